This design comes from an exercise in tuning for small area on the open sky130 flow, not from production work. At most, simulation tests tie the RTL to the original design; equivalence was not proved. The runs stand in the order in which they began. Some may have run side by side, so a run need not build on the results above it, and the first need not be the original design. Not every run is shown, and edits may drop behaviour that the tests do not exercise. No functional check of the RTL was part of runs 2 to 5. Power and IR drop assume default switching activity.

--- flow/constraint.sdc ---
create_clock -name core_clock -period 10.0 [get_ports {AD9222_FCO_P}]
set_input_delay 2.0000 -clock core_clock [delete_from_list [all_inputs] [get_ports {AD9222_FCO_P}]]
set_output_delay 2.0000 -clock core_clock [all_outputs]
set_load 0.01 [all_outputs]
--- flow/config.mk ---
export PLATFORM = sky130hd
export DESIGN_NAME = drs_readout_top
export DESIGN_NICKNAME = drs_readout_top
export VERILOG_FILES = /design/flow/design.v
export SDC_FILE = /design/flow/constraint.sdc
export NUM_CORES = 4
export LEC_CHECK = 0
export CAP_MARGIN = 20
export CORE_MARGIN = 2
export CORE_UTILIZATION = 40
export SLEW_MARGIN = 20
--- flow/run.sh ---
#!/bin/bash
# synth_recipe.tcl (not shown) runs the flow's synth.tcl, then flattens the netlist and writes it again
# the make line also repeats each setting of config.mk as NAME=value (left out here)
make -C /OpenROAD-flow-scripts/flow DESIGN_CONFIG=/design/flow/config.mk WORK_HOME=/design/flow/orfs CLKGATE_MAP_FILE= SYNTH_SCRIPT=/design/flow/synth_recipe.tcl finish
--- flow/design.v ---
package drs_readout_pkg;
	localparam int N_CHIP = 8;
	localparam int CELL_W = 10;
	localparam int ADC_W = 12;
	localparam int READ_DEPTH = 30;
	localparam int ADC_LATENCY = 17;
	localparam logic [7:0] HEADER_BYTE = 8'hEB;
	localparam logic [7:0] TRAILER_BYTE = 8'h75;
	localparam int EVENT_BYTES = 2 + 2 * N_CHIP + 2 * N_CHIP * READ_DEPTH + 1;
	typedef logic [ADC_W-1:0] adc_sample_t;
	typedef logic [CELL_W-1:0] stop_cell_t;
	typedef logic [$clog2(READ_DEPTH)-1:0] sample_index_t;
	typedef logic [$clog2(N_CHIP)-1:0] chip_index_t;
endpackage
`timescale 1ns/1ns
import drs_readout_pkg::*;
module readout_sequencer (
	input logic AD9222_FCO_P,
	input logic rst,
	input logic trig,
	input logic tx_full,
	output logic drs_rsrload,
	output logic drs_srclk,
	output logic busy,
	output logic tx_wr,
	output logic cell_shift,
	output logic row_write,
	output logic fmt,
	output logic [4:0] pos,
	output logic [8:0] byte_cnt,
	output logic [7:0] event_cnt
);
	localparam logic [2:0] ST_IDLE = 3'd0;
	localparam logic [2:0] ST_RUN0 = 3'd1;
	localparam logic [2:0] ST_RUN1 = 3'd2;
	localparam logic [2:0] ST_FMT = 3'd3;
	localparam logic [2:0] ST_DONE = 3'd4;
	logic [2:0] state;
	logic trig_q;
	logic pos_end;
	logic last_byte;
	assign pos_end = (pos == 5'd29);
	assign last_byte = (byte_cnt[8:4] == 5'd30) & ~byte_cnt[3];
	assign busy = (state != ST_IDLE);
	assign fmt = (state == ST_FMT);
	assign tx_wr = fmt & ~tx_full;
	assign row_write = (state == ST_RUN1);
	assign drs_rsrload = (state == ST_RUN0) & (pos == 5'd3);
	assign drs_srclk = ((state == ST_RUN0) & (pos != 5'd3)) | ((state == ST_RUN1) & (pos <= 5'd12));
	assign cell_shift = (state == ST_RUN0) & (pos >= 5'd4) & (pos <= 5'd13);
	always_ff @(posedge AD9222_FCO_P) begin
		if (rst) begin
			state <= ST_IDLE;
			trig_q <= 1'b0;
			pos <= '0;
			byte_cnt <= '0;
			event_cnt <= '0;
		end else begin
			trig_q <= trig;
			pos <= pos_end ? 5'd0 : pos + 5'd1;
			case (state)
				ST_IDLE: begin
					if (trig & ~trig_q) begin
						pos <= 5'd3;
						byte_cnt <= 9'd494;
						state <= ST_RUN0;
					end
				end
				ST_RUN0: begin
					if (pos_end) state <= ST_RUN1;
				end
				ST_RUN1: begin
					if (pos_end) state <= ST_FMT;
				end
				ST_FMT: begin
					if (tx_wr) begin
						byte_cnt <= byte_cnt + 9'd1;
						if (last_byte) state <= ST_DONE;
					end
				end
				ST_DONE: begin
					event_cnt <= event_cnt + 8'd1;
					state <= ST_IDLE;
				end
				default: begin
					state <= ST_IDLE;
				end
			endcase
		end
	end
endmodule
`timescale 1ns/1ns
`timescale 1ns/1ns
`timescale 1ns/1ns
import drs_readout_pkg::*;
module sample_buffer (
	input logic AD9222_FCO_P,
	input logic [drs_readout_pkg::N_CHIP-1:0][drs_readout_pkg::ADC_W-1:0] adc_data,
	input logic [drs_readout_pkg::N_CHIP-1:0] drs_srout,
	input logic row_write,
	input logic cell_shift,
	input logic fmt,
	input logic tx_wr,
	input logic [4:0] pos,
	input logic [8:0] byte_cnt,
	output logic [drs_readout_pkg::ADC_W-1:0] rd_word
);
	localparam int HALF = READ_DEPTH / 2;
	logic [READ_DEPTH-1:0][N_CHIP-1:0][ADC_W-1:0] ring;
	logic [N_CHIP-1:0][ADC_W-1:0] stage;
	logic [4:0] row;
	logic [4:0] row_next;
	logic [2:0] chip;
	logic lo_sel;
	logic [4:0] pos_half;
	logic at0_cur, at0_next, at1_cur, at1_next;
	always_ff @(posedge AD9222_FCO_P) begin
		for (int i = 0; i < READ_DEPTH - 1; i++) begin
			ring[i] <= ring[i+1];
		end
		ring[READ_DEPTH-1] <= row_write ? adc_data : ring[0];
	end
	assign row = byte_cnt[8:4];
	assign row_next = row + 5'd1;
	assign chip = byte_cnt[3:1];
	assign lo_sel = byte_cnt[0];
	assign pos_half = (pos < 5'd15) ? pos + 5'd15 : pos - 5'd15;
	assign at0_cur = (pos == row);
	assign at0_next = (pos == row_next);
	assign at1_cur = (pos_half == row);
	assign at1_next = (pos_half == row_next);
	always_ff @(posedge AD9222_FCO_P) begin
		for (int c = 0; c < N_CHIP; c++) begin
			if (cell_shift) begin
				stage[c] <= {stage[c][ADC_W-2:0], drs_srout[c]};
			end else if (fmt) begin
				if (c < chip || (c == chip && lo_sel && tx_wr)) begin
					if (at0_next) begin
						stage[c] <= ring[0][c];
					end else if (at1_next) begin
						stage[c] <= ring[HALF][c];
					end
				end else begin
					if (at0_cur) begin
						stage[c] <= ring[0][c];
					end else if (at1_cur) begin
						stage[c] <= ring[HALF][c];
					end
				end
			end
		end
	end
	assign rd_word = stage[chip];
endmodule
`timescale 1ns/1ns
import drs_readout_pkg::*;
module event_formatter (
	input logic [8:0] byte_cnt,
	input logic [7:0] event_cnt,
	input drs_readout_pkg::adc_sample_t rd_word,
	output logic [7:0] tx_data
);
	logic [4:0] row;
	assign row = byte_cnt[8:4];
	always_comb begin
		if (row == 5'd30) begin
			if (!byte_cnt[3]) begin
				tx_data = TRAILER_BYTE;
			end else if (!byte_cnt[0]) begin
				tx_data = HEADER_BYTE;
			end else begin
				tx_data = event_cnt;
			end
		end else if (byte_cnt[0]) begin
			tx_data = rd_word[7:0];
		end else if (row == 5'd31) begin
			tx_data = {6'b0, rd_word[9:8]};
		end else begin
			tx_data = {4'b0, rd_word[11:8]};
		end
	end
endmodule
`timescale 1ns/1ns
import drs_readout_pkg::*;
module drs_readout_top (
	input logic AD9222_FCO_P,
	input logic rst,
	input logic trig,
	input logic [drs_readout_pkg::N_CHIP-1:0] drs_srout,
	input logic [drs_readout_pkg::N_CHIP-1:0][drs_readout_pkg::ADC_W-1:0] adc_data,
	input logic tx_full,
	output logic drs_rsrload,
	output logic drs_srclk,
	output logic [7:0] tx_data,
	output logic tx_wr,
	output logic busy
);
	logic cell_shift;
	logic row_write;
	logic fmt;
	logic [4:0] pos;
	logic [8:0] byte_cnt;
	logic [7:0] event_cnt;
	drs_readout_pkg::adc_sample_t rd_word;
	readout_sequencer readout_sequencer_i (
		.AD9222_FCO_P(AD9222_FCO_P),
		.rst(rst),
		.trig(trig),
		.tx_full(tx_full),
		.drs_rsrload(drs_rsrload),
		.drs_srclk(drs_srclk),
		.busy(busy),
		.tx_wr(tx_wr),
		.cell_shift(cell_shift),
		.row_write(row_write),
		.fmt(fmt),
		.pos(pos),
		.byte_cnt(byte_cnt),
		.event_cnt(event_cnt)
	);
	sample_buffer sample_buffer_i (
		.AD9222_FCO_P(AD9222_FCO_P),
		.adc_data(adc_data),
		.drs_srout(drs_srout),
		.row_write(row_write),
		.cell_shift(cell_shift),
		.fmt(fmt),
		.tx_wr(tx_wr),
		.pos(pos),
		.byte_cnt(byte_cnt),
		.rd_word(rd_word)
	);
	event_formatter event_formatter_i (
		.byte_cnt(byte_cnt),
		.event_cnt(event_cnt),
		.rd_word(rd_word),
		.tx_data(tx_data)
	);
endmodule
==> results.sh, run 1 <==
export IMPL_fin_crit_sh_pct=57.31
export IMPL_min_delay_path_depth=0
export IMPL_synthFlopType="dfxtp_1"
export IMPL_setup_slack_ns=4.269
export IMPL_grt_total_usage_pct=11.83
export IMPL_rr_worst_depth=8
export IMPL_layout_drive_gt1_share_pct=13.82
export IMPL_p_per_area_nw_per_um2=285.0
export IMPL_maxCapViolations=0
export IMPL_grt_pass1_vias=25670
export IMPL_hold_viol=0
export IMPL_max_freq_mhz=174.5
export IMPL_placed_area_um2=70320
export IMPL_h_tree_depth=5
export IMPL_antenna_found_initial=11
export IMPL_port_buffers=119
export IMPL_cp_required_ns=8.00
export IMPL_critPathMaxFanout=28
export IMPL_cts_buffers=285
export IMPL_yosys_area_top_type="dfxtp_1"
export IMPL_yosysSeqAreaShare_pct=91.66
export IMPL_boundaryPins=120
export IMPL_hpwl_mm=62.45
export IMPL_drtPass1Iterations=6
export IMPL_die_x_um=412.1
export IMPL_synthTopCellsByCount="dfxtp_1 (2,906), nand2_1 (106), mux2_2 (100)"
export IMPL_max_stage_delay_ns=0.89
export IMPL_die_area_um2=169800
export IMPL_status="complete, no violations"
export IMPL_ys_warn_count=3
export IMPL_nets=4201
export IMPL_place_gp_congestion=0.8206
export IMPL_synthDistinctLibCells=63
export IMPL_core_um2=165200
export IMPL_area_growth_pct=19.59
export IMPL_numClockSinks=3002
export IMPL_setup_viol=0
export IMPL_avgSynthCellArea_um2=17.82
export IMPL_worst_pin_slew_ns=1.098
export IMPL_initial_core_util_pct=40.33
export IMPL_ys_seq_elements=3002
export IMPL_yosysTopAreaCellShare_pct=87.33
export IMPL_final_max_slew_viol_count=0
export IMPL_vias=26030
export IMPL_wirelength_mm=100.3
export IMPL_synth_nets=3855
export IMPL_cp_top_family="flip-flops"
export IMPL_syn_area_um2=66610
export IMPL_end_kind="output pin"
export IMPL_fp_row_count=149
export IMPL_skew_ns=0.05304
export IMPL_wl_per_cell_um=15.48
export IMPL_clk_pin_slew_worst_paths_ns=0.06
export IMPL_path_buf_inv=1
export IMPL_ant_nets=0
export IMPL_clockBufferDepth=4
export IMPL_critical_path_slowest_cell="dfxtp_2"
export IMPL_finalSetupTns_ns=0
export IMPL_crit_arrival_ns=3.73
export IMPL_dieHeight_um=412.1
export IMPL_drt_iter0_markers=1534
export IMPL_postCtsSetupBuffers=0
export IMPL_drc=0
export IMPL_path_cells="mux4_2 -> mux2i_1 -> nor3_1 -> a21oi_1 -> o221ai_1 -> clkdlybuf4s50_1"
export IMPL_utilization_pct=48.23
export IMPL_dp_cells=5987
export IMPL_synth_area_leaders="dfxtp_1 (87%), edfxtp_1 (4.3%), mux2_2 (1.7%)"
export IMPL_clockRootBuffer="clkbuf_16"
export IMPL_cts_hold_buffers=0
export IMPL_grt_overflow=0
export IMPL_p_leak_nw=31.76
export IMPL_finalNonFillerCells=6479
export IMPL_cts_tree="done"
export IMPL_final_cell_area_um2=79660
export IMPL_syn_inst=3739
export IMPL_setup_worst_path_start_class="flip-flop"
export IMPL_clk_latency_ns=0.88
export IMPL_pre_cts_slack_ns=4.438
export IMPL_cts_resized=0
export IMPL_max_slew_margin_pct=26.62
export IMPL_rsz0062_at_grt="false"
export IMPL_period_needed_ns=5.731
export IMPL_synth_edf_count=96
export IMPL_critPathKind="flip-flop to output pin"
export IMPL_yosysMostFrequentCell="dfxtp_1"
export IMPL_grt_max_degree=91
export IMPL_grt_pass1_wl_mm=150.5
export IMPL_cp_depth=6
export IMPL_peakVddDrop_uv=168.9
export IMPL_min_path_type="flip-flop to flip-flop"
export IMPL_async_reset_ff_share_pct=0
export IMPL_routed_via_density=4.017
[kinds of logic after synthesis]
family,share of synthesized area [%]
fa+ha+maj,0.1503
simple gates,1.531
buf+inv,0.6198
flops,91.66
xor+xnor,0.5053
mux,3.956
compound gates,1.578
[worst register-to-register path, stage by stage, from the launching register on]
cell and delay [ns]:
dfxtp_1 0.55, ha_1 0.46, nand3_4 0.12, or4_4 0.44, o211ai_2 0.12, xnor2_1 0.15, nor4b_4 0.49, nor3_2 0.22
a211oi_2 0.95
[state kept, by name, indices dropped and copies added, names as in the netlist]
name,count
sample_buffer_i.ring,2880
readout_sequencer_i.trig_q,1
readout_sequencer_i.pos,5
readout_sequencer_i.state,3
readout_sequencer_i.byte_cnt,9
sample_buffer_i.stage,96
readout_sequencer_i.event_cnt,8
[layout make-up]
class	instances	area [um^2]
clock inverter	77	883.3
fill	13710	85510
inverter	19	71.32
clock buffer	410	8438
sequential	3002	61060
multi-input combinational	647	5189
tap	2189	2739
timing repair buffer	130	1269
antenna	5	12.51
[per-layer routing]
layer  up-vias  GRT usage, %  part of all wire, %
met5         -             0                0.023
met4         4         4.713                  2.8
met3       212         3.578                  5.4
met2       527         17.22                   42
met1     12430         16.44                   49
li1      12850             -                    -
[placed cells by master (no fill, tap or decap), types with 18 or more instances in the layout]
master / synthesis / layout
a21oi_1: 40 / 40
nand2_1: 106 / 106
o21ai_0: 38 / 38
xnor2_1: 18 / 18
dfxtp_1: 2906 / 2904
nor3_1: 20 / 19
mux2_2: 100 / 100
o21ai_1: 37 / 37
clkdlybuf4s50_1: 0 / 118
clkinv_2: 0 / 35
mux4_2: 25 / 25
mux2i_1: 93 / 93
clkbuf_8: 0 / 56
edfxtp_1: 96 / 96
clkbuf_1: 27 / 56
nor2_1: 40 / 40
clkbuf_16: 0 / 298
[through the flow]
step	total power [mW]	hold WS, ns
after floorplan	12.44	0.3096
after global placement	12.54	0.3095
after detailed placement	12.54	0.3121
after CTS	22.98	0.2814
after global routing	23.47	0.2831
final	22.70	0.2820
[report_power, final]
group / leakage (nW) / total, mW / switching (mW) / internal [mW]
combinational: 2.89 / 0.233 / 0.125 / 0.109
sequential: 24.3 / 12.0 / 0.0199 / 12.0
clock: 4.58 / 10.4 / 4.16 / 6.28
[path summary, 6_finish.rpt]
| kind | from | to | slack (ns) |
|---|---|---|---|
| worst max-delay path | readout_sequencer_i.byte_cnt[1] | tx_data[3] | 4.27 |
| worst min register to register | sample_buffer_i.ring[1563] | sample_buffer_i.ring[1467] | 0.28 |
| worst max register to register | readout_sequencer_i.pos[0] | sample_buffer_i.stage[75] | 6.09 |
| worst min-delay path | sample_buffer_i.ring[1563] | sample_buffer_i.ring[1467] | 0.28 |
==> run 2, diff against run 1 <==
--- a/flow/design.v
+++ b/flow/design.v
@@ -51,2 +51,13 @@
 	always_ff @(posedge AD9222_FCO_P) begin
+		if (state == ST_IDLE) begin
+			pos <= 5'd3;
+			byte_cnt <= 9'd494;
+		end else begin
+			pos <= pos_end ? 5'd0 : pos + 5'd1;
+			if (tx_wr) begin
+				byte_cnt <= byte_cnt + 9'd1;
+			end
+		end
+	end
+	always_ff @(posedge AD9222_FCO_P) begin
 		if (rst) begin
@@ -54,4 +65,2 @@
 			trig_q <= 1'b0;
-			pos <= '0;
-			byte_cnt <= '0;
 			event_cnt <= '0;
@@ -59,3 +68,2 @@
 			trig_q <= trig;
-			pos <= pos_end ? 5'd0 : pos + 5'd1;
 			case (state)
@@ -63,4 +71,2 @@
 					if (trig & ~trig_q) begin
-						pos <= 5'd3;
-						byte_cnt <= 9'd494;
 						state <= ST_RUN0;
@@ -76,3 +82,2 @@
 					if (tx_wr) begin
-						byte_cnt <= byte_cnt + 9'd1;
 						if (last_byte) state <= ST_DONE;
--- a/flow/config.mk
+++ b/flow/config.mk
@@ -9,3 +9,4 @@
 export CORE_MARGIN = 2
-export CORE_UTILIZATION = 40
+export CORE_UTILIZATION = 70
+export CTS_BUF_LIST = sky130_fd_sc_hd__clkbuf_4
 export SLEW_MARGIN = 20
==> run 2 against run 1 <==
  * Still clean
  * Cell count down 3.3%
  * Register-to-register slack about the same
  * Clock power down 12%
  * Area after synthesis up 1.8%
  * Via count up 16%
  * Routed wire length up 22%
  * Highest routed layer unchanged
==> results.sh, run 2 <==
export IMPL_area_growth_pct=15.78
export IMPL_p_leak_nw=33.00
export IMPL_ys_warn_count=3
export IMPL_skew_ns=0.1209
export IMPL_postCtsSetupBuffers=0
export IMPL_grt_max_degree=75
export IMPL_clk_pin_slew_worst_paths_ns=0.06
export IMPL_synthFlopType="dfxtp_1"
export IMPL_vias=30150
export IMPL_die_area_um2=99420
export IMPL_hp_start="sample_buffer_i.ring[818]"
export IMPL_async_reset_ff_share_pct=0
export IMPL_worstReg2RegEnd="sample_buffer_i.stage[27]"
export IMPL_largest_reg_flops=2880
export IMPL_min_path_type="flip-flop to flip-flop"
export IMPL_period_needed_ns=6.410
export IMPL_startpoint="readout_sequencer_i.byte_cnt[3]"
export IMPL_rsz0062_at_grt="false"
export IMPL_avgSynthCellArea_um2=17.68
export IMPL_hold_viol=0
export IMPL_cts_resized=0
export IMPL_fin_crit_sh_pct=64.10
export IMPL_yosysSeqAreaShare_pct=90.01
export IMPL_timing_rr_start="readout_sequencer_i.pos[0]"
export IMPL_nets=4662
export IMPL_synthDistinctLibCells=63
export IMPL_min_delay_path_depth=0
export IMPL_yosysMostFrequentCell="dfxtp_1"
export IMPL_dieHeight_um=315.3
export IMPL_ant_nets=0
export IMPL_synthTopCellsByCount="dfxtp_1 (2,906), mux2i_1 (192), nand2_1 (119)"
export IMPL_numClockSinks=3002
export IMPL_drc=0
export IMPL_yosys_area_top_type="dfxtp_1"
export IMPL_setup_slack_ns=3.590
export IMPL_final_max_slew_viol_count=0
export IMPL_clockBufferDepth=4
export IMPL_clk_latency_ns=1.27
export IMPL_cp_required_ns=8.00
export IMPL_antenna_found_initial=12
export IMPL_layout_drive_gt1_share_pct=23.56
export IMPL_drtPass1Iterations=5
export IMPL_hpwl_mm=68.13
export IMPL_setup_viol=0
export IMPL_end_kind="output pin"
export IMPL_regToRegSetupSlack_ns=6.10
export IMPL_cts_buffers=660
export IMPL_syn_area_um2=67840
export IMPL_initial_core_util_pct=70.35
export IMPL_cts_hold_buffers=0
export IMPL_p_per_area_nw_per_um2=270.8
export IMPL_finalSetupTns_ns=0
export IMPL_endpoint="tx_data[2]"
export IMPL_critPathMaxFanout=27
export IMPL_grt_pass1_vias=33700
export IMPL_h_tree_depth=6
export IMPL_max_slew_margin_pct=26.51
export IMPL_setup_worst_path_start_class="flip-flop"
export IMPL_core_um2=96420
export IMPL_worst_pin_slew_ns=1.101
export IMPL_grt_overflow=0
export IMPL_max_freq_mhz=156.0
export IMPL_critPathKind="flip-flop to output pin"
export IMPL_grt_total_usage_pct=25.34
export IMPL_port_buffers=119
export IMPL_synth_edf_count=96
export IMPL_clockRootBuffer="clkbuf_4"
export IMPL_syn_inst=3838
export IMPL_ys_seq_elements=3002
export IMPL_fp_row_count=114
export IMPL_crit_arrival_ns=4.41
export IMPL_boundaryPins=120
export IMPL_wl_per_cell_um=19.57
export IMPL_pre_cts_slack_ns=4.224
export IMPL_routed_via_density=4.811
export IMPL_rr_worst_depth=7
export IMPL_place_gp_congestion=0.9034
export IMPL_grt_pass1_wl_mm=188.3
export IMPL_regMostFlops="sample_buffer_i.ring"
export IMPL_reg_largest_list="sample_buffer_i.ring (2880), sample_buffer_i.stage (96), readout_sequencer_i.byte_cnt (9)"
export IMPL_layout_commonest_cell="dfxtp_1"
export IMPL_cts_tree="done"
export IMPL_die_x_um=315.3
export IMPL_status="complete, no violations"
export IMPL_peakVddDrop_uv=213.6
export IMPL_layout_common_cells="dfxtp_1 (2,905), clkbuf_4 (961), mux2i_1 (191)"
export IMPL_wirelength_mm=122.6
export IMPL_drt_iter0_markers=1417
export IMPL_synth_nets=3954
export IMPL_yosysTopAreaCellShare_pct=85.76
export IMPL_maxCapViolations=0
export IMPL_synth_area_leaders="dfxtp_1 (86%), edfxtp_1 (4.2%), mux2i_1 (2.8%)"
-- run 2: cell count changes in the layout (fill, tap and decap cells not counted), sizes merged, moves of 7 or more --
| cell | previous run | this run |
|---|---|---|
| xnor2 | 19 | 12 |
| clkbuf | 410 | 961 |
| nor3 | 20 | 10 |
| o221ai | 14 | 86 |
| nor2 | 40 | 25 |
| clkinv | 43 | 104 |
| a21oi | 41 | 9 |
| o21ai | 75 | 32 |
| mux2i | 93 | 192 |
| a222oi | 12 | 0 |
| nand2 | 106 | 122 |
-- run 2: worst min path at each step --
stage               slack (ns)                    endpoint
floorplan                 0.31     sample_buffer_i.ring[0]
global placement          0.31  sample_buffer_i.ring[1610]
detailed placement        0.31     sample_buffer_i.ring[0]
CTS                       0.24   sample_buffer_i.ring[722]
global route              0.26   sample_buffer_i.ring[722]
finish                    0.26   sample_buffer_i.ring[722]
-- run 2: cells by family (layout without fill, tap and decap cells) --
| family | count (synthesis) | in the layout | share of synthesized area, % |
|---|---|---|---|
| xor gates and xnor gates | 31 | 31 | 0.4224 |
| other | 0 | 9 | 0 |
| buffers and inverters | 102 | 1247 | 0.7285 |
| muxes | 312 | 312 | 5.223 |
| adders and majority gates | 8 | 8 | 0.1476 |
| AOI/OAI and AO/OA | 161 | 161 | 1.918 |
| and+or+nand+nor | 222 | 222 | 1.553 |
| DFF | 3002 | 3002 | 90.01 |
-- run 2: report_power, final --
| part | switching (mW) | internal (mW) |
|---|---|---|
| clock network | 4.41 | 4.72 |
| logic | 0.0584 | 0.0602 |
| registers | 0.00964 | 12.0 |
-- run 2: area by class of cell --
class                      instances  area, um^2
tap                             1276        1597
inverter                          17       63.81
sequential                      3002       61060
clock buffer                     961        7214
fill                            4581       17880
clock inverter                   138       952.2
multi-input combinational        734        6349
antenna                            9       22.52
timing repair buffer             131        1281
-- run 2: routing by layer --
layer	GRT usage, %	wire length (um)	vias to the layer above	share of wire [%]
li1	-	-	14440	-
met1	31.16	51550	14630	42
met2	41.93	61650	829	50
met3	6.920	5918	247	4.8
met4	11.73	3478	6	2.8
met5	0	41	-	0.033
-- run 2: critical path, cell delays in order (launching register included) --
cell	delay, ns
dfxtp_1	1.05
inv_1	0.54
a22oi_1	0.43
nand3_1	0.11
o21ai_0	0.13
o21ai_0	0.31
clkdlybuf4s50_1	0.62
-- run 2: metrics by stage --
stage	cells	utilization, %	total power, mW	hold slack (ns)	area [um^2]
after detailed placement	5158	72.94	12.41	0.3121	70340
after CTS	6257	81.41	21.55	0.2433	78500
after global placement	5158	72.94	12.41	0.3095	70340
after global routing	6266	81.45	22.10	0.2583	78530
after floorplan	3838	-	12.34	0.3096	67840
final	6268	81.45	21.27	0.2579	78540
==> run 3, diff against run 2 <==
--- a/flow/config.mk
+++ b/flow/config.mk
@@ -10,3 +10,3 @@
 export CORE_UTILIZATION = 70
-export CTS_BUF_LIST = sky130_fd_sc_hd__clkbuf_4
+export CTS_BUF_LIST = sky130_fd_sc_hd__clkbuf_8
 export SLEW_MARGIN = 20
==> run 3 against run 2 <==
  * Sequential cell count unchanged
  * Highest routed layer unchanged
  * Largest cell class unchanged
  * Clock-buffer cell count is 435 lower
  * Critical endpoint unchanged
  * Via count decreased by 6.1%
==> results.sh, run 3 <==
export IMPL_synth_edf_count=96
export IMPL_grt_pass1_vias=31150
export IMPL_synthFlopType="dfxtp_1"
export IMPL_antenna_found_initial=13
export IMPL_finalSetupTns_ns=0
export IMPL_period_needed_ns=6.128
export IMPL_yosysMostFrequentCell="dfxtp_1"
export IMPL_end_kind="output pin"
export IMPL_routed_via_density=4.823
export IMPL_wirelength_mm=118.2
export IMPL_drt_iter0_markers=1526
export IMPL_grt_total_usage_pct=24.44
export IMPL_cts_buffers=410
export IMPL_die_x_um=315.3
export IMPL_max_freq_mhz=163.2
export IMPL_cts_tree="done"
export IMPL_hold_viol=0
export IMPL_vias=28330
export IMPL_core_um2=96420
export IMPL_avgSynthCellArea_um2=17.68
export IMPL_hpwl_mm=68.13
export IMPL_initial_core_util_pct=70.35
export IMPL_cts_hold_buffers=0
export IMPL_dieHeight_um=315.3
export IMPL_syn_inst=3838
export IMPL_clk_latency_ns=1.01
export IMPL_critical_path_slowest_cell="dfxtp_1"
export IMPL_postCtsSetupBuffers=0
export IMPL_clockRootBuffer="clkbuf_8"
export IMPL_maxCapViolations=0
export IMPL_cp_required_ns=8.00
export IMPL_numClockSinks=3002
export IMPL_critPathKind="flip-flop to output pin"
export IMPL_regMostFlops="sample_buffer_i.ring"
export IMPL_layout_drive_gt1_share_pct=16.48
export IMPL_critPathMaxFanout=27
export IMPL_nets=4411
export IMPL_ant_nets=0
export IMPL_async_reset_ff_share_pct=0
export IMPL_use_met2_pct=40.62
export IMPL_layout_common_cells="dfxtp_1 (2,905), clkbuf_8 (526), mux2i_1 (191)"
export IMPL_utilization_pct=81.55
export IMPL_fin_crit_sh_pct=61.28
export IMPL_clockBufferDepth=4
export IMPL_synthDistinctLibCells=63
export IMPL_whs_ns=0.2719
export IMPL_yosys_area_top_type="dfxtp_1"
export IMPL_max_slew_margin_pct=25.88
export IMPL_min_path_type="flip-flop to flip-flop"
export IMPL_yosysSeqAreaShare_pct=90.01
export IMPL_yosysTopAreaCellShare_pct=85.76
export IMPL_grt_overflow=0
export IMPL_h_tree_depth=5
export IMPL_largest_reg_flops=2880
export IMPL_grt_pass1_wl_mm=181.3
export IMPL_met1_usage_pct=31.50
export IMPL_p_leak_nw=32.88
export IMPL_area_growth_pct=15.92
export IMPL_reg_largest_list="sample_buffer_i.ring (2880), sample_buffer_i.stage (96), readout_sequencer_i.byte_cnt (9)"
export IMPL_fillers=4248
export IMPL_final_max_slew_viol_count=0
export IMPL_setup_worst_path_start_class="flip-flop"
export IMPL_skew_ns=0.1041
export IMPL_die_area_um2=99420
export IMPL_port_buffers=119
export IMPL_setup_viol=0
export IMPL_syn_area_um2=67840
export IMPL_power_total_mw=21.30
export IMPL_clk_pin_slew_worst_paths_ns=0.06
export IMPL_synth_nets=3954
export IMPL_p_per_area_nw_per_um2=270.9
export IMPL_boundaryPins=120
export IMPL_ys_seq_elements=3002
export IMPL_layout_commonest_cell="dfxtp_1"
export IMPL_drtPass1Iterations=7
export IMPL_fp_row_count=114
export IMPL_peakVddDrop_uv=251.0
export IMPL_use_met3_pct=5.322
export IMPL_synthTopCellsByCount="dfxtp_1 (2,906), mux2i_1 (192), nand2_1 (119)"
export IMPL_grt_max_degree=75
export IMPL_path_cells="inv_1 -> a22oi_1 -> nand3_1 -> o21ai_0 -> o21ai_0 -> clkdlybuf4s50_1"
export IMPL_max_stage_delay_ns=1.05
export IMPL_crit_arrival_ns=4.13
export IMPL_drc=0
export IMPL_synth_area_leaders="dfxtp_1 (86%), edfxtp_1 (4.2%), mux2i_1 (2.8%)"
export IMPL_rsz0062_at_grt="false"
export IMPL_grt_busiest_layer="met2"
export IMPL_wl_per_cell_um=20.13
export IMPL_cts_resized=0
export IMPL_ys_warn_count=3
export IMPL_cpMostUsedCell="o21ai_0"
export IMPL_status="complete, no violations"
export IMPL_place_gp_congestion=0.9034
export IMPL_worst_pin_slew_ns=1.110
run 3: changes by cell type in the layout (fill, tap and decap cells not counted), sizes merged:
cell,before,now
clkbuf,961,526
inv,29,138
clkinv,104,55
clkinvlp,10,2
bufinv,12,7
diode,9,4
buf,12,11
run 3: cell type report:
class | count | area [um^2] | area share, %
antenna | 4 | 10.01 | 0.01273
timing repair buffer | 130 | 1274 | 1.620
tap | 1276 | 1597 | 2.030
sequential | 3002 | 61060 | 77.65
inverter | 17 | 63.81 | 0.08115
multi-input combinational | 734 | 6349 | 8.073
clock inverter | 185 | 1044 | 1.327
clock buffer | 526 | 7239 | 9.206
run 3: report_power, final:
part,leakage (nW),total [mW],switching [mW],internal [mW]
clock network,4.75,9.16,4.26,4.90
logic,3.84,0.118,0.0581,0.0602
registers,24.3,12.0,0.00969,12.0
total,32.9,21.3,4.33,17.0
run 3: cell families (layout without fill, tap and decap cells):
family | count (synthesis) | after routing | share of synthesized area [%]
adders and majority gates | 8 | 8 | 0.1476
other | 0 | 4 | 0
and+or+nand+nor | 222 | 222 | 1.553
xor gates and xnor gates | 31 | 31 | 0.4224
DFF | 3002 | 3002 | 90.01
buffers and inverters | 102 | 858 | 0.7285
AOI/OAI and AO/OA | 161 | 161 | 1.918
muxes | 312 | 312 | 5.223
run 3: metrics by stage:
stage	cells	worst slack [ns]	cell area [um^2]
6_report	5874	3.872	78640
5_1_grt	5874	3.578	78640
4_1_cts	5869	3.828	78620
3_5_place_dp	5158	4.224	70340
3_3_place_gp	5158	4.286	70340
2_1_floorplan	3838	5.634	67840
run 3: critical path: cells and delay by family (launching register included):
kind,cells,cell delay (ns)
DFF,1,1.05
AOI/OAI and AO/OA,3,0.84
and+or+nand+nor,1,0.11
buffers and inverters,2,1.17
run 3: layer usage:
layer | up-vias | share of wire, %
met4 | 8 | 2.7
met1 | 13760 | 43
li1 | 13620 | -
met2 | 704 | 49
met5 | - | 0.037
met3 | 236 | 4.3
run 3: worst paths after layout:
| path | start | to | slack [ns] | depth (start not counted) |
|---|---|---|---|---|
| max | readout_sequencer_i.byte_cnt[3] | tx_data[2] | 3.87 | 6 |
| min | sample_buffer_i.ring[2361] | sample_buffer_i.ring[2265] | 0.27 | 0 |
| max reg2reg | readout_sequencer_i.pos[0] | sample_buffer_i.stage[25] | 6.10 | 7 |
| min reg2reg | sample_buffer_i.ring[2361] | sample_buffer_i.ring[2265] | 0.27 | 0 |
==> run 4, diff against run 3 <==
==> flow/flow/run.sh (new file) <==
#!/bin/bash
# Standard layout, with small port buffers and no dummy clock loads in CTS.
set -euo pipefail
export BUFFER_PORTS_ARGS="-buffer_cell sky130_fd_sc_hd__buf_1"
export CTS_ARGS="-sink_clustering_enable -repair_clock_nets -dont_use_dummy_load -sink_clustering_size 30"
bash standard.sh > standard.log 2>&1
==> flow/standard.sh (new file) <==
#!/bin/bash
# synth_recipe.tcl (not shown) runs the flow's synth.tcl, then flattens the netlist and writes it again
# the make line also repeats each setting of config.mk as NAME=value (left out here)
make -C /OpenROAD-flow-scripts/flow DESIGN_CONFIG=/design/flow/config.mk WORK_HOME=/design/flow/orfs CLKGATE_MAP_FILE= SYNTH_SCRIPT=/design/flow/synth_recipe.tcl "${@:-finish}"
--- a/flow/config.mk
+++ b/flow/config.mk
@@ -9,4 +9,3 @@
 export CORE_MARGIN = 2
-export CORE_UTILIZATION = 70
-export CTS_BUF_LIST = sky130_fd_sc_hd__clkbuf_8
+export CORE_UTILIZATION = 40
 export SLEW_MARGIN = 20
removed: flow/run.sh
==> run 4 against run 3 <==
  * Setup slack improved by 0.54 ns
  * Clock power fell by 2.6%
  * Sequential cell count did not move
  * Sequential power is essentially flat
  * Critical endpoint is now tx_data[7]
  * Highest routed layer is now met4
==> results.sh, run 4 <==
export IMPL_hold_viol=0
export IMPL_fin_crit_sh_pct=55.92
export IMPL_cp_required_ns=8.00
export IMPL_maxCapViolations=0
export IMPL_postCtsSetupBuffers=0
export IMPL_cts_hold_buffers=0
export IMPL_reg_largest_list="sample_buffer_i.ring (2880), sample_buffer_i.stage (96), readout_sequencer_i.byte_cnt (9)"
export IMPL_regMostFlops="sample_buffer_i.ring"
export IMPL_crit_arrival_ns=3.59
export IMPL_yosys_area_top_type="dfxtp_1"
export IMPL_initial_core_util_pct=40.16
export IMPL_synth_area_leaders="dfxtp_1 (86%), edfxtp_1 (4.2%), mux2i_1 (2.8%)"
export IMPL_max_slew_margin_pct=24.21
export IMPL_setup_worst_path_start_class="flip-flop"
export IMPL_final_max_slew_viol_count=0
export IMPL_dieHeight_um=415.8
export IMPL_synthTopCellsByCount="dfxtp_1 (2,906), mux2i_1 (192), nand2_1 (119)"
export IMPL_synth_nets=3954
export IMPL_grt_pass1_vias=26900
export IMPL_avgSynthCellArea_um2=17.68
export IMPL_clk_latency_ns=0.88
export IMPL_die_area_um2=172900
export IMPL_place_gp_congestion=0.8314
export IMPL_placed_area_um2=70770
export IMPL_final_cell_area_um2=78090
export IMPL_synthDistinctLibCells=63
export IMPL_min_path_type="flip-flop to flip-flop"
export IMPL_yosysMostFrequentCell="dfxtp_1"
export IMPL_yosysSeqAreaShare_pct=90.01
export IMPL_cts_resized=0
export IMPL_cts_buffers=291
export IMPL_die_x_um=415.8
export IMPL_finalSetupTns_ns=0
export IMPL_area_growth_pct=15.11
export IMPL_clockRootBuffer="clkbuf_16"
export IMPL_ys_seq_elements=3002
export IMPL_rsz0062_at_grt="false"
export IMPL_largest_reg_flops=2880
export IMPL_routed_via_density=4.215
export IMPL_critPathKind="flip-flop to output pin"
export IMPL_p_per_area_nw_per_um2=269.6
export IMPL_layout_drive_gt1_share_pct=10.79
export IMPL_boundaryPins=120
export IMPL_setup_viol=0
export IMPL_ys_warn_count=3
export IMPL_fp_row_count=151
export IMPL_end_kind="output pin"
export IMPL_syn_area_um2=67840
export IMPL_numClockSinks=3002
export IMPL_vias=26960
export IMPL_ant_nets=0
export IMPL_grt_pass1_wl_mm=159.8
export IMPL_hpwl_mm=68.73
export IMPL_clockBufferDepth=4
export IMPL_max_freq_mhz=178.8
export IMPL_startpoint="readout_sequencer_i.byte_cnt[3]"
export IMPL_period_needed_ns=5.592
export IMPL_skew_ns=0.08552
export IMPL_drt_iter0_markers=1562
export IMPL_synth_edf_count=96
export IMPL_critPathMaxFanout=27
export IMPL_status="complete, no violations"
export IMPL_antenna_found_initial=15
export IMPL_clk_pin_slew_worst_paths_ns=0.06
export IMPL_grt_max_degree=108
export IMPL_grt_overflow=0
export IMPL_p_leak_nw=31.39
export IMPL_port_buffers=119
export IMPL_layout_common_cells="dfxtp_1 (2,905), clkbuf_16 (291), mux2i_1 (191)"
export IMPL_layout_commonest_cell="dfxtp_1"
export IMPL_h_tree_depth=5
export IMPL_synthFlopType="dfxtp_1"
export IMPL_drtPass1Iterations=5
export IMPL_utilization_pct=46.23
export IMPL_wl_per_cell_um=16.65
export IMPL_syn_inst=3838
export IMPL_drc=0
export IMPL_yosysTopAreaCellShare_pct=85.76
export IMPL_nets=4290
export IMPL_worst_pin_slew_ns=1.137
export IMPL_hp_start="sample_buffer_i.ring[1957]"
export IMPL_timing_rr_start="readout_sequencer_i.pos[1]"
export IMPL_wirelength_mm=106.5
export IMPL_core_um2=168900
export IMPL_async_reset_ff_share_pct=0
export IMPL_cts_tree="done"
export IMPL_peakVddDrop_uv=151.8
export IMPL_power_total_mw=21.05
export IMPL_grt_total_usage_pct=12.31
run 4: cell types whose count changed in the layout (fill, tap and decap cells not counted), moves of 3 or more:
| cell | change |
|---|---|
| buf_1 | +119 |
| bufinv_16 | -7 |
| clkbuf_16 | +291 |
| clkbuf_8 | -526 |
| clkdlybuf4s50_1 | -119 |
| clkinv_2 | -50 |
| clkinv_4 | -3 |
| inv_1 | -113 |
| inv_8 | -6 |
run 4: routing by layer:
| layer | wire, um | vias up | track usage, % |
|---|---|---|---|
| li1 | - | 13150 | - |
| met1 | 49200 | 13040 | 15.91 |
| met2 | 48530 | 520 | 19.31 |
| met3 | 4510 | 248 | 2.948 |
| met4 | 4221 | 0 | 6.194 |
| met5 | 0 | - | 0 |
run 4: cell families after synthesis:
group           count (synthesis)  synth area share, %
flops                        3002                90.01
mux                           312                5.223
simple gates                  222                1.553
compound gates                161                1.918
buf+inv                       102               0.7285
xor+xnor                       31               0.4224
fa+ha+maj                       8               0.1476
run 4: through the flow:
step / setup slack [ns] / cells / hold WS (ns)
2_1_floorplan: 5.634 / 3838 / 0.3096
3_3_place_gp: 5.088 / 6098 / 0.3095
3_5_place_dp: 5.096 / 6098 / 0.3121
4_1_cts: 4.339 / 6389 / 0.2603
5_1_grt: 4.305 / 6393 / 0.2741
6_report: 4.408 / 6395 / 0.2668
run 4: path summary, 6_finish.rpt:
| path | endpoint | slack (ns) | depth (start not counted) |
|---|---|---|---|
| setup / recovery | tx_data[7] | 4.41 | 3 |
| hold / removal | sample_buffer_i.ring[1861] | 0.27 | 0 |
| setup reg to reg | sample_buffer_i.stage[37] | 6.15 | 7 |
| hold reg to reg | sample_buffer_i.ring[1861] | 0.27 | 0 |
run 4: final cells by class:
cell class              instances  area [um^2]
repair buffers                128        514.2
clock buffers                 291         7282
flip-flops and latches       3002        61060
fillers                     14420        90820
diodes                          5        12.51
inverters                      17        63.81
well taps                    2218         2775
multi-input cells             734         6381
run 4: report_power, final:
group	switching, mW	leakage [nW]	internal [mW]
clock network	3.82	3.59	5.10
logic	0.0622	3.51	0.0314
registers	0.00945	24.3	12.0
run 4: critical path: stages (launching register included):
cell	delay, ns
dfxtp_1	1.01
inv_1	0.53
o32ai_1	0.93
buf_1	0.22
==> run 5, diff against run 4 <==
==> flow/flow/run.sh (replaced) <==
#!/bin/bash
# Standard layout, with small port buffers and no dummy clock loads in CTS.
set -euo pipefail
export BUFFER_PORTS_ARGS="-buffer_cell sky130_fd_sc_hd__buf_1"
export CTS_ARGS="-sink_clustering_enable -repair_clock_nets -dont_use_dummy_load"
bash standard.sh > standard.log 2>&1
==> run 5 against run 4 <==
  * Register-to-register slack barely moved
  * Largest power group unchanged
  * Clock skew did not move
  * Synthesized cell count did not move
  * Via count did not move
  * Total power did not move
  * Setup slack did not move
  * Global-route usage did not move
  * Routed wire length did not move
  * Sequential share of layout area did not move
==> results.sh, run 5 <==
export IMPL_utilization_pct=46.23
export IMPL_hold_viol=0
export IMPL_min_path_type="flip-flop to flip-flop"
export IMPL_synthFlopType="dfxtp_1"
export IMPL_drt_iter0_markers=1562
export IMPL_max_stage_delay_ns=1.01
export IMPL_place_gp_congestion=0.8314
export IMPL_peakVddDrop_uv=151.8
export IMPL_syn_inst=3838
export IMPL_p_sw_share_pct=18.50
export IMPL_regMostFlops="sample_buffer_i.ring"
export IMPL_core_um2=168900
export IMPL_ant_nets=0
export IMPL_period_needed_ns=5.592
export IMPL_clockRootBuffer="clkbuf_16"
export IMPL_drtPass1Iterations=5
export IMPL_boundaryPins=120
export IMPL_drc=0
export IMPL_postCtsSetupBuffers=0
export IMPL_startpoint="readout_sequencer_i.byte_cnt[3]"
export IMPL_layout_commonest_cell="dfxtp_1"
export IMPL_yosysSeqAreaShare_pct=90.01
export IMPL_fp_row_count=151
export IMPL_numClockSinks=3002
export IMPL_cts_tree="done"
export IMPL_p_leak_nw=31.39
export IMPL_p_per_area_nw_per_um2=269.6
export IMPL_synth_nets=3954
export IMPL_yosysMostFrequentCell="dfxtp_1"
export IMPL_timing_rr_start="readout_sequencer_i.pos[1]"
export IMPL_grt_max_degree=108
export IMPL_grt_overflow=0
export IMPL_clk_latency_ns=0.88
export IMPL_synth_area_leaders="dfxtp_1 (86%), edfxtp_1 (4.2%), mux2i_1 (2.8%)"
export IMPL_setup_worst_path_start_class="flip-flop"
export IMPL_clockBufferDepth=4
export IMPL_finalNonFillerCells=6395
export IMPL_yosysTopAreaCellShare_pct=85.76
export IMPL_fillers=14420
export IMPL_worst_pin_slew_ns=1.137
export IMPL_crit_arrival_ns=3.59
export IMPL_whs_ns=0.2668
export IMPL_cts_hold_buffers=0
export IMPL_grt_pass1_wl_mm=159.8
export IMPL_final_max_slew_viol_count=0
export IMPL_grt_total_usage_pct=12.31
export IMPL_fin_crit_sh_pct=55.92
export IMPL_h_tree_depth=5
export IMPL_finalSetupTns_ns=0
export IMPL_yosys_area_top_type="dfxtp_1"
export IMPL_rsz0062_at_grt="false"
export IMPL_status="complete, no violations"
export IMPL_largest_reg_flops=2880
export IMPL_avgSynthCellArea_um2=17.68
export IMPL_wl_per_cell_um=16.65
export IMPL_wirelength_mm=106.5
export IMPL_path_cells="inv_1 -> o32ai_1 -> buf_1"
export IMPL_cp_required_ns=8.00
export IMPL_critical_path_slowest_cell="dfxtp_1"
export IMPL_setup_viol=0
export IMPL_hpwl_mm=68.73
export IMPL_area_growth_pct=15.11
export IMPL_cts_buffers=291
export IMPL_clk_pin_slew_worst_paths_ns=0.06
export IMPL_dieHeight_um=415.8
export IMPL_critPathKind="flip-flop to output pin"
export IMPL_synth_edf_count=96
export IMPL_antenna_found_initial=15
export IMPL_hp_start="sample_buffer_i.ring[1957]"
export IMPL_max_slew_margin_pct=24.21
export IMPL_power_total_mw=21.05
export IMPL_p_int_mw=17.15
export IMPL_ys_seq_elements=3002
export IMPL_port_buffers=119
export IMPL_layout_common_cells="dfxtp_1 (2,905), clkbuf_16 (291), mux2i_1 (191)"
export IMPL_grt_pass1_vias=26900
export IMPL_syn_area_um2=67840
export IMPL_async_reset_ff_share_pct=0
export IMPL_dp_cells=6098
export IMPL_initial_core_util_pct=40.16
export IMPL_synthTopCellsByCount="dfxtp_1 (2,906), mux2i_1 (192), nand2_1 (119)"
export IMPL_maxCapViolations=0
export IMPL_critPathMaxFanout=27
export IMPL_path_buf_inv=2
export IMPL_cts_resized=0
export IMPL_pwr_share_clk_pct=42.4
export IMPL_die_area_um2=172900
export IMPL_layout_drive_gt1_share_pct=10.79
export IMPL_synthDistinctLibCells=63
export IMPL_ys_warn_count=3
export IMPL_max_freq_mhz=178.8
export IMPL_end_kind="output pin"
export IMPL_skew_ns=0.08552
export IMPL_nets=4290
export IMPL_routed_via_density=4.215
export IMPL_p_switching_mw=3.895
export IMPL_cp_top_family="flip-flops"
export IMPL_power_frac_seq_pct=57.2
export IMPL_vias=26960
export IMPL_die_x_um=415.8
export IMPL_reg_largest_list="sample_buffer_i.ring (2880), sample_buffer_i.stage (96), readout_sequencer_i.byte_cnt (9)"
export IMPL_combPwrFrac_pct=0.4
## run 5: cell counts after synthesis
No cell type changed its count.
## run 5: final timing paths
kind | end | slack [ns] | cells past startpoint
worst max-delay path | tx_data[7] | 4.41 | 3
worst min-delay path | sample_buffer_i.ring[1861] | 0.27 | 0
worst max register to register | sample_buffer_i.stage[37] | 6.15 | 7
worst min register to register | sample_buffer_i.ring[1861] | 0.27 | 0
## run 5: worst register-to-register path: stages (launching register included)
cell	delay, ns
dfxtp_1	0.64
ha_1	0.45
xor2_1	0.15
a2111oi_0	0.45
a41oi_1	0.13
a2111oi_4	0.30
a21oi_2	0.28
a221oi_2	0.99
## run 5: cell type report
cell class	instances	area, um^2	area share, %
sequential	3002	61060	78.19
clock buffer	291	7282	9.325
multi-input combinational	734	6381	8.172
tap	2218	2775	3.554
timing repair buffer	128	514.2	0.6585
inverter	17	63.81	0.08172
antenna	5	12.51	0.01602
## run 5: routing by layer
metal | track usage [%] | vias up | part of all wire (%)
met4 | 6.194 | 0 | 4.0
met5 | 0 | - | 0
li1 | - | 13150 | -
met3 | 2.948 | 248 | 4.2
met2 | 19.31 | 520 | 46
met1 | 15.91 | 13040 | 46
## run 5: power by group through the flow
stage          sequential, mW  combinational [mW]  clock [mW]
6_report                 12.0              0.0936        8.92
3_3_place_gp             12.3              0.0964           0
4_1_cts                  12.0              0.0977        9.20
2_1_floorplan            12.3              0.0579           0
5_1_grt                  12.0               0.103        9.66
3_5_place_dp             12.3              0.0970           0
## run 5: cell families (layout without fill, tap and decap cells)
group	count (synthesis)	after routing	synth area share [%]
compound gates	161	161	1.918
other cells	0	5	0
buf+inv	102	436	0.7285
flops	3002	3002	90.01
fa+ha+maj	8	8	0.1476
xor+xnor	31	31	0.4224
mux	312	312	5.223
simple gates	222	222	1.553
## run 5: stage by stage
stage | area [um^2] | setup WS, ns
3_3_place_gp | 70770 | 5.088
3_5_place_dp | 70770 | 5.096
4_1_cts | 78050 | 4.339
2_1_floorplan | 67840 | 5.634
6_report | 78090 | 4.408
5_1_grt | 78080 | 4.305
==> run 6, diff against run 5 <==
--- a/flow/design.v
+++ b/flow/design.v
@@ -136,22 +136,22 @@
 	assign at1_next = (pos_half == row_next);
-	always_ff @(posedge AD9222_FCO_P) begin
+	logic [N_CHIP-1:0] take;
+	logic [N_CHIP-1:0] sel;
+	logic [N_CHIP-1:0][ADC_W-1:0] stage_d;
+	always_comb begin
 		for (int c = 0; c < N_CHIP; c++) begin
-			if (cell_shift) begin
-				stage[c] <= {stage[c][ADC_W-2:0], drs_srout[c]};
-			end else if (fmt) begin
-				if (c < chip || (c == chip && lo_sel && tx_wr)) begin
-					if (at0_next) begin
-						stage[c] <= ring[0][c];
-					end else if (at1_next) begin
-						stage[c] <= ring[HALF][c];
-					end
-				end else begin
-					if (at0_cur) begin
-						stage[c] <= ring[0][c];
-					end else if (at1_cur) begin
-						stage[c] <= ring[HALF][c];
-					end
-				end
+			if (c < chip || (c == chip && lo_sel && tx_wr)) begin
+				take[c] = fmt & (at0_next | at1_next);
+				sel[c] = cell_shift | (fmt & ~at0_next & at1_next);
+			end else begin
+				take[c] = fmt & (at0_cur | at1_cur);
+				sel[c] = cell_shift | (fmt & ~at0_cur & at1_cur);
 			end
-		end
+			stage_d[c] = ({ADC_W{~take[c] & ~sel[c]}} & stage[c])
+				| ({ADC_W{~take[c] & sel[c]}} & {stage[c][ADC_W-2:0], drs_srout[c]})
+				| ({ADC_W{take[c] & ~sel[c]}} & ring[0][c])
+				| ({ADC_W{take[c] & sel[c]}} & ring[HALF][c]);
+		end
+	end
+	always_ff @(posedge AD9222_FCO_P) begin
+		stage <= stage_d;
 	end
==> flow/flow/run.sh (replaced) <==
#!/bin/bash
# Standard layout, with small port buffers and a leaner clock tree (no dummy loads).
set -euo pipefail
export BUFFER_PORTS_ARGS="-buffer_cell sky130_fd_sc_hd__buf_1"
export CTS_ARGS="-sink_clustering_enable -repair_clock_nets -dont_use_dummy_load -buf_list sky130_fd_sc_hd__clkbuf_4 -sink_buffer_max_cap_derate 0.1 -sink_clustering_size 10 -sink_clustering_max_diameter 40"
bash standard.sh > standard.log 2>&1
--- a/flow/config.mk
+++ b/flow/config.mk
@@ -9,3 +9,4 @@
 export CORE_MARGIN = 2
-export CORE_UTILIZATION = 40
+export CORE_UTILIZATION = 65
+export PLACE_DENSITY = 0.75
 export SLEW_MARGIN = 20
==> run 6 against run 5 <==
  * Still clean
  * Utilization grew 24 points
  * Register-to-register slack lost 0.18 ns
  * Via count shrank 3.7%
  * Die area shrank 40%
  * Global-route usage grew 6.5 points
  * Largest power group unchanged
  * Highest routed layer is now met5
==> results.sh, run 6 <==
export IMPL_status="complete, no violations"
export IMPL_critPathMaxFanout=30
export IMPL_finalNonFillerCells=5375
export IMPL_cts_resized=0
export IMPL_final_max_slew_viol_count=0
export IMPL_ant_nets=0
export IMPL_numClockSinks=3002
export IMPL_critPathKind="flip-flop to output pin"
export IMPL_port_buffers=119
export IMPL_async_reset_ff_share_pct=0
export IMPL_cts_buffers=355
export IMPL_syn_area_um2=65590
export IMPL_hold_viol=0
export IMPL_finalSetupTns_ns=0
export IMPL_boundaryPins=120
export IMPL_drc=0
export IMPL_grt_max_degree=81
export IMPL_reg_largest_list="sample_buffer_i.ring (2880), sample_buffer_i.stage (96), readout_sequencer_i.byte_cnt (9)"
export IMPL_synthTopCellsByCount="dfxtp_1 (3,002), mux2_2 (97), a221o_1 (96), a22o_1 (96), clkbuf_1 (57)"
export IMPL_max_slew_margin_pct=20.80
export IMPL_power_total_mw=17.22
export IMPL_hpwl_mm=62.21
export IMPL_maxCapViolations=0
export IMPL_die_x_um=321.7
export IMPL_layout_drive_gt1_share_pct=12.29
export IMPL_ys_warn_count=3
export IMPL_synthMuxAreaShare_pct=2.791
export IMPL_wl_per_cell_um=17.76
export IMPL_clk_latency_ns=1.20
export IMPL_skew_ns=0.1236
export IMPL_antenna_found_initial=16
export IMPL_grt_pass1_wl_mm=144.4
export IMPL_routed_via_density=4.832
export IMPL_p_leak_nw=27.97
export IMPL_synth_simple_area_share_pct=1.036
export IMPL_dp_cells=5009
export IMPL_largest_reg_flops=2880
export IMPL_regMostFlops="sample_buffer_i.ring"
export IMPL_clk_pin_slew_worst_paths_ns=0.10
export IMPL_yosys_area_top_type="dfxtp_1"
export IMPL_dieHeight_um=321.7
export IMPL_cts_tree="done"
export IMPL_fp_row_count=116
export IMPL_synth_area_leaders="dfxtp_1 (92%), mux2_2 (1.7%), a221o_1 (1.5%)"
export IMPL_core_um2=100000
export IMPL_min_path_type="flip-flop to flip-flop"
export IMPL_layout_common_cells="dfxtp_1 (3,001), clkbuf_4 (355), buf_1 (119)"
export IMPL_clockRootBuffer="clkbuf_4"
export IMPL_die_area_um2=103500
export IMPL_grt_total_usage_pct=18.78
export IMPL_ys_seq_elements=3002
export IMPL_grt_pass1_vias=25870
export IMPL_layout_commonest_cell="dfxtp_1"
export IMPL_setup_viol=0
export IMPL_area_growth_pct=6.999
export IMPL_synth_comb_area_leader="compound AO/OA/AOI/OAI gates"
export IMPL_fin_crit_sh_pct=58.35
export IMPL_fillers=6145
export IMPL_place_gp_congestion=0.8233
export IMPL_h_tree_depth=5
export IMPL_synth_nets=3777
export IMPL_drt_iter0_markers=1548
export IMPL_yosysSeqAreaShare_pct=91.62
export IMPL_whs_ns=0.2039
export IMPL_rsz0062_at_grt="false"
export IMPL_syn_inst=3661
export IMPL_cts_hold_buffers=0
export IMPL_period_needed_ns=5.835
export IMPL_grt_overflow=0
export IMPL_vias=25970
export IMPL_max_freq_mhz=171.4
export IMPL_yosysMostFrequentCell="dfxtp_1"
export IMPL_initial_core_util_pct=65.59
export IMPL_synth_edf_count=0
export IMPL_end_kind="output pin"
export IMPL_pre_cts_slack_ns=5.149
export IMPL_worst_pin_slew_ns=1.155
export IMPL_synthFlopType="dfxtp_1"
export IMPL_min_delay_path_depth=0
export IMPL_yosysTopAreaCellShare_pct=91.62
export IMPL_p_per_area_nw_per_um2=245.3
export IMPL_avgSynthCellArea_um2=17.92
export IMPL_crit_arrival_ns=3.84
export IMPL_peakVddDrop_uv=137.1
export IMPL_nets=4185
export IMPL_drtPass1Iterations=5
export IMPL_setup_slack_ns=4.165
export IMPL_rr_worst_depth=11
export IMPL_synthDistinctLibCells=54
export IMPL_setup_worst_path_start_class="flip-flop"
export IMPL_cp_required_ns=8.00
export IMPL_wirelength_mm=95.47
export IMPL_clockBufferDepth=4
export IMPL_postCtsSetupBuffers=0
export IMPL_synth_fa_ha_area_share_pct=0.1526
export IMPL_synth_xor_area_share_pct=0.4750
export IMPL_synth_compound_area_share_pct=3.378
[run 6: routing by layer]
metal  GRT usage [%]  wire, um
met3           4.684      5105
met4           7.601      2331
met2           27.47     41600
met5               0        26
met1           27.06     46410
[run 6: kinds of logic after synthesis]
| family | count (synthesis) |
|---|---|
| flops | 3002 |
| compound gates | 255 |
| mux | 142 |
| simple gates | 135 |
| buf+inv | 85 |
| xor+xnor | 34 |
| fa+ha+maj | 8 |
[run 6: final timing paths]
check	startpoint	to	slack (ns)
max	readout_sequencer_i.byte_cnt[1]	tx_data[1]	4.16
min reg2reg	sample_buffer_i.ring[2479]	sample_buffer_i.ring[2383]	0.20
min	sample_buffer_i.ring[2479]	sample_buffer_i.ring[2383]	0.20
max reg2reg	readout_sequencer_i.byte_cnt[4]	sample_buffer_i.stage[14]	5.97
[run 6: area by class of cell]
| class | instances | area [um^2] | share of cell area (%) |
|---|---|---|---|
| Antenna cell | 10 | 25.02 | 0.03565 |
| Clock buffer | 355 | 2665 | 3.797 |
| Inverter | 7 | 26.28 | 0.03744 |
| Multi-Input combinational cell | 574 | 5211 | 7.425 |
| Sequential cell | 3002 | 60100 | 85.63 |
| Tap cell | 1298 | 1624 | 2.314 |
| Timing Repair Buffer | 129 | 534.3 | 0.7612 |
[run 6: report_power, final]
group	total [mW]	internal (mW)	switching, mW
Sequential	12.1	12.0	0.120
Clock	4.88	1.64	3.24
Combinational	0.193	0.115	0.0775
[run 6: metrics by stage]
step           area, um^2  utilization, %
2_1_floorplan       65590               -
3_3_place_gp        67430           67.43
3_5_place_dp        67430           67.43
4_1_cts             70090           70.09
5_1_grt             70170           70.17
6_report            70180           70.18
[run 6: critical path, stage by stage, from the launching register on]
cell	delay, ns
dfxtp_2	0.94
mux2i_1	0.18
o311ai_0	0.46
o22ai_1	0.16
o31ai_1	0.71
buf_1	0.22
==> run 7, diff against run 6 <==
==> flow/flow/run.sh (replaced) <==
#!/bin/bash
# Standard layout, with small port buffers and a leaner clock tree (no dummy loads).
set -euo pipefail
export BUFFER_PORTS_ARGS="-buffer_cell sky130_fd_sc_hd__buf_1"
export CTS_ARGS="-sink_clustering_enable -repair_clock_nets -dont_use_dummy_load -buf_list sky130_fd_sc_hd__clkbuf_8 -sink_buffer_max_cap_derate 0.1 -sink_clustering_size 18 -sink_clustering_max_diameter 50"
bash standard.sh > standard.log 2>&1
==> run 7 against run 6 <==
  * Clock power barely moved
  * Maximum frequency grew 4.0%
  * Total power grew 0.12%
  * Routed wire length barely moved
  * Area after synthesis is the same
  * Final area about the same
  * Register-to-register slack worse by 0.05 ns
  * Die area unchanged
  * Sequential share of layout area rose by 0.063 points
  * Critical endpoint unchanged
  * Largest power group unchanged
==> results.sh, run 7 <==
export IMPL_cts_tree="done"
export IMPL_synth_nets=3777
export IMPL_drc=0
export IMPL_finalSetupTns_ns=0
export IMPL_async_reset_ff_share_pct=0
export IMPL_drt_iter0_markers=1567
export IMPL_critPathMaxFanout=30
export IMPL_drtPass1Iterations=5
export IMPL_synthFlopType="dfxtp_1"
export IMPL_wirelength_mm=95.49
export IMPL_power_total_mw=17.24
export IMPL_layout_commonest_cell="dfxtp_1"
export IMPL_vias=25050
export IMPL_startpoint="readout_sequencer_i.byte_cnt[1]"
export IMPL_max_slew_margin_pct=26.89
export IMPL_dr_wl_met3_mm=4.816
export IMPL_hold_viol=0
export IMPL_synth_edf_count=0
export IMPL_period_needed_ns=5.612
export IMPL_nets=4021
export IMPL_grt_max_degree=81
export IMPL_postCtsSetupBuffers=0
export IMPL_endpoint="tx_data[1]"
export IMPL_layout_drive_gt1_share_pct=8.558
export IMPL_antenna_found_initial=14
export IMPL_wl_per_cell_um=18.34
export IMPL_min_path_type="flip-flop to flip-flop"
export IMPL_die_area_um2=103500
export IMPL_worstReg2RegEnd="sample_buffer_i.stage[44]"
export IMPL_rr_worst_depth=11
export IMPL_synthTopCellsByCount="dfxtp_1 (3,002), mux2_2 (97), a221o_1 (96), a22o_1 (96), clkbuf_1 (57)"
export IMPL_clk_latency_ns=0.88
export IMPL_cts_hold_buffers=0
export IMPL_highest_signal_layer="met5"
export IMPL_yosysSeqAreaShare_pct=91.62
export IMPL_rsz0062_at_grt="false"
export IMPL_synth_comb_area_leader="compound AO/OA/AOI/OAI gates"
export IMPL_port_buffers=119
export IMPL_ant_nets=0
export IMPL_yosysMostFrequentCell="dfxtp_1"
export IMPL_cts_resized=0
export IMPL_grt_pass1_wl_mm=142.4
export IMPL_h_tree_depth=4
export IMPL_synth_xor_area_share_pct=0.4750
export IMPL_ys_seq_elements=3002
export IMPL_initial_core_util_pct=65.59
export IMPL_status="complete, no violations"
export IMPL_boundaryPins=120
export IMPL_clk_pin_slew_worst_paths_ns=0.10
export IMPL_maxCapViolations=0
export IMPL_worst_pin_slew_ns=1.066
export IMPL_utilization_pct=70.13
export IMPL_grt_total_usage_pct=18.61
export IMPL_cts_buffers=191
export IMPL_avgSynthCellArea_um2=17.92
export IMPL_largest_reg_flops=2880
export IMPL_clockBufferDepth=3
export IMPL_timing_rr_start="readout_sequencer_i.byte_cnt[5]"
export IMPL_synth_compound_area_share_pct=3.378
export IMPL_layout_common_cells="dfxtp_1 (3,001), clkbuf_8 (191), buf_1 (119)"
export IMPL_synth_area_leaders="dfxtp_1 (92%), mux2_2 (1.7%), a221o_1 (1.5%)"
export IMPL_end_kind="output pin"
export IMPL_final_max_slew_viol_count=0
export IMPL_synthDistinctLibCells=54
export IMPL_placed_area_um2=67430
export IMPL_critPathKind="flip-flop to output pin"
export IMPL_synthMuxAreaShare_pct=2.791
export IMPL_crit_arrival_ns=3.61
export IMPL_place_gp_congestion=0.8233
export IMPL_hpwl_mm=62.21
export IMPL_regMostFlops="sample_buffer_i.ring"
export IMPL_regToRegSetupSlack_ns=5.92
export IMPL_finalNonFillerCells=5208
export IMPL_numClockSinks=3002
export IMPL_setup_viol=0
export IMPL_setup_worst_path_start_class="flip-flop"
export IMPL_wl_met2_mm=41.11
export IMPL_p_leak_nw=27.70
export IMPL_clockRootBuffer="clkbuf_8"
export IMPL_ys_warn_count=3
export IMPL_met1_length_mm=47.15
export IMPL_fp_row_count=116
export IMPL_skew_ns=0.1214
export IMPL_reg_largest_list="sample_buffer_i.ring (2880), sample_buffer_i.stage (96), readout_sequencer_i.byte_cnt (9)"
export IMPL_synth_fa_ha_area_share_pct=0.1526
export IMPL_routed_via_density=4.810
export IMPL_peakVddDrop_uv=136.9
export IMPL_grt_pass1_vias=24680
export IMPL_final_cell_area_um2=70130
export IMPL_yosysTopAreaCellShare_pct=91.62
export IMPL_grt_overflow=0
export IMPL_syn_area_um2=65590
export IMPL_max_freq_mhz=178.2
export IMPL_core_um2=100000
export IMPL_syn_inst=3661
export IMPL_p_per_area_nw_per_um2=245.8
export IMPL_area_growth_pct=6.920
export IMPL_cp_required_ns=8.00
export IMPL_yosys_area_top_type="dfxtp_1"
export IMPL_synth_simple_area_share_pct=1.036
export IMPL_dp_cells=5009
export IMPL_hp_start="sample_buffer_i.ring[1694]"
export IMPL_dieHeight_um=321.7
export IMPL_fin_crit_sh_pct=56.12
export IMPL_die_x_um=321.7
run 7: worst min path at each step:
| stage | to | slack (ns) | depth (start not counted) |
|---|---|---|---|
| final | sample_buffer_i.ring[1598] | 0.25 | 0 |
| after global routing | sample_buffer_i.ring[2730] | 0.25 | 0 |
| after CTS | sample_buffer_i.ring[1598] | 0.24 | 0 |
| after detailed placement | sample_buffer_i.ring[1193] | 0.31 | 0 |
| after global placement | sample_buffer_i.ring[1765] | 0.31 | 0 |
| after floorplan | sample_buffer_i.ring[0] | 0.31 | 0 |
run 7: metrics by stage:
step,hold slack (ns),setup slack (ns)
after floorplan,0.3096,5.555
after global placement,0.3095,5.218
after detailed placement,0.3121,5.149
after CTS,0.2445,4.319
after global routing,0.2533,4.144
final,0.2466,4.388
run 7: metal layers:
metal	track usage, %	vias to the layer above
li1	-	12320
met5	0	-
met4	6.604	6
met3	4.018	171
met1	27.35	11990
met2	27.54	567
run 7: report_power, final:
| part | switching (mW) | internal [mW] |
|---|---|---|
| logic | 0.0770 | 0.115 |
| registers | 0.121 | 12.0 |
| clock network | 3.19 | 1.72 |
run 7: worst max-delay path, cell delays in order (launching register included):
cell	delay [ns]
dfxtp_2	0.93
mux2i_1	0.18
o311ai_0	0.46
o22ai_1	0.16
o31ai_1	0.81
buf_1	0.22
run 7: cell type report:
| type | count | area (um^2) |
|---|---|---|
| tap | 1298 | 1624 |
| clock buffer | 191 | 2629 |
| timing repair buffer | 129 | 534.3 |
| multi-input combinational | 574 | 5204 |
| antenna | 7 | 17.52 |
| fill | 5980 | 29870 |
| sequential | 3002 | 60100 |
| inverter | 7 | 26.28 |
run 7: logic make-up after synthesis:
group / after synthesis
compound gates: 255
xor+xnor: 34
fa+ha+maj: 8
buf+inv: 85
flops: 3002
mux: 142
simple gates: 135
==> run 8, diff against run 7 <==
==> flow/flow/run.sh (replaced) <==
#!/bin/bash
# Standard layout, with small port buffers and a leaner clock tree (no dummy loads).
set -euo pipefail
export BUFFER_PORTS_ARGS="-buffer_cell sky130_fd_sc_hd__buf_1"
export CTS_ARGS="-sink_clustering_enable -repair_clock_nets -dont_use_dummy_load -buf_list sky130_fd_sc_hd__clkbuf_8 -sink_buffer_max_cap_derate 0.1 -sink_clustering_size 20 -sink_clustering_max_diameter 35"
bash standard.sh > standard.log 2>&1
--- a/flow/config.mk
+++ b/flow/config.mk
@@ -9,4 +9,4 @@
 export CORE_MARGIN = 2
-export CORE_UTILIZATION = 65
-export PLACE_DENSITY = 0.75
+export CORE_UTILIZATION = 75
+export PLACE_DENSITY = 0.85
 export SLEW_MARGIN = 20
==> run 8 against run 7 <==
  * Still clean on timing, DRC and antenna
  * Utilization grew 11 points
  * Final area is essentially flat
  * Register-to-register slack lost 0.39 ns
  * Combinational power grew 14%
  * Worst hold slack gained 0.0078 ns
  * Clock skew shrank 0.025 ns
  * Cell count shrank 2.5%
  * Critical path depth is the same
  * Synthesized cell count is the same
  * First-iteration DRC count grew 56%
  * Clock-buffer cell count grew 17
  * Global-route usage grew 7.7 points
==> results.sh, run 8 <==
export IMPL_finalSetupTns_ns=0
export IMPL_critPathMaxFanout=30
export IMPL_routed_via_density=5.352
export IMPL_synthMuxAreaShare_pct=2.791
export IMPL_critPathKind="flip-flop to output pin"
export IMPL_async_reset_ff_share_pct=0
export IMPL_synth_area_leaders="dfxtp_1 (92%), mux2_2 (1.7%), a221o_1 (1.5%)"
export IMPL_avgSynthCellArea_um2=17.92
export IMPL_peakVddDrop_uv=165.6
export IMPL_clockBufferDepth=3
export IMPL_dp_cells=4865
export IMPL_layout_commonest_cell="dfxtp_1"
export IMPL_synth_xor_area_share_pct=0.4750
export IMPL_seqCellArea_um2=60100
export IMPL_hp_start="sample_buffer_i.ring[2857]"
export IMPL_drtPass1Iterations=7
export IMPL_synth_fa_ha_area_share_pct=0.1526
export IMPL_maxCapViolations=0
export IMPL_yosys_area_top_type="dfxtp_1"
export IMPL_largest_reg_flops=2880
export IMPL_yosysTopAreaCellShare_pct=91.62
export IMPL_reg_largest_list="sample_buffer_i.ring (2880), sample_buffer_i.stage (96), readout_sequencer_i.byte_cnt (9)"
export IMPL_cts_resized=0
export IMPL_vias=27180
export IMPL_regMostFlops="sample_buffer_i.ring"
export IMPL_cts_hold_buffers=0
export IMPL_syn_area_um2=65590
export IMPL_fp_row_count=108
export IMPL_die_x_um=299.7
export IMPL_max_slew_margin_pct=25.44
export IMPL_met1_usage_pct=34.33
export IMPL_nets=4036
export IMPL_final_max_slew_viol_count=0
export IMPL_skew_ns=0.09661
export IMPL_syn_inst=3661
export IMPL_grt_pass1_wl_mm=171.9
export IMPL_worstReg2RegEnd="sample_buffer_i.stage[15]"
export IMPL_setup_viol=0
export IMPL_layout_drive_gt1_share_pct=9.163
export IMPL_drc=0
export IMPL_min_delay_path_depth=0
export IMPL_p_leak_nw=27.83
export IMPL_finalNonFillerCells=5079
export IMPL_synth_comb_area_leader="compound AO/OA/AOI/OAI gates"
export IMPL_numClockSinks=3002
export IMPL_die_area_um2=89840
export IMPL_grt_total_usage_pct=26.31
export IMPL_min_path_type="flip-flop to flip-flop"
export IMPL_max_freq_mhz=171.6
export IMPL_grt_overflow=0
export IMPL_core_um2=86750
export IMPL_grt_pass1_vias=28130
export IMPL_use_met2_pct=42.76
export IMPL_place_gp_congestion=0.8657
export IMPL_synthTopCellsByCount="dfxtp_1 (3,002), mux2_2 (97), a221o_1 (96), a22o_1 (96), clkbuf_1 (57)"
export IMPL_synthFlopType="dfxtp_1"
export IMPL_synth_compound_area_share_pct=3.378
export IMPL_yosysSeqAreaShare_pct=91.62
export IMPL_multi_input_area_um2=5240
export IMPL_initial_core_util_pct=75.61
export IMPL_rsz0062_at_grt="false"
export IMPL_synth_nets=3777
export IMPL_synthDistinctLibCells=54
export IMPL_port_buffers=119
export IMPL_clk_pin_slew_worst_paths_ns=0.10
export IMPL_timing_rr_start="readout_sequencer_i.byte_cnt[4]"
export IMPL_grt_max_degree=81
export IMPL_hpwl_mm=73.17
export IMPL_synth_edf_count=0
export IMPL_hold_viol=0
export IMPL_p_per_area_nw_per_um2=250.4
export IMPL_drt_iter0_markers=2452
export IMPL_wl_per_cell_um=23.65
export IMPL_dieHeight_um=299.7
export IMPL_ys_seq_elements=3002
export IMPL_setup_worst_path_start_class="flip-flop"
export IMPL_ys_warn_count=3
export IMPL_postCtsSetupBuffers=0
export IMPL_h_tree_depth=4
export IMPL_area_growth_pct=7.016
export IMPL_period_needed_ns=5.828
export IMPL_cts_buffers=208
export IMPL_ant_nets=0
export IMPL_boundaryPins=120
export IMPL_end_kind="output pin"
export IMPL_use_met3_pct=5.788
export IMPL_status="complete, no violations"
export IMPL_fillers=3551
export IMPL_fin_crit_sh_pct=58.28
export IMPL_layout_common_cells="dfxtp_1 (3,000), clkbuf_8 (208), buf_1 (119)"
export IMPL_synth_simple_area_share_pct=1.036
export IMPL_wirelength_mm=120.1
export IMPL_regToRegSetupSlack_ns=5.53
export IMPL_worst_pin_slew_ns=1.118
export IMPL_clk_latency_ns=0.88
export IMPL_rr_worst_depth=11
export IMPL_grt_busiest_layer="met2"
export IMPL_antenna_found_initial=19
export IMPL_cts_tree="done"
export IMPL_yosysMostFrequentCell="dfxtp_1"
export IMPL_holdPathEnd="sample_buffer_i.ring[2761]"
export IMPL_clockRootBuffer="clkbuf_8"
export IMPL_crit_arrival_ns=3.83
export IMPL_cp_required_ns=8.00
run 8: cell counts after synthesis:
Identical to the previous run, type by type.
run 8: final cells by class:
cell class,count,area share (%)
flip-flops and latches,3002,85.62
multi-input cells,574,7.465
clock buffers,208,4.078
well taps,1155,2.059
repair buffers,127,0.7219
inverters,7,0.03743
diodes,6,0.02139
run 8: worst max path at each step:
stage	start	end	cells after the start
2_1_floorplan	readout_sequencer_i.byte_cnt[1]	tx_data[1]	7
5_1_grt	readout_sequencer_i.byte_cnt[1]	tx_data[1]	5
3_3_place_gp	tx_full	tx_wr	3
3_5_place_dp	tx_full	sample_buffer_i.stage[36]	7
6_report	readout_sequencer_i.byte_cnt[1]	tx_data[1]	5
4_1_cts	readout_sequencer_i.byte_cnt[1]	tx_data[1]	5
run 8: logic make-up (layout without fill, tap and decap cells):
family	Yosys count	in the layout
buffers and inverters	85	342
adder cells (fa/ha/maj)	8	8
AO/OA/AOI/OAI	255	255
multiplexers	142	142
other	0	6
XOR/XNOR	34	34
AND/OR/NAND/NOR	135	135
flip-flops	3002	3002
run 8: per-stage QoR:
stage	instance area [um^2]	utilization, %	hold slack, ns	setup slack (ns)	total power, mW
CTS	70100	80.81	0.2565	4.103	17.59
floorplan	65590	-	0.3096	5.555	12.49
global placement	67240	77.51	0.3095	5.235	12.59
finish	70200	80.91	0.2544	4.172	17.58
global route	70190	80.90	0.2520	3.967	18.03
detailed placement	67240	77.51	0.3121	5.039	12.62
run 8: per-layer routing:
metal	share of wire [%]	vias up
met5	0.028	-
met4	4.5	6
met3	7.1	404
met2	48	1218
met1	41	13220
li1	-	12340
run 8: power breakdown:
group | leakage, nW | internal, mW | switching, mW
combinational | 2.16 | 0.117 | 0.101
sequential | 24.2 | 12.0 | 0.143
clock | 1.50 | 1.86 | 3.33
total | 27.8 | 14.0 | 3.57
run 8: worst max-delay path: stages (launching register included):
cell,delay (ns)
dfxtp_2,0.94
mux2i_1,0.18
o311ai_0,0.65
o22ai_1,0.21
o31ai_1,0.72
buf_1,0.23
==> run 9, diff against run 8 <==
==> flow/flow/run.sh (replaced) <==
#!/bin/bash
# Standard layout, with small port buffers and a leaner clock tree (no dummy loads).
set -euo pipefail
export BUFFER_PORTS_ARGS="-buffer_cell sky130_fd_sc_hd__buf_1"
export CTS_ARGS="-sink_clustering_enable -repair_clock_nets -dont_use_dummy_load -buf_list sky130_fd_sc_hd__clkbuf_4 -sink_buffer_max_cap_derate 0.1 -sink_clustering_size 12 -sink_clustering_max_diameter 35"
bash standard.sh > standard.log 2>&1
--- a/flow/config.mk
+++ b/flow/config.mk
@@ -9,4 +9,4 @@
 export CORE_MARGIN = 2
-export CORE_UTILIZATION = 75
-export PLACE_DENSITY = 0.85
+export CORE_UTILIZATION = 65
+export PLACE_DENSITY = 0.75
 export SLEW_MARGIN = 20
==> run 9 against run 8 <==
  * Still clean
  * Global-route usage is 7.7 points lower
  * Clock power is about 10% lower
  * Routed wire length is 21% lower
  * Sequential cell count stayed put
  * Cell count is 5.1% higher
  * Critical path depth stayed put
  * Area after synthesis stayed put
  * First-iteration DRC count is 36% lower
  * Synthesized cell count stayed put
  * Utilization is 11 points lower
  * Maximum frequency is 0.36% lower
  * Critical endpoint unchanged
==> results.sh, run 9 <==
export IMPL_drt_iter0_markers=1561
export IMPL_met1_length_mm=46.13
export IMPL_end_kind="output pin"
export IMPL_synth_xor_area_share_pct=0.4750
export IMPL_postCtsSetupBuffers=0
export IMPL_synth_nets=3777
export IMPL_setup_worst_path_start_class="flip-flop"
export IMPL_yosysSeqAreaShare_pct=91.62
export IMPL_cts_buffers=318
export IMPL_synthMuxAreaShare_pct=2.791
export IMPL_synthTopCellsByCount="dfxtp_1 (3,002), mux2_2 (97), a221o_1 (96), a22o_1 (96), clkbuf_1 (57)"
export IMPL_drc=0
export IMPL_fin_crit_sh_pct=58.49
export IMPL_fillers=6166
export IMPL_hpwl_mm=62.21
export IMPL_boundaryPins=120
export IMPL_p_leak_nw=27.79
export IMPL_dp_cells=5009
export IMPL_max_slew_margin_pct=22.53
export IMPL_synth_comb_area_leader="compound AO/OA/AOI/OAI gates"
export IMPL_reg_largest_list="sample_buffer_i.ring (2880), sample_buffer_i.stage (96), readout_sequencer_i.byte_cnt (9)"
export IMPL_syn_area_um2=65590
export IMPL_grt_overflow=0
export IMPL_setup_viol=0
export IMPL_finalNonFillerCells=5339
export IMPL_dr_wl_met3_mm=5.294
export IMPL_wl_per_cell_um=17.78
export IMPL_wl_met2_mm=41.07
export IMPL_p_per_area_nw_per_um2=243.4
export IMPL_p_sw_share_pct=19.93
export IMPL_final_max_slew_viol_count=0
export IMPL_critical_path_slowest_cell="dfxtp_2"
export IMPL_clockBufferDepth=4
export IMPL_multi_input_area_um2=5211
export IMPL_yosysMostFrequentCell="dfxtp_1"
export IMPL_placed_area_um2=67430
export IMPL_peakVddDrop_uv=145.9
export IMPL_cts_tree="done"
export IMPL_ant_nets=0
export IMPL_yosysTopAreaCellShare_pct=91.62
export IMPL_fp_row_count=116
export IMPL_p_switching_mw=3.391
export IMPL_period_needed_ns=5.849
export IMPL_vias=25820
export IMPL_layout_drive_gt1_share_pct=11.47
export IMPL_max_stage_delay_ns=0.92
export IMPL_synth_compound_area_share_pct=3.378
export IMPL_wirelength_mm=94.93
export IMPL_power_total_mw=17.01
export IMPL_dieHeight_um=321.7
export IMPL_routed_via_density=4.837
export IMPL_synthDistinctLibCells=54
export IMPL_die_x_um=321.7
export IMPL_cts_hold_buffers=0
export IMPL_drtPass1Iterations=5
export IMPL_layout_commonest_cell="dfxtp_1"
export IMPL_path_cells="mux2i_1 -> o311ai_0 -> o22ai_1 -> o31ai_1 -> buf_1"
export IMPL_initial_core_util_pct=65.59
export IMPL_place_gp_congestion=0.8233
export IMPL_layout_common_cells="dfxtp_1 (3,001), clkbuf_4 (318), buf_1 (119)"
export IMPL_pwr_share_clk_pct=27.5
export IMPL_ys_seq_elements=3002
export IMPL_synth_simple_area_share_pct=1.036
export IMPL_worst_pin_slew_ns=1.160
export IMPL_critPathKind="flip-flop to output pin"
export IMPL_max_freq_mhz=171.0
export IMPL_die_area_um2=103500
export IMPL_clk_pin_slew_worst_paths_ns=0.11
export IMPL_largest_reg_flops=2880
export IMPL_h_tree_depth=5
export IMPL_highest_signal_layer="met5"
export IMPL_hold_viol=0
export IMPL_grt_pass1_vias=25460
export IMPL_yosys_area_top_type="dfxtp_1"
export IMPL_cp_required_ns=8.00
export IMPL_clk_latency_ns=1.16
export IMPL_syn_inst=3661
export IMPL_avgSynthCellArea_um2=17.92
export IMPL_finalSetupTns_ns=0
export IMPL_rsz0062_at_grt="false"
export IMPL_async_reset_ff_share_pct=0
export IMPL_nets=4147
export IMPL_grt_pass1_wl_mm=143.1
export IMPL_ys_warn_count=3
export IMPL_synthFlopType="dfxtp_1"
export IMPL_synth_edf_count=0
export IMPL_seqCellArea_um2=60100
export IMPL_core_um2=100000
export IMPL_regToRegSetupSlack_ns=5.91
export IMPL_cts_resized=0
export IMPL_maxCapViolations=0
export IMPL_numClockSinks=3002
export IMPL_min_path_type="flip-flop to flip-flop"
export IMPL_final_cell_area_um2=69900
export IMPL_area_growth_pct=6.558
export IMPL_combPwrFrac_pct=1.1
export IMPL_p_int_mw=13.62
export IMPL_regMostFlops="sample_buffer_i.ring"
export IMPL_antenna_found_initial=17
export IMPL_skew_ns=0.1347
export IMPL_status="complete, no violations"
export IMPL_synth_area_leaders="dfxtp_1 (92%), mux2_2 (1.7%), a221o_1 (1.5%)"
export IMPL_grt_total_usage_pct=18.59
export IMPL_synth_fa_ha_area_share_pct=0.1526
export IMPL_power_frac_seq_pct=71.4
export IMPL_port_buffers=119
export IMPL_clockRootBuffer="clkbuf_4"
export IMPL_critPathMaxFanout=30
export IMPL_grt_max_degree=81
export IMPL_crit_arrival_ns=3.85
-- run 9: cell types whose count changed in the layout (fill, tap and decap cells not counted), moves of 5 or more --
cell	previous run	this run
mux2i_1	11	16
mux2i_2	11	6
clkbuf_8	208	0
diode_2	6	12
clkbuf_4	0	318
-- run 9: cell families (layout without fill, tap and decap cells) --
family / after synthesis / in the layout
flops: 3002 / 3002
other cells: 0 / 12
mux: 142 / 142
simple gates: 135 / 135
fa+ha+maj: 8 / 8
compound gates: 255 / 255
buf+inv: 85 / 453
xor+xnor: 34 / 34
-- run 9: cell type report --
cell class	count	area share, %
flip-flops and latches	3002	85.98
diodes	12	0.04296
multi-input cells	574	7.456
clock buffers	318	3.415
inverters	7	0.03759
well taps	1298	2.324
repair buffers	128	0.7411
-- run 9: worst paths after layout --
check | cells past startpoint | from | endpoint
hold reg to reg | 0 | sample_buffer_i.ring[2443] | sample_buffer_i.ring[2347]
setup / recovery | 5 | readout_sequencer_i.byte_cnt[1] | tx_data[1]
setup reg to reg | 11 | readout_sequencer_i.byte_cnt[4] | sample_buffer_i.stage[44]
hold / removal | 0 | sample_buffer_i.ring[2443] | sample_buffer_i.ring[2347]
-- run 9: power groups by stage --
| stage | Sequential (mW) | Combinational, mW | Clock (mW) |
|---|---|---|---|
| after detailed placement | 12.4 | 0.192 | 0 |
| after CTS | 12.1 | 0.191 | 4.85 |
| final | 12.1 | 0.192 | 4.67 |
| after floorplan | 12.3 | 0.146 | 0 |
| after global placement | 12.4 | 0.183 | 0 |
| after global routing | 12.2 | 0.207 | 5.31 |
-- run 9: through the flow --
| stage | utilization, % | setup slack, ns | hold slack [ns] |
|---|---|---|---|
| 5_1_grt | 69.88 | 3.818 | 0.1790 |
| 3_3_place_gp | 67.43 | 5.218 | 0.3095 |
| 6_report | 69.90 | 4.151 | 0.1849 |
| 3_5_place_dp | 67.43 | 5.149 | 0.3121 |
| 2_1_floorplan | - | 5.555 | 0.3096 |
| 4_1_cts | 69.81 | 4.004 | 0.1725 |
-- run 9: critical path, delay by kind of cell, from the launching register on --
| family | cells | cell delay, ns |
|---|---|---|
| buffers and inverters | 1 | 0.22 |
| muxes | 1 | 0.19 |
| AOI/OAI and AO/OA | 3 | 1.41 |
| DFF | 1 | 0.92 |
-- run 9: metal layers --
layer | vias up | track usage, %
li1 | 12700 | -
met1 | 12250 | 27.13
met2 | 658 | 27.15
met3 | 212 | 4.332
met4 | 6 | 7.310
met5 | - | 0

==> afterwards: timing with drivers on the ports <==
In the flow no input, the clock included, has a driving cell. The finished layouts below were timed again as built, in two steps. Step 1 sets driving cells, clkbuf_16 on the clock port and buf_2 on the other inputs (assumed; they add their load-dependent delay and slew). Step 2 moves the port delays by t, midway between the first and last clock arrival at a register: inputs arrive t later, outputs are due t later. That takes back most of the time a late clock gives input paths. a / b / c = ideal / step 1 / step 2; a / b = the first two.
| run | shift t [ns] | setup WS [ns] | slew at the worst register clock pin (ns) |
|---|---|---|---|
| run 1 | 0.929 | 4.269 / 4.193 / 4.333 | 0.07 / 0.07 |
| run 2 | 1.270 | 3.590 / 3.526 / 4.064 | 0.09 / 0.09 |
| run 3 | 1.024 | 3.872 / 3.805 / 4.070 | 0.07 / 0.07 |
| run 4 | 0.930 | 4.408 / 4.327 / 4.970 | 0.07 / 0.07 |
| run 5 | 0.930 | 4.408 / 4.327 / 4.970 | 0.07 / 0.07 |
| run 6 | 1.181 | 4.165 / 4.101 / 5.111 | 0.11 / 0.11 |
| run 7 | 0.884 | 4.388 / 4.325 / 4.990 | 0.11 / 0.11 |
| run 8 | 0.909 | 4.172 / 4.108 / 5.017 | 0.12 / 0.12 |
| run 9 | 1.158 | 4.151 / 4.088 / 5.103 | 0.12 / 0.12 |
After both steps every run listed still meets setup and hold.
